This is an optimization exercise on Yosys and OpenROAD, whose aim is small area, a short achievable clock period and few clock cycles per item, not a production implementation.
Function was checked by simulation only, so behaviour that the tests miss may differ from the original.
Runs are listed by start time; runs that overlapped did not see each other's results, and the first one shown may already differ from the original design.
Some runs may be left out. An edit can pass the tests and still lose a function that they never use.

<file path="flow/config.mk">
export PLATFORM = sky130hd
export DESIGN_NAME = firEngine
export DESIGN_NICKNAME = firEngine
export VERILOG_FILES = /design/flow/design.v
export SDC_FILE = /design/flow/constraint.sdc
export NUM_CORES = 4
export LEC_CHECK = 0
export CAP_MARGIN = 20
export CORE_MARGIN = 2
export CORE_UTILIZATION = 40
export SLEW_MARGIN = 20
</file>
<file path="flow/constraint.sdc">
create_clock -name core_clock -period 8.0 [get_ports {iClk}]
set_input_delay 1.6000 -clock core_clock [delete_from_list [all_inputs] [get_ports {iClk}]]
set_output_delay 1.6000 -clock core_clock [all_outputs]
set_load 0.01 [all_outputs]
</file>
<file path="flow/design.v">
package firPkg;
    typedef logic signed [17:0] sampleT;    
    localparam int AccW = 34;               
    localparam int ResultShift = 16;        
    localparam logic [287:0] InitCoef = {
        18'h00000, 18'h00000, 18'h00000, 18'h3c000, 18'h10000, 18'h09999, 18'h06666, 18'h03333,
        18'h00000, 18'h00000, 18'h01111, 18'h03333, 18'h0999a, 18'h26667, 18'h19999, 18'h06666
    };
endpackage
`timescale 1ns/10ps
module firChannel #(
    parameter int N = 6                       
) (
    input  logic                  iClk,
    input  logic                  iRst,
    input  logic                  iChg,         
    input  firPkg::sampleT        iData,
    input  logic                  iRestart,     
    input  logic [N*18-1:0]       iCoef,        
    output firPkg::sampleT        oData,
    output logic                  oChg
);
    localparam int W = firPkg::AccW;
    logic                 chgQ;
    logic                 pend;                 
    firPkg::sampleT       xin;
    firPkg::sampleT       hist [1:N-1];         
    logic [N-1:0]         step;                 
    logic                 pubNext;              
    logic                 doY;
    firPkg::sampleT       cSel;
    firPkg::sampleT       xSel;
    logic [18:0]          xExt;                 
    logic [8:0]           bOne, bTwo, bNeg;
    firPkg::sampleT       cR;
    logic [8:0]           bOneR, bTwoR, bNegR;
    logic                 firstR;
    logic                 pubR;
    logic [W-1:0]         accS, accC;
    logic [W-1:0]         nS, nC;
    logic [W-1:0]         accSum;
    firPkg::sampleT       outQ;
    logic                 pubQ;
    logic                 togQ;
    always_comb begin
        doY = step[0] & pend;
        cSel = '0;
        xSel = '0;
        for (int k = 0; k < N; k++)
            cSel = cSel | ({18{step[k]}} & iCoef[k*18 +: 18]);
        for (int k = 1; k < N; k++)
            xSel = xSel | ({18{step[k]}} & hist[k]);
        xSel = xSel | ({18{doY}} & xin);
    end
    assign xExt = {xSel, 1'b0};
    always_comb begin
        for (int i = 0; i < 9; i++) begin
            bOne[i] = xExt[2*i+1] ^ xExt[2*i];
            bTwo[i] = (xExt[2*i+2] & ~xExt[2*i+1] & ~xExt[2*i])
                    | (~xExt[2*i+2] & xExt[2*i+1] & xExt[2*i]);
            bNeg[i] = xExt[2*i+2] & ~(xExt[2*i+1] & xExt[2*i]);
        end
    end
    always_ff @(posedge iClk or posedge iRst) begin
        if (iRst) begin
            chgQ <= 1'b0;
            pend <= 1'b0;
            step <= N'(2);                      
            pubNext <= 1'b0;
            firstR <= 1'b0;
            pubR <= 1'b0;
            for (int k = 1; k < N; k++)
                hist[k] <= '0;
        end else begin
            if (iChg != chgQ) begin
                chgQ <= iChg;
                pend <= 1'b1;
            end else if (doY) begin
                pend <= 1'b0;
            end
            firstR <= step[1];
            pubR <= step[1] & pubNext;
            if (doY) begin
                hist[1] <= xin;
                for (int k = 2; k < N; k++)
                    hist[k] <= hist[k-1];
            end
            if (iRestart) begin
                step <= N'(2);
                pubNext <= 1'b0;
            end else if (step[0]) begin
                if (pend) begin
                    step <= N'(2);
                    pubNext <= 1'b1;
                end
            end else begin
                step <= {step[N-2:0], step[N-1]};
                if (step[1])
                    pubNext <= 1'b0;
            end
        end
    end
    always_ff @(posedge iClk) begin
        if (iChg != chgQ)
            xin <= iData;
        cR <= cSel;
        bOneR <= bOne;
        bTwoR <= bTwo;
        bNegR <= bNeg;
    end
    boothCsa uCsa (
        .c(cR), .bOne(bOneR), .bTwo(bTwoR), .bNeg(bNegR), .iFirst(firstR),
        .aS(accS), .aC(accC), .sS(nS), .sC(nC)
    );
    always_ff @(posedge iClk) begin
        accS <= nS;
        accC <= nC;
    end
    assign accSum = accS + accC;
    always_ff @(posedge iClk or posedge iRst) begin
        if (iRst) begin
            outQ <= '0;
            pubQ <= 1'b0;
            togQ <= 1'b0;
        end else begin
            if (pubR)
                outQ <= accSum[firPkg::ResultShift +: 18];
            pubQ <= pubR;
            togQ <= togQ ^ pubQ;
        end
    end
    assign oData = outQ;
    assign oChg = togQ;
endmodule
`timescale 1ns/10ps
module coefBank (
    input  logic            iClk,
    input  logic            iRst,
    input  logic            iCoefWrEn,
    input  logic [3:0]      iCoefWrAddr,
    input  firPkg::sampleT  iCoefWrData,
    output logic [6*18-1:0] coef0,        
    output logic [5*18-1:0] coef1         
);
    always_ff @(posedge iClk or posedge iRst) begin
        if (iRst) begin
            coef0 <= firPkg::InitCoef[0 +: 6*18];
            coef1 <= firPkg::InitCoef[8*18 +: 5*18];
        end else if (iCoefWrEn) begin
            for (int a = 0; a < 6; a++)
                if (iCoefWrAddr == 4'(a))
                    coef0[a*18 +: 18] <= iCoefWrData;
            for (int a = 0; a < 5; a++)
                if (iCoefWrAddr == 4'(a + 8))
                    coef1[a*18 +: 18] <= iCoefWrData;
        end
    end
endmodule
module boothCsa (
    input  logic [17:0] c,
    input  logic [8:0]  bOne,
    input  logic [8:0]  bTwo,
    input  logic [8:0]  bNeg,
    input  logic        iFirst,
    input  logic [33:0] aS,
    input  logic [33:0] aC,
    output logic [33:0] sS,
    output logic [33:0] sC
);
    logic [33:0] aSg;
    logic [33:0] aCg;
    assign aSg = iFirst ? '0 : aS;
    assign aCg = iFirst ? '0 : aC;
    logic p0, p1, p2, p3, p4, p5, p6, p7;
    logic p8, p9, p10, p11, p12, p13, p14, p15;
    logic p16, p17, p18, p19, p20, p21, p22, p23;
    logic p24, p25, p26, p27, p28, p29, p30, p31;
    logic p32, p33, p34, p35, p36, p37, p38, p39;
    logic p40, p41, p42, p43, p44, p45, p46, p47;
    logic p48, p49, p50, p51, p52, p53, p54, p55;
    logic p56, p57, p58, p59, p60, p61, p62, p63;
    logic p64, p65, p66, p67, p68, p69, p70, p71;
    logic p72, p73, p74, p75, p76, p77, p78, p79;
    logic p80, p81, p82, p83, p84, p85, p86, p87;
    logic p88, p89, p90, p91, p92, p93, p94, p95;
    logic p96, p97, p98, p99, p100, p101, p102, p103;
    logic p104, p105, p106, p107, p108, p109, p110, p111;
    logic p112, p113, p114, p115, p116, p117, p118, p119;
    logic p120, p121, p122, p123, p124, p125, p126, p127;
    logic p128, p129, p130, p131, p132, p133, p134, p135;
    logic p136, p137, p138, p139, p140, p141, p142, p143;
    logic p144, p145, p146, p147, p148, p149, p150, p151;
    logic p152, p153, p154, p155, p156, p157, p158, p159;
    logic p160, p161, p162, p163, p164, p165, p166, p167;
    logic p168, p169, p170, p171, p172, p173, p174, p175;
    logic p176, p177, p178, p179, p180, p181, p182, p183;
    logic p184, p185, p186, p187, p188, p189, p190, p191;
    logic p192, p193, p194, p195, p196, p197, p198, p199;
    logic p200, p201, p202, p203, p204, p205, p206, p207;
    logic p208, p209, p210, p211, p212, p213, p214, p215;
    logic p216, p217, p218, p219, p220, p221, p222, p223;
    logic p224, p225, p226, p227, p228, p229, p230, p231;
    logic p232, p233, p234, p235, p236, p237, p238, p239;
    logic p240, p241, p242, p243, p244, p245, p246, s0;
    logic k0, s1, k1, s2, k2, s3, k3, s4;
    logic k4, s5, k5, s6, k6, s7, k7, s8;
    logic k8, s9, k9, s10, k10, s11, k11, s12;
    logic k12, s13, k13, s14, k14, s15, k15, s16;
    logic k16, s17, k17, s18, k18, s19, k19, s20;
    logic k20, s21, k21, s22, k22, s23, k23, s24;
    logic k24, s25, k25, s26, k26, s27, k27, s28;
    logic k28, s29, k29, s30, k30, s31, k31, s32;
    logic k32, s33, k33, s34, k34, s35, k35, s36;
    logic k36, s37, k37, s38, k38, s39, k39, s40;
    logic k40, s41, k41, s42, k42, s43, k43, s44;
    logic k44, s45, k45, s46, k46, s47, k47, s48;
    logic k48, s49, k49, s50, k50, s51, k51, s52;
    logic k52, s53, k53, s54, k54, s55, k55, s56;
    logic k56, s57, k57, s58, k58, s59, k59, s60;
    logic k60, s61, k61, s62, k62, s63, k63, s64;
    logic k64, s65, k65, s66, k66, s67, k67, s68;
    logic k68, s69, k69, s70, k70, s71, k71, s72;
    logic k72, s73, k73, s74, k74, s75, k75, s76;
    logic k76, s77, k77, s78, k78, s79, k79, s80;
    logic k80, s81, k81, s82, k82, s83, k83, s84;
    logic k84, s85, k85, s86, k86, s87, k87, s88;
    logic k88, s89, k89, s90, k90, s91, k91, s92;
    logic k92, s93, k93, s94, k94, s95, k95, s96;
    logic k96, s97, k97, s98, k98, s99, k99, s100;
    logic k100, s101, k101, s102, k102, s103, k103, s104;
    logic k104, s105, k105, s106, k106, s107, k107, s108;
    logic k108, s109, k109, s110, k110, s111, k111, s112;
    logic k112, s113, k113, s114, k114, s115, k115, s116;
    logic k116, s117, k117, s118, k118, s119, k119, s120;
    logic k120, s121, k121, s122, k122, s123, k123, s124;
    logic k124, s125, k125, s126, k126, s127, k127, s128;
    logic k128, s129, k129, s130, k130, s131, k131, s132;
    logic k132, s133, k133, s134, k134, s135, k135, s136;
    logic k136, s137, k137, s138, k138, s139, k139, s140;
    logic k140, s141, k141, s142, k142, s143, k143, s144;
    logic k144, s145, k145, s146, k146, s147, k147, s148;
    logic k148, s149, k149, s150, k150, s151, k151, s152;
    logic k152, s153, k153, s154, k154, s155, k155, s156;
    logic k156, s157, k157, s158, k158, s159, k159, s160;
    logic k160, s161, k161, s162, k162, s163, k163, s164;
    logic k164, s165, k165, s166, k166, s167, k167, s168;
    logic k168, s169, k169, s170, k170, s171, k171, s172;
    logic k172, s173, k173, s174, k174, s175, k175, s176;
    logic k176, s177, k177, s178, k178, s179, k179, s180;
    logic k180, s181, k181, s182, k182, s183, k183, s184;
    logic k184, s185, k185, s186, k186, s187, k187, s188;
    logic k188, s189, k189, s190, k190, s191, k191, s192;
    logic k192, s193, k193, s194, k194, s195, k195, s196;
    logic k196, s197, k197, s198, k198, s199, k199, s200;
    logic k200, s201, k201, s202, k202, s203, k203, s204;
    logic k204, s205, k205, s206, k206, s207, k207, s208;
    logic k208, s209, k209, s210, k210, s211, k211;
    assign p0 = ((bOne[0] & c[0]) ^ bNeg[0]);
    assign p1 = bNeg[0];
    assign p2 = aSg[0];
    assign p3 = aCg[0];
    assign p4 = (((bOne[0] & c[1]) | (bTwo[0] & c[0])) ^ bNeg[0]);
    assign p5 = aSg[1];
    assign p6 = aCg[1];
    assign p7 = (((bOne[0] & c[2]) | (bTwo[0] & c[1])) ^ bNeg[0]);
    assign p8 = ((bOne[1] & c[0]) ^ bNeg[1]);
    assign p9 = bNeg[1];
    assign p10 = aSg[2];
    assign p11 = aCg[2];
    assign p12 = (((bOne[0] & c[3]) | (bTwo[0] & c[2])) ^ bNeg[0]);
    assign p13 = (((bOne[1] & c[1]) | (bTwo[1] & c[0])) ^ bNeg[1]);
    assign p14 = aSg[3];
    assign p15 = aCg[3];
    assign p16 = (((bOne[0] & c[4]) | (bTwo[0] & c[3])) ^ bNeg[0]);
    assign p17 = (((bOne[1] & c[2]) | (bTwo[1] & c[1])) ^ bNeg[1]);
    assign p18 = ((bOne[2] & c[0]) ^ bNeg[2]);
    assign p19 = bNeg[2];
    assign p20 = aSg[4];
    assign p21 = aCg[4];
    assign p22 = (((bOne[0] & c[5]) | (bTwo[0] & c[4])) ^ bNeg[0]);
    assign p23 = (((bOne[1] & c[3]) | (bTwo[1] & c[2])) ^ bNeg[1]);
    assign p24 = (((bOne[2] & c[1]) | (bTwo[2] & c[0])) ^ bNeg[2]);
    assign p25 = aSg[5];
    assign p26 = aCg[5];
    assign p27 = (((bOne[0] & c[6]) | (bTwo[0] & c[5])) ^ bNeg[0]);
    assign p28 = (((bOne[1] & c[4]) | (bTwo[1] & c[3])) ^ bNeg[1]);
    assign p29 = (((bOne[2] & c[2]) | (bTwo[2] & c[1])) ^ bNeg[2]);
    assign p30 = ((bOne[3] & c[0]) ^ bNeg[3]);
    assign p31 = bNeg[3];
    assign p32 = aSg[6];
    assign p33 = aCg[6];
    assign p34 = (((bOne[0] & c[7]) | (bTwo[0] & c[6])) ^ bNeg[0]);
    assign p35 = (((bOne[1] & c[5]) | (bTwo[1] & c[4])) ^ bNeg[1]);
    assign p36 = (((bOne[2] & c[3]) | (bTwo[2] & c[2])) ^ bNeg[2]);
    assign p37 = (((bOne[3] & c[1]) | (bTwo[3] & c[0])) ^ bNeg[3]);
    assign p38 = aSg[7];
    assign p39 = aCg[7];
    assign p40 = (((bOne[0] & c[8]) | (bTwo[0] & c[7])) ^ bNeg[0]);
    assign p41 = (((bOne[1] & c[6]) | (bTwo[1] & c[5])) ^ bNeg[1]);
    assign p42 = (((bOne[2] & c[4]) | (bTwo[2] & c[3])) ^ bNeg[2]);
    assign p43 = (((bOne[3] & c[2]) | (bTwo[3] & c[1])) ^ bNeg[3]);
    assign p44 = ((bOne[4] & c[0]) ^ bNeg[4]);
    assign p45 = bNeg[4];
    assign p46 = aSg[8];
    assign p47 = aCg[8];
    assign p48 = (((bOne[0] & c[9]) | (bTwo[0] & c[8])) ^ bNeg[0]);
    assign p49 = (((bOne[1] & c[7]) | (bTwo[1] & c[6])) ^ bNeg[1]);
    assign p50 = (((bOne[2] & c[5]) | (bTwo[2] & c[4])) ^ bNeg[2]);
    assign p51 = (((bOne[3] & c[3]) | (bTwo[3] & c[2])) ^ bNeg[3]);
    assign p52 = (((bOne[4] & c[1]) | (bTwo[4] & c[0])) ^ bNeg[4]);
    assign p53 = aSg[9];
    assign p54 = aCg[9];
    assign p55 = (((bOne[0] & c[10]) | (bTwo[0] & c[9])) ^ bNeg[0]);
    assign p56 = (((bOne[1] & c[8]) | (bTwo[1] & c[7])) ^ bNeg[1]);
    assign p57 = (((bOne[2] & c[6]) | (bTwo[2] & c[5])) ^ bNeg[2]);
    assign p58 = (((bOne[3] & c[4]) | (bTwo[3] & c[3])) ^ bNeg[3]);
    assign p59 = (((bOne[4] & c[2]) | (bTwo[4] & c[1])) ^ bNeg[4]);
    assign p60 = ((bOne[5] & c[0]) ^ bNeg[5]);
    assign p61 = bNeg[5];
    assign p62 = aSg[10];
    assign p63 = aCg[10];
    assign p64 = (((bOne[0] & c[11]) | (bTwo[0] & c[10])) ^ bNeg[0]);
    assign p65 = (((bOne[1] & c[9]) | (bTwo[1] & c[8])) ^ bNeg[1]);
    assign p66 = (((bOne[2] & c[7]) | (bTwo[2] & c[6])) ^ bNeg[2]);
    assign p67 = (((bOne[3] & c[5]) | (bTwo[3] & c[4])) ^ bNeg[3]);
    assign p68 = (((bOne[4] & c[3]) | (bTwo[4] & c[2])) ^ bNeg[4]);
    assign p69 = (((bOne[5] & c[1]) | (bTwo[5] & c[0])) ^ bNeg[5]);
    assign p70 = aSg[11];
    assign p71 = aCg[11];
    assign p72 = (((bOne[0] & c[12]) | (bTwo[0] & c[11])) ^ bNeg[0]);
    assign p73 = (((bOne[1] & c[10]) | (bTwo[1] & c[9])) ^ bNeg[1]);
    assign p74 = (((bOne[2] & c[8]) | (bTwo[2] & c[7])) ^ bNeg[2]);
    assign p75 = (((bOne[3] & c[6]) | (bTwo[3] & c[5])) ^ bNeg[3]);
    assign p76 = (((bOne[4] & c[4]) | (bTwo[4] & c[3])) ^ bNeg[4]);
    assign p77 = (((bOne[5] & c[2]) | (bTwo[5] & c[1])) ^ bNeg[5]);
    assign p78 = ((bOne[6] & c[0]) ^ bNeg[6]);
    assign p79 = bNeg[6];
    assign p80 = aSg[12];
    assign p81 = aCg[12];
    assign p82 = (((bOne[0] & c[13]) | (bTwo[0] & c[12])) ^ bNeg[0]);
    assign p83 = (((bOne[1] & c[11]) | (bTwo[1] & c[10])) ^ bNeg[1]);
    assign p84 = (((bOne[2] & c[9]) | (bTwo[2] & c[8])) ^ bNeg[2]);
    assign p85 = (((bOne[3] & c[7]) | (bTwo[3] & c[6])) ^ bNeg[3]);
    assign p86 = (((bOne[4] & c[5]) | (bTwo[4] & c[4])) ^ bNeg[4]);
    assign p87 = (((bOne[5] & c[3]) | (bTwo[5] & c[2])) ^ bNeg[5]);
    assign p88 = (((bOne[6] & c[1]) | (bTwo[6] & c[0])) ^ bNeg[6]);
    assign p89 = aSg[13];
    assign p90 = aCg[13];
    assign p91 = (((bOne[0] & c[14]) | (bTwo[0] & c[13])) ^ bNeg[0]);
    assign p92 = (((bOne[1] & c[12]) | (bTwo[1] & c[11])) ^ bNeg[1]);
    assign p93 = (((bOne[2] & c[10]) | (bTwo[2] & c[9])) ^ bNeg[2]);
    assign p94 = (((bOne[3] & c[8]) | (bTwo[3] & c[7])) ^ bNeg[3]);
    assign p95 = (((bOne[4] & c[6]) | (bTwo[4] & c[5])) ^ bNeg[4]);
    assign p96 = (((bOne[5] & c[4]) | (bTwo[5] & c[3])) ^ bNeg[5]);
    assign p97 = (((bOne[6] & c[2]) | (bTwo[6] & c[1])) ^ bNeg[6]);
    assign p98 = ((bOne[7] & c[0]) ^ bNeg[7]);
    assign p99 = bNeg[7];
    assign p100 = aSg[14];
    assign p101 = aCg[14];
    assign p102 = (((bOne[0] & c[15]) | (bTwo[0] & c[14])) ^ bNeg[0]);
    assign p103 = (((bOne[1] & c[13]) | (bTwo[1] & c[12])) ^ bNeg[1]);
    assign p104 = (((bOne[2] & c[11]) | (bTwo[2] & c[10])) ^ bNeg[2]);
    assign p105 = (((bOne[3] & c[9]) | (bTwo[3] & c[8])) ^ bNeg[3]);
    assign p106 = (((bOne[4] & c[7]) | (bTwo[4] & c[6])) ^ bNeg[4]);
    assign p107 = (((bOne[5] & c[5]) | (bTwo[5] & c[4])) ^ bNeg[5]);
    assign p108 = (((bOne[6] & c[3]) | (bTwo[6] & c[2])) ^ bNeg[6]);
    assign p109 = (((bOne[7] & c[1]) | (bTwo[7] & c[0])) ^ bNeg[7]);
    assign p110 = aSg[15];
    assign p111 = aCg[15];
    assign p112 = (((bOne[0] & c[16]) | (bTwo[0] & c[15])) ^ bNeg[0]);
    assign p113 = (((bOne[1] & c[14]) | (bTwo[1] & c[13])) ^ bNeg[1]);
    assign p114 = (((bOne[2] & c[12]) | (bTwo[2] & c[11])) ^ bNeg[2]);
    assign p115 = (((bOne[3] & c[10]) | (bTwo[3] & c[9])) ^ bNeg[3]);
    assign p116 = (((bOne[4] & c[8]) | (bTwo[4] & c[7])) ^ bNeg[4]);
    assign p117 = (((bOne[5] & c[6]) | (bTwo[5] & c[5])) ^ bNeg[5]);
    assign p118 = (((bOne[6] & c[4]) | (bTwo[6] & c[3])) ^ bNeg[6]);
    assign p119 = (((bOne[7] & c[2]) | (bTwo[7] & c[1])) ^ bNeg[7]);
    assign p120 = ((bOne[8] & c[0]) ^ bNeg[8]);
    assign p121 = bNeg[8];
    assign p122 = aSg[16];
    assign p123 = aCg[16];
    assign p124 = (((bOne[0] & c[17]) | (bTwo[0] & c[16])) ^ bNeg[0]);
    assign p125 = (((bOne[1] & c[15]) | (bTwo[1] & c[14])) ^ bNeg[1]);
    assign p126 = (((bOne[2] & c[13]) | (bTwo[2] & c[12])) ^ bNeg[2]);
    assign p127 = (((bOne[3] & c[11]) | (bTwo[3] & c[10])) ^ bNeg[3]);
    assign p128 = (((bOne[4] & c[9]) | (bTwo[4] & c[8])) ^ bNeg[4]);
    assign p129 = (((bOne[5] & c[7]) | (bTwo[5] & c[6])) ^ bNeg[5]);
    assign p130 = (((bOne[6] & c[5]) | (bTwo[6] & c[4])) ^ bNeg[6]);
    assign p131 = (((bOne[7] & c[3]) | (bTwo[7] & c[2])) ^ bNeg[7]);
    assign p132 = (((bOne[8] & c[1]) | (bTwo[8] & c[0])) ^ bNeg[8]);
    assign p133 = aSg[17];
    assign p134 = aCg[17];
    assign p135 = ~(((bOne[0] & c[17]) | (bTwo[0] & c[17])) ^ bNeg[0]);
    assign p136 = (((bOne[1] & c[16]) | (bTwo[1] & c[15])) ^ bNeg[1]);
    assign p137 = (((bOne[2] & c[14]) | (bTwo[2] & c[13])) ^ bNeg[2]);
    assign p138 = (((bOne[3] & c[12]) | (bTwo[3] & c[11])) ^ bNeg[3]);
    assign p139 = (((bOne[4] & c[10]) | (bTwo[4] & c[9])) ^ bNeg[4]);
    assign p140 = (((bOne[5] & c[8]) | (bTwo[5] & c[7])) ^ bNeg[5]);
    assign p141 = (((bOne[6] & c[6]) | (bTwo[6] & c[5])) ^ bNeg[6]);
    assign p142 = (((bOne[7] & c[4]) | (bTwo[7] & c[3])) ^ bNeg[7]);
    assign p143 = (((bOne[8] & c[2]) | (bTwo[8] & c[1])) ^ bNeg[8]);
    assign p144 = aSg[18];
    assign p145 = aCg[18];
    assign p146 = (((bOne[1] & c[17]) | (bTwo[1] & c[16])) ^ bNeg[1]);
    assign p147 = (((bOne[2] & c[15]) | (bTwo[2] & c[14])) ^ bNeg[2]);
    assign p148 = (((bOne[3] & c[13]) | (bTwo[3] & c[12])) ^ bNeg[3]);
    assign p149 = (((bOne[4] & c[11]) | (bTwo[4] & c[10])) ^ bNeg[4]);
    assign p150 = (((bOne[5] & c[9]) | (bTwo[5] & c[8])) ^ bNeg[5]);
    assign p151 = (((bOne[6] & c[7]) | (bTwo[6] & c[6])) ^ bNeg[6]);
    assign p152 = (((bOne[7] & c[5]) | (bTwo[7] & c[4])) ^ bNeg[7]);
    assign p153 = (((bOne[8] & c[3]) | (bTwo[8] & c[2])) ^ bNeg[8]);
    assign p154 = aSg[19];
    assign p155 = aCg[19];
    assign p156 = ~(((bOne[1] & c[17]) | (bTwo[1] & c[17])) ^ bNeg[1]);
    assign p157 = (((bOne[2] & c[16]) | (bTwo[2] & c[15])) ^ bNeg[2]);
    assign p158 = (((bOne[3] & c[14]) | (bTwo[3] & c[13])) ^ bNeg[3]);
    assign p159 = (((bOne[4] & c[12]) | (bTwo[4] & c[11])) ^ bNeg[4]);
    assign p160 = (((bOne[5] & c[10]) | (bTwo[5] & c[9])) ^ bNeg[5]);
    assign p161 = (((bOne[6] & c[8]) | (bTwo[6] & c[7])) ^ bNeg[6]);
    assign p162 = (((bOne[7] & c[6]) | (bTwo[7] & c[5])) ^ bNeg[7]);
    assign p163 = (((bOne[8] & c[4]) | (bTwo[8] & c[3])) ^ bNeg[8]);
    assign p164 = aSg[20];
    assign p165 = aCg[20];
    assign p166 = (((bOne[2] & c[17]) | (bTwo[2] & c[16])) ^ bNeg[2]);
    assign p167 = (((bOne[3] & c[15]) | (bTwo[3] & c[14])) ^ bNeg[3]);
    assign p168 = (((bOne[4] & c[13]) | (bTwo[4] & c[12])) ^ bNeg[4]);
    assign p169 = (((bOne[5] & c[11]) | (bTwo[5] & c[10])) ^ bNeg[5]);
    assign p170 = (((bOne[6] & c[9]) | (bTwo[6] & c[8])) ^ bNeg[6]);
    assign p171 = (((bOne[7] & c[7]) | (bTwo[7] & c[6])) ^ bNeg[7]);
    assign p172 = (((bOne[8] & c[5]) | (bTwo[8] & c[4])) ^ bNeg[8]);
    assign p173 = aSg[21];
    assign p174 = aCg[21];
    assign p175 = ~(((bOne[2] & c[17]) | (bTwo[2] & c[17])) ^ bNeg[2]);
    assign p176 = (((bOne[3] & c[16]) | (bTwo[3] & c[15])) ^ bNeg[3]);
    assign p177 = (((bOne[4] & c[14]) | (bTwo[4] & c[13])) ^ bNeg[4]);
    assign p178 = (((bOne[5] & c[12]) | (bTwo[5] & c[11])) ^ bNeg[5]);
    assign p179 = (((bOne[6] & c[10]) | (bTwo[6] & c[9])) ^ bNeg[6]);
    assign p180 = (((bOne[7] & c[8]) | (bTwo[7] & c[7])) ^ bNeg[7]);
    assign p181 = (((bOne[8] & c[6]) | (bTwo[8] & c[5])) ^ bNeg[8]);
    assign p182 = aSg[22];
    assign p183 = aCg[22];
    assign p184 = (((bOne[3] & c[17]) | (bTwo[3] & c[16])) ^ bNeg[3]);
    assign p185 = (((bOne[4] & c[15]) | (bTwo[4] & c[14])) ^ bNeg[4]);
    assign p186 = (((bOne[5] & c[13]) | (bTwo[5] & c[12])) ^ bNeg[5]);
    assign p187 = (((bOne[6] & c[11]) | (bTwo[6] & c[10])) ^ bNeg[6]);
    assign p188 = (((bOne[7] & c[9]) | (bTwo[7] & c[8])) ^ bNeg[7]);
    assign p189 = (((bOne[8] & c[7]) | (bTwo[8] & c[6])) ^ bNeg[8]);
    assign p190 = aSg[23];
    assign p191 = aCg[23];
    assign p192 = ~(((bOne[3] & c[17]) | (bTwo[3] & c[17])) ^ bNeg[3]);
    assign p193 = (((bOne[4] & c[16]) | (bTwo[4] & c[15])) ^ bNeg[4]);
    assign p194 = (((bOne[5] & c[14]) | (bTwo[5] & c[13])) ^ bNeg[5]);
    assign p195 = (((bOne[6] & c[12]) | (bTwo[6] & c[11])) ^ bNeg[6]);
    assign p196 = (((bOne[7] & c[10]) | (bTwo[7] & c[9])) ^ bNeg[7]);
    assign p197 = (((bOne[8] & c[8]) | (bTwo[8] & c[7])) ^ bNeg[8]);
    assign p198 = aSg[24];
    assign p199 = aCg[24];
    assign p200 = (((bOne[4] & c[17]) | (bTwo[4] & c[16])) ^ bNeg[4]);
    assign p201 = (((bOne[5] & c[15]) | (bTwo[5] & c[14])) ^ bNeg[5]);
    assign p202 = (((bOne[6] & c[13]) | (bTwo[6] & c[12])) ^ bNeg[6]);
    assign p203 = (((bOne[7] & c[11]) | (bTwo[7] & c[10])) ^ bNeg[7]);
    assign p204 = (((bOne[8] & c[9]) | (bTwo[8] & c[8])) ^ bNeg[8]);
    assign p205 = aSg[25];
    assign p206 = aCg[25];
    assign p207 = ~(((bOne[4] & c[17]) | (bTwo[4] & c[17])) ^ bNeg[4]);
    assign p208 = (((bOne[5] & c[16]) | (bTwo[5] & c[15])) ^ bNeg[5]);
    assign p209 = (((bOne[6] & c[14]) | (bTwo[6] & c[13])) ^ bNeg[6]);
    assign p210 = (((bOne[7] & c[12]) | (bTwo[7] & c[11])) ^ bNeg[7]);
    assign p211 = (((bOne[8] & c[10]) | (bTwo[8] & c[9])) ^ bNeg[8]);
    assign p212 = aSg[26];
    assign p213 = aCg[26];
    assign p214 = (((bOne[5] & c[17]) | (bTwo[5] & c[16])) ^ bNeg[5]);
    assign p215 = (((bOne[6] & c[15]) | (bTwo[6] & c[14])) ^ bNeg[6]);
    assign p216 = (((bOne[7] & c[13]) | (bTwo[7] & c[12])) ^ bNeg[7]);
    assign p217 = (((bOne[8] & c[11]) | (bTwo[8] & c[10])) ^ bNeg[8]);
    assign p218 = aSg[27];
    assign p219 = aCg[27];
    assign p220 = ~(((bOne[5] & c[17]) | (bTwo[5] & c[17])) ^ bNeg[5]);
    assign p221 = (((bOne[6] & c[16]) | (bTwo[6] & c[15])) ^ bNeg[6]);
    assign p222 = (((bOne[7] & c[14]) | (bTwo[7] & c[13])) ^ bNeg[7]);
    assign p223 = (((bOne[8] & c[12]) | (bTwo[8] & c[11])) ^ bNeg[8]);
    assign p224 = aSg[28];
    assign p225 = aCg[28];
    assign p226 = (((bOne[6] & c[17]) | (bTwo[6] & c[16])) ^ bNeg[6]);
    assign p227 = (((bOne[7] & c[15]) | (bTwo[7] & c[14])) ^ bNeg[7]);
    assign p228 = (((bOne[8] & c[13]) | (bTwo[8] & c[12])) ^ bNeg[8]);
    assign p229 = aSg[29];
    assign p230 = aCg[29];
    assign p231 = ~(((bOne[6] & c[17]) | (bTwo[6] & c[17])) ^ bNeg[6]);
    assign p232 = (((bOne[7] & c[16]) | (bTwo[7] & c[15])) ^ bNeg[7]);
    assign p233 = (((bOne[8] & c[14]) | (bTwo[8] & c[13])) ^ bNeg[8]);
    assign p234 = aSg[30];
    assign p235 = aCg[30];
    assign p236 = (((bOne[7] & c[17]) | (bTwo[7] & c[16])) ^ bNeg[7]);
    assign p237 = (((bOne[8] & c[15]) | (bTwo[8] & c[14])) ^ bNeg[8]);
    assign p238 = aSg[31];
    assign p239 = aCg[31];
    assign p240 = ~(((bOne[7] & c[17]) | (bTwo[7] & c[17])) ^ bNeg[7]);
    assign p241 = (((bOne[8] & c[16]) | (bTwo[8] & c[15])) ^ bNeg[8]);
    assign p242 = aSg[32];
    assign p243 = aCg[32];
    assign p244 = (((bOne[8] & c[17]) | (bTwo[8] & c[16])) ^ bNeg[8]);
    assign p245 = aSg[33];
    assign p246 = aCg[33];
    assign s0 = p72 ^ p73;
    assign k0 = p72 & p73;
    assign s1 = p82 ^ p83;
    assign k1 = p82 & p83;
    assign s2 = p91 ^ p92 ^ p93;
    assign k2 = (p91 & p92) | (p91 & p93) | (p92 & p93);
    assign s3 = p94 ^ p95;
    assign k3 = p94 & p95;
    assign s4 = p102 ^ p103 ^ p104;
    assign k4 = (p102 & p103) | (p102 & p104) | (p103 & p104);
    assign s5 = p105 ^ p106;
    assign k5 = p105 & p106;
    assign s6 = p112 ^ p113 ^ p114;
    assign k6 = (p112 & p113) | (p112 & p114) | (p113 & p114);
    assign s7 = p115 ^ p116 ^ p117;
    assign k7 = (p115 & p116) | (p115 & p117) | (p116 & p117);
    assign s8 = p118 ^ p119;
    assign k8 = p118 & p119;
    assign s9 = p124 ^ p125 ^ p126;
    assign k9 = (p124 & p125) | (p124 & p126) | (p125 & p126);
    assign s10 = p127 ^ p128 ^ p129;
    assign k10 = (p127 & p128) | (p127 & p129) | (p128 & p129);
    assign s11 = p130 ^ p131;
    assign k11 = p130 & p131;
    assign s12 = p135 ^ p136 ^ p137;
    assign k12 = (p135 & p136) | (p135 & p137) | (p136 & p137);
    assign s13 = p138 ^ p139 ^ p140;
    assign k13 = (p138 & p139) | (p138 & p140) | (p139 & p140);
    assign s14 = p141 ^ p142 ^ p143;
    assign k14 = (p141 & p142) | (p141 & p143) | (p142 & p143);
    assign s15 = p146 ^ p147 ^ p148;
    assign k15 = (p146 & p147) | (p146 & p148) | (p147 & p148);
    assign s16 = p149 ^ p150 ^ p151;
    assign k16 = (p149 & p150) | (p149 & p151) | (p150 & p151);
    assign s17 = p152 ^ p153;
    assign k17 = p152 & p153;
    assign s18 = p156 ^ p157 ^ p158;
    assign k18 = (p156 & p157) | (p156 & p158) | (p157 & p158);
    assign s19 = p159 ^ p160 ^ p161;
    assign k19 = (p159 & p160) | (p159 & p161) | (p160 & p161);
    assign s20 = p166 ^ p167 ^ p168;
    assign k20 = (p166 & p167) | (p166 & p168) | (p167 & p168);
    assign s21 = p169 ^ p170;
    assign k21 = p169 & p170;
    assign s22 = p175 ^ p176 ^ p177;
    assign k22 = (p175 & p176) | (p175 & p177) | (p176 & p177);
    assign s23 = p184 ^ p185;
    assign k23 = p184 & p185;
    assign s24 = p27 ^ p28;
    assign k24 = p27 & p28;
    assign s25 = p34 ^ p35;
    assign k25 = p34 & p35;
    assign s26 = p40 ^ p41 ^ p42;
    assign k26 = (p40 & p41) | (p40 & p42) | (p41 & p42);
    assign s27 = p43 ^ p44;
    assign k27 = p43 & p44;
    assign s28 = p48 ^ p49 ^ p50;
    assign k28 = (p48 & p49) | (p48 & p50) | (p49 & p50);
    assign s29 = p51 ^ p52;
    assign k29 = p51 & p52;
    assign s30 = p55 ^ p56 ^ p57;
    assign k30 = (p55 & p56) | (p55 & p57) | (p56 & p57);
    assign s31 = p58 ^ p59 ^ p60;
    assign k31 = (p58 & p59) | (p58 & p60) | (p59 & p60);
    assign s32 = p61 ^ p62;
    assign k32 = p61 & p62;
    assign s33 = p64 ^ p65 ^ p66;
    assign k33 = (p64 & p65) | (p64 & p66) | (p65 & p66);
    assign s34 = p67 ^ p68 ^ p69;
    assign k34 = (p67 & p68) | (p67 & p69) | (p68 & p69);
    assign s35 = p70 ^ p71;
    assign k35 = p70 & p71;
    assign s36 = s0 ^ p74 ^ p75;
    assign k36 = (s0 & p74) | (s0 & p75) | (p74 & p75);
    assign s37 = p76 ^ p77 ^ p78;
    assign k37 = (p76 & p77) | (p76 & p78) | (p77 & p78);
    assign s38 = p79 ^ p80 ^ p81;
    assign k38 = (p79 & p80) | (p79 & p81) | (p80 & p81);
    assign s39 = k0 ^ s1 ^ p84;
    assign k39 = (k0 & s1) | (k0 & p84) | (s1 & p84);
    assign s40 = p85 ^ p86 ^ p87;
    assign k40 = (p85 & p86) | (p85 & p87) | (p86 & p87);
    assign s41 = p88 ^ p89 ^ p90;
    assign k41 = (p88 & p89) | (p88 & p90) | (p89 & p90);
    assign s42 = k1 ^ s2 ^ s3;
    assign k42 = (k1 & s2) | (k1 & s3) | (s2 & s3);
    assign s43 = p96 ^ p97 ^ p98;
    assign k43 = (p96 & p97) | (p96 & p98) | (p97 & p98);
    assign s44 = p99 ^ p100 ^ p101;
    assign k44 = (p99 & p100) | (p99 & p101) | (p100 & p101);
    assign s45 = k2 ^ k3 ^ s4;
    assign k45 = (k2 & k3) | (k2 & s4) | (k3 & s4);
    assign s46 = s5 ^ p107 ^ p108;
    assign k46 = (s5 & p107) | (s5 & p108) | (p107 & p108);
    assign s47 = p109 ^ p110 ^ p111;
    assign k47 = (p109 & p110) | (p109 & p111) | (p110 & p111);
    assign s48 = k4 ^ k5 ^ s6;
    assign k48 = (k4 & k5) | (k4 & s6) | (k5 & s6);
    assign s49 = s7 ^ s8 ^ p120;
    assign k49 = (s7 & s8) | (s7 & p120) | (s8 & p120);
    assign s50 = p121 ^ p122 ^ p123;
    assign k50 = (p121 & p122) | (p121 & p123) | (p122 & p123);
    assign s51 = k6 ^ k7 ^ k8;
    assign k51 = (k6 & k7) | (k6 & k8) | (k7 & k8);
    assign s52 = s9 ^ s10 ^ s11;
    assign k52 = (s9 & s10) | (s9 & s11) | (s10 & s11);
    assign s53 = p132 ^ p133 ^ p134;
    assign k53 = (p132 & p133) | (p132 & p134) | (p133 & p134);
    assign s54 = k9 ^ k10 ^ k11;
    assign k54 = (k9 & k10) | (k9 & k11) | (k10 & k11);
    assign s55 = s12 ^ s13 ^ s14;
    assign k55 = (s12 & s13) | (s12 & s14) | (s13 & s14);
    assign s56 = 1'b1 ^ p144 ^ p145;
    assign k56 = (1'b1 & p144) | (1'b1 & p145) | (p144 & p145);
    assign s57 = k12 ^ k13 ^ k14;
    assign k57 = (k12 & k13) | (k12 & k14) | (k13 & k14);
    assign s58 = s15 ^ s16 ^ s17;
    assign k58 = (s15 & s16) | (s15 & s17) | (s16 & s17);
    assign s59 = 1'b1 ^ p154 ^ p155;
    assign k59 = (1'b1 & p154) | (1'b1 & p155) | (p154 & p155);
    assign s60 = k15 ^ k16 ^ k17;
    assign k60 = (k15 & k16) | (k15 & k17) | (k16 & k17);
    assign s61 = s18 ^ s19 ^ p162;
    assign k61 = (s18 & s19) | (s18 & p162) | (s19 & p162);
    assign s62 = p163 ^ p164 ^ p165;
    assign k62 = (p163 & p164) | (p163 & p165) | (p164 & p165);
    assign s63 = k18 ^ k19 ^ s20;
    assign k63 = (k18 & k19) | (k18 & s20) | (k19 & s20);
    assign s64 = s21 ^ p171 ^ p172;
    assign k64 = (s21 & p171) | (s21 & p172) | (p171 & p172);
    assign s65 = 1'b1 ^ p173 ^ p174;
    assign k65 = (1'b1 & p173) | (1'b1 & p174) | (p173 & p174);
    assign s66 = k20 ^ k21 ^ s22;
    assign k66 = (k20 & k21) | (k20 & s22) | (k21 & s22);
    assign s67 = p178 ^ p179 ^ p180;
    assign k67 = (p178 & p179) | (p178 & p180) | (p179 & p180);
    assign s68 = p181 ^ p182 ^ p183;
    assign k68 = (p181 & p182) | (p181 & p183) | (p182 & p183);
    assign s69 = k22 ^ s23 ^ p186;
    assign k69 = (k22 & s23) | (k22 & p186) | (s23 & p186);
    assign s70 = p187 ^ p188 ^ p189;
    assign k70 = (p187 & p188) | (p187 & p189) | (p188 & p189);
    assign s71 = 1'b1 ^ p190 ^ p191;
    assign k71 = (1'b1 & p190) | (1'b1 & p191) | (p190 & p191);
    assign s72 = k23 ^ p192 ^ p193;
    assign k72 = (k23 & p192) | (k23 & p193) | (p192 & p193);
    assign s73 = p194 ^ p195 ^ p196;
    assign k73 = (p194 & p195) | (p194 & p196) | (p195 & p196);
    assign s74 = p197 ^ p198 ^ p199;
    assign k74 = (p197 & p198) | (p197 & p199) | (p198 & p199);
    assign s75 = p200 ^ p201 ^ p202;
    assign k75 = (p200 & p201) | (p200 & p202) | (p201 & p202);
    assign s76 = p203 ^ p204 ^ 1'b1;
    assign k76 = (p203 & p204) | (p203 & 1'b1) | (p204 & 1'b1);
    assign s77 = p205 ^ p206;
    assign k77 = p205 & p206;
    assign s78 = p207 ^ p208 ^ p209;
    assign k78 = (p207 & p208) | (p207 & p209) | (p208 & p209);
    assign s79 = p210 ^ p211 ^ p212;
    assign k79 = (p210 & p211) | (p210 & p212) | (p211 & p212);
    assign s80 = p214 ^ p215 ^ p216;
    assign k80 = (p214 & p215) | (p214 & p216) | (p215 & p216);
    assign s81 = p217 ^ 1'b1;
    assign k81 = p217 & 1'b1;
    assign s82 = p220 ^ p221 ^ p222;
    assign k82 = (p220 & p221) | (p220 & p222) | (p221 & p222);
    assign s83 = p226 ^ p227;
    assign k83 = p226 & p227;
    assign s84 = p7 ^ p8;
    assign k84 = p7 & p8;
    assign s85 = p12 ^ p13;
    assign k85 = p12 & p13;
    assign s86 = p16 ^ p17 ^ p18;
    assign k86 = (p16 & p17) | (p16 & p18) | (p17 & p18);
    assign s87 = p19 ^ p20;
    assign k87 = p19 & p20;
    assign s88 = p22 ^ p23 ^ p24;
    assign k88 = (p22 & p23) | (p22 & p24) | (p23 & p24);
    assign s89 = p25 ^ p26;
    assign k89 = p25 & p26;
    assign s90 = s24 ^ p29 ^ p30;
    assign k90 = (s24 & p29) | (s24 & p30) | (p29 & p30);
    assign s91 = p31 ^ p32 ^ p33;
    assign k91 = (p31 & p32) | (p31 & p33) | (p32 & p33);
    assign s92 = k24 ^ s25 ^ p36;
    assign k92 = (k24 & s25) | (k24 & p36) | (s25 & p36);
    assign s93 = p37 ^ p38 ^ p39;
    assign k93 = (p37 & p38) | (p37 & p39) | (p38 & p39);
    assign s94 = k25 ^ s26 ^ s27;
    assign k94 = (k25 & s26) | (k25 & s27) | (s26 & s27);
    assign s95 = p45 ^ p46 ^ p47;
    assign k95 = (p45 & p46) | (p45 & p47) | (p46 & p47);
    assign s96 = k26 ^ k27 ^ s28;
    assign k96 = (k26 & k27) | (k26 & s28) | (k27 & s28);
    assign s97 = s29 ^ p53 ^ p54;
    assign k97 = (s29 & p53) | (s29 & p54) | (p53 & p54);
    assign s98 = k28 ^ k29 ^ s30;
    assign k98 = (k28 & k29) | (k28 & s30) | (k29 & s30);
    assign s99 = s31 ^ s32 ^ p63;
    assign k99 = (s31 & s32) | (s31 & p63) | (s32 & p63);
    assign s100 = k30 ^ k31 ^ k32;
    assign k100 = (k30 & k31) | (k30 & k32) | (k31 & k32);
    assign s101 = s33 ^ s34 ^ s35;
    assign k101 = (s33 & s34) | (s33 & s35) | (s34 & s35);
    assign s102 = k33 ^ k34 ^ k35;
    assign k102 = (k33 & k34) | (k33 & k35) | (k34 & k35);
    assign s103 = s36 ^ s37 ^ s38;
    assign k103 = (s36 & s37) | (s36 & s38) | (s37 & s38);
    assign s104 = k36 ^ k37 ^ k38;
    assign k104 = (k36 & k37) | (k36 & k38) | (k37 & k38);
    assign s105 = s39 ^ s40 ^ s41;
    assign k105 = (s39 & s40) | (s39 & s41) | (s40 & s41);
    assign s106 = k39 ^ k40 ^ k41;
    assign k106 = (k39 & k40) | (k39 & k41) | (k40 & k41);
    assign s107 = s42 ^ s43 ^ s44;
    assign k107 = (s42 & s43) | (s42 & s44) | (s43 & s44);
    assign s108 = k42 ^ k43 ^ k44;
    assign k108 = (k42 & k43) | (k42 & k44) | (k43 & k44);
    assign s109 = s45 ^ s46 ^ s47;
    assign k109 = (s45 & s46) | (s45 & s47) | (s46 & s47);
    assign s110 = k45 ^ k46 ^ k47;
    assign k110 = (k45 & k46) | (k45 & k47) | (k46 & k47);
    assign s111 = s48 ^ s49 ^ s50;
    assign k111 = (s48 & s49) | (s48 & s50) | (s49 & s50);
    assign s112 = k48 ^ k49 ^ k50;
    assign k112 = (k48 & k49) | (k48 & k50) | (k49 & k50);
    assign s113 = s51 ^ s52 ^ s53;
    assign k113 = (s51 & s52) | (s51 & s53) | (s52 & s53);
    assign s114 = k51 ^ k52 ^ k53;
    assign k114 = (k51 & k52) | (k51 & k53) | (k52 & k53);
    assign s115 = s54 ^ s55 ^ s56;
    assign k115 = (s54 & s55) | (s54 & s56) | (s55 & s56);
    assign s116 = k54 ^ k55 ^ k56;
    assign k116 = (k54 & k55) | (k54 & k56) | (k55 & k56);
    assign s117 = s57 ^ s58 ^ s59;
    assign k117 = (s57 & s58) | (s57 & s59) | (s58 & s59);
    assign s118 = k57 ^ k58 ^ k59;
    assign k118 = (k57 & k58) | (k57 & k59) | (k58 & k59);
    assign s119 = s60 ^ s61 ^ s62;
    assign k119 = (s60 & s61) | (s60 & s62) | (s61 & s62);
    assign s120 = k60 ^ k61 ^ k62;
    assign k120 = (k60 & k61) | (k60 & k62) | (k61 & k62);
    assign s121 = s63 ^ s64 ^ s65;
    assign k121 = (s63 & s64) | (s63 & s65) | (s64 & s65);
    assign s122 = k63 ^ k64 ^ k65;
    assign k122 = (k63 & k64) | (k63 & k65) | (k64 & k65);
    assign s123 = s66 ^ s67 ^ s68;
    assign k123 = (s66 & s67) | (s66 & s68) | (s67 & s68);
    assign s124 = k66 ^ k67 ^ k68;
    assign k124 = (k66 & k67) | (k66 & k68) | (k67 & k68);
    assign s125 = s69 ^ s70 ^ s71;
    assign k125 = (s69 & s70) | (s69 & s71) | (s70 & s71);
    assign s126 = k69 ^ k70 ^ k71;
    assign k126 = (k69 & k70) | (k69 & k71) | (k70 & k71);
    assign s127 = s72 ^ s73 ^ s74;
    assign k127 = (s72 & s73) | (s72 & s74) | (s73 & s74);
    assign s128 = k72 ^ k73 ^ k74;
    assign k128 = (k72 & k73) | (k72 & k74) | (k73 & k74);
    assign s129 = s75 ^ s76 ^ s77;
    assign k129 = (s75 & s76) | (s75 & s77) | (s76 & s77);
    assign s130 = k75 ^ k76 ^ k77;
    assign k130 = (k75 & k76) | (k75 & k77) | (k76 & k77);
    assign s131 = s78 ^ s79 ^ p213;
    assign k131 = (s78 & s79) | (s78 & p213) | (s79 & p213);
    assign s132 = k78 ^ k79 ^ s80;
    assign k132 = (k78 & k79) | (k78 & s80) | (k79 & s80);
    assign s133 = s81 ^ p218 ^ p219;
    assign k133 = (s81 & p218) | (s81 & p219) | (p218 & p219);
    assign s134 = k80 ^ k81 ^ s82;
    assign k134 = (k80 & k81) | (k80 & s82) | (k81 & s82);
    assign s135 = p223 ^ p224 ^ p225;
    assign k135 = (p223 & p224) | (p223 & p225) | (p224 & p225);
    assign s136 = k82 ^ s83 ^ p228;
    assign k136 = (k82 & s83) | (k82 & p228) | (s83 & p228);
    assign s137 = 1'b1 ^ p229 ^ p230;
    assign k137 = (1'b1 & p229) | (1'b1 & p230) | (p229 & p230);
    assign s138 = k83 ^ p231 ^ p232;
    assign k138 = (k83 & p231) | (k83 & p232) | (p231 & p232);
    assign s139 = p233 ^ p234 ^ p235;
    assign k139 = (p233 & p234) | (p233 & p235) | (p234 & p235);
    assign s140 = p236 ^ p237 ^ 1'b1;
    assign k140 = (p236 & p237) | (p236 & 1'b1) | (p237 & 1'b1);
    assign s141 = p238 ^ p239;
    assign k141 = p238 & p239;
    assign s142 = p240 ^ p241 ^ p242;
    assign k142 = (p240 & p241) | (p240 & p242) | (p241 & p242);
    assign s143 = p244 ^ 1'b1;
    assign k143 = p244 & 1'b1;
    assign s144 = p0 ^ p1;
    assign k144 = p0 & p1;
    assign s145 = p4 ^ p5;
    assign k145 = p4 & p5;
    assign s146 = s84 ^ p9 ^ p10;
    assign k146 = (s84 & p9) | (s84 & p10) | (p9 & p10);
    assign s147 = k84 ^ s85 ^ p14;
    assign k147 = (k84 & s85) | (k84 & p14) | (s85 & p14);
    assign s148 = k85 ^ s86 ^ s87;
    assign k148 = (k85 & s86) | (k85 & s87) | (s86 & s87);
    assign s149 = k86 ^ k87 ^ s88;
    assign k149 = (k86 & k87) | (k86 & s88) | (k87 & s88);
    assign s150 = k88 ^ k89 ^ s90;
    assign k150 = (k88 & k89) | (k88 & s90) | (k89 & s90);
    assign s151 = k90 ^ k91 ^ s92;
    assign k151 = (k90 & k91) | (k90 & s92) | (k91 & s92);
    assign s152 = k92 ^ k93 ^ s94;
    assign k152 = (k92 & k93) | (k92 & s94) | (k93 & s94);
    assign s153 = k94 ^ k95 ^ s96;
    assign k153 = (k94 & k95) | (k94 & s96) | (k95 & s96);
    assign s154 = k96 ^ k97 ^ s98;
    assign k154 = (k96 & k97) | (k96 & s98) | (k97 & s98);
    assign s155 = k98 ^ k99 ^ s100;
    assign k155 = (k98 & k99) | (k98 & s100) | (k99 & s100);
    assign s156 = k100 ^ k101 ^ s102;
    assign k156 = (k100 & k101) | (k100 & s102) | (k101 & s102);
    assign s157 = k102 ^ k103 ^ s104;
    assign k157 = (k102 & k103) | (k102 & s104) | (k103 & s104);
    assign s158 = k104 ^ k105 ^ s106;
    assign k158 = (k104 & k105) | (k104 & s106) | (k105 & s106);
    assign s159 = k106 ^ k107 ^ s108;
    assign k159 = (k106 & k107) | (k106 & s108) | (k107 & s108);
    assign s160 = k108 ^ k109 ^ s110;
    assign k160 = (k108 & k109) | (k108 & s110) | (k109 & s110);
    assign s161 = k110 ^ k111 ^ s112;
    assign k161 = (k110 & k111) | (k110 & s112) | (k111 & s112);
    assign s162 = k112 ^ k113 ^ s114;
    assign k162 = (k112 & k113) | (k112 & s114) | (k113 & s114);
    assign s163 = k114 ^ k115 ^ s116;
    assign k163 = (k114 & k115) | (k114 & s116) | (k115 & s116);
    assign s164 = k116 ^ k117 ^ s118;
    assign k164 = (k116 & k117) | (k116 & s118) | (k117 & s118);
    assign s165 = k118 ^ k119 ^ s120;
    assign k165 = (k118 & k119) | (k118 & s120) | (k119 & s120);
    assign s166 = k120 ^ k121 ^ s122;
    assign k166 = (k120 & k121) | (k120 & s122) | (k121 & s122);
    assign s167 = k122 ^ k123 ^ s124;
    assign k167 = (k122 & k123) | (k122 & s124) | (k123 & s124);
    assign s168 = k124 ^ k125 ^ s126;
    assign k168 = (k124 & k125) | (k124 & s126) | (k125 & s126);
    assign s169 = k126 ^ k127 ^ s128;
    assign k169 = (k126 & k127) | (k126 & s128) | (k127 & s128);
    assign s170 = k128 ^ k129 ^ s130;
    assign k170 = (k128 & k129) | (k128 & s130) | (k129 & s130);
    assign s171 = k130 ^ k131 ^ s132;
    assign k171 = (k130 & k131) | (k130 & s132) | (k131 & s132);
    assign s172 = k132 ^ k133 ^ s134;
    assign k172 = (k132 & k133) | (k132 & s134) | (k133 & s134);
    assign s173 = k134 ^ k135 ^ s136;
    assign k173 = (k134 & k135) | (k134 & s136) | (k135 & s136);
    assign s174 = k136 ^ k137 ^ s138;
    assign k174 = (k136 & k137) | (k136 & s138) | (k137 & s138);
    assign s175 = k138 ^ k139 ^ s140;
    assign k175 = (k138 & k139) | (k138 & s140) | (k139 & s140);
    assign s176 = k140 ^ k141 ^ s142;
    assign k176 = (k140 & k141) | (k140 & s142) | (k141 & s142);
    assign s177 = k142 ^ s143 ^ p245;
    assign k177 = (k142 & s143) | (k142 & p245) | (s143 & p245);
    assign s178 = s144 ^ p2;
    assign k178 = s144 & p2;
    assign s179 = k144 ^ s145 ^ p6;
    assign k179 = (k144 & s145) | (k144 & p6) | (s145 & p6);
    assign s180 = k145 ^ s146 ^ p11;
    assign k180 = (k145 & s146) | (k145 & p11) | (s146 & p11);
    assign s181 = k146 ^ s147 ^ p15;
    assign k181 = (k146 & s147) | (k146 & p15) | (s147 & p15);
    assign s182 = k147 ^ s148 ^ p21;
    assign k182 = (k147 & s148) | (k147 & p21) | (s148 & p21);
    assign s183 = k148 ^ s149 ^ s89;
    assign k183 = (k148 & s149) | (k148 & s89) | (s149 & s89);
    assign s184 = k149 ^ s150 ^ s91;
    assign k184 = (k149 & s150) | (k149 & s91) | (s150 & s91);
    assign s185 = k150 ^ s151 ^ s93;
    assign k185 = (k150 & s151) | (k150 & s93) | (s151 & s93);
    assign s186 = k151 ^ s152 ^ s95;
    assign k186 = (k151 & s152) | (k151 & s95) | (s152 & s95);
    assign s187 = k152 ^ s153 ^ s97;
    assign k187 = (k152 & s153) | (k152 & s97) | (s153 & s97);
    assign s188 = k153 ^ s154 ^ s99;
    assign k188 = (k153 & s154) | (k153 & s99) | (s154 & s99);
    assign s189 = k154 ^ s155 ^ s101;
    assign k189 = (k154 & s155) | (k154 & s101) | (s155 & s101);
    assign s190 = k155 ^ s156 ^ s103;
    assign k190 = (k155 & s156) | (k155 & s103) | (s156 & s103);
    assign s191 = k156 ^ s157 ^ s105;
    assign k191 = (k156 & s157) | (k156 & s105) | (s157 & s105);
    assign s192 = k157 ^ s158 ^ s107;
    assign k192 = (k157 & s158) | (k157 & s107) | (s158 & s107);
    assign s193 = k158 ^ s159 ^ s109;
    assign k193 = (k158 & s159) | (k158 & s109) | (s159 & s109);
    assign s194 = k159 ^ s160 ^ s111;
    assign k194 = (k159 & s160) | (k159 & s111) | (s160 & s111);
    assign s195 = k160 ^ s161 ^ s113;
    assign k195 = (k160 & s161) | (k160 & s113) | (s161 & s113);
    assign s196 = k161 ^ s162 ^ s115;
    assign k196 = (k161 & s162) | (k161 & s115) | (s162 & s115);
    assign s197 = k162 ^ s163 ^ s117;
    assign k197 = (k162 & s163) | (k162 & s117) | (s163 & s117);
    assign s198 = k163 ^ s164 ^ s119;
    assign k198 = (k163 & s164) | (k163 & s119) | (s164 & s119);
    assign s199 = k164 ^ s165 ^ s121;
    assign k199 = (k164 & s165) | (k164 & s121) | (s165 & s121);
    assign s200 = k165 ^ s166 ^ s123;
    assign k200 = (k165 & s166) | (k165 & s123) | (s166 & s123);
    assign s201 = k166 ^ s167 ^ s125;
    assign k201 = (k166 & s167) | (k166 & s125) | (s167 & s125);
    assign s202 = k167 ^ s168 ^ s127;
    assign k202 = (k167 & s168) | (k167 & s127) | (s168 & s127);
    assign s203 = k168 ^ s169 ^ s129;
    assign k203 = (k168 & s169) | (k168 & s129) | (s169 & s129);
    assign s204 = k169 ^ s170 ^ s131;
    assign k204 = (k169 & s170) | (k169 & s131) | (s170 & s131);
    assign s205 = k170 ^ s171 ^ s133;
    assign k205 = (k170 & s171) | (k170 & s133) | (s171 & s133);
    assign s206 = k171 ^ s172 ^ s135;
    assign k206 = (k171 & s172) | (k171 & s135) | (s172 & s135);
    assign s207 = k172 ^ s173 ^ s137;
    assign k207 = (k172 & s173) | (k172 & s137) | (s173 & s137);
    assign s208 = k173 ^ s174 ^ s139;
    assign k208 = (k173 & s174) | (k173 & s139) | (s174 & s139);
    assign s209 = k174 ^ s175 ^ s141;
    assign k209 = (k174 & s175) | (k174 & s141) | (s175 & s141);
    assign s210 = k175 ^ s176 ^ p243;
    assign k210 = (k175 & s176) | (k175 & p243) | (s176 & p243);
    assign s211 = k176 ^ s177 ^ p246;
    assign k211 = (k176 & s177) | (k176 & p246) | (s177 & p246);
    assign sS[0] = s178;
    assign sS[1] = k178;
    assign sS[2] = k179;
    assign sS[3] = k180;
    assign sS[4] = k181;
    assign sS[5] = k182;
    assign sS[6] = k183;
    assign sS[7] = k184;
    assign sS[8] = k185;
    assign sS[9] = k186;
    assign sS[10] = k187;
    assign sS[11] = k188;
    assign sS[12] = k189;
    assign sS[13] = k190;
    assign sS[14] = k191;
    assign sS[15] = k192;
    assign sS[16] = k193;
    assign sS[17] = k194;
    assign sS[18] = k195;
    assign sS[19] = k196;
    assign sS[20] = k197;
    assign sS[21] = k198;
    assign sS[22] = k199;
    assign sS[23] = k200;
    assign sS[24] = k201;
    assign sS[25] = k202;
    assign sS[26] = k203;
    assign sS[27] = k204;
    assign sS[28] = k205;
    assign sS[29] = k206;
    assign sS[30] = k207;
    assign sS[31] = k208;
    assign sS[32] = k209;
    assign sS[33] = k210;
    assign sC[0] = p3;
    assign sC[1] = s179;
    assign sC[2] = s180;
    assign sC[3] = s181;
    assign sC[4] = s182;
    assign sC[5] = s183;
    assign sC[6] = s184;
    assign sC[7] = s185;
    assign sC[8] = s186;
    assign sC[9] = s187;
    assign sC[10] = s188;
    assign sC[11] = s189;
    assign sC[12] = s190;
    assign sC[13] = s191;
    assign sC[14] = s192;
    assign sC[15] = s193;
    assign sC[16] = s194;
    assign sC[17] = s195;
    assign sC[18] = s196;
    assign sC[19] = s197;
    assign sC[20] = s198;
    assign sC[21] = s199;
    assign sC[22] = s200;
    assign sC[23] = s201;
    assign sC[24] = s202;
    assign sC[25] = s203;
    assign sC[26] = s204;
    assign sC[27] = s205;
    assign sC[28] = s206;
    assign sC[29] = s207;
    assign sC[30] = s208;
    assign sC[31] = s209;
    assign sC[32] = s210;
    assign sC[33] = s211;
endmodule
`timescale 1ns/10ps
module firEngine #(
    parameter int LogTimeSlices  = 5,
    parameter int LogBufferDepth = 4,
    parameter int LogNumFifos    = 1
) (
    input  logic                      iClk,
    input  logic                      iRst,
    input  logic                      iData0Changed,    
    input  firPkg::sampleT            iData0,
    input  logic                      iData1Changed,
    input  firPkg::sampleT            iData1,
    input  logic                      iCoefWrEn,
    input  logic [LogBufferDepth-1:0] iCoefWrAddr,
    input  firPkg::sampleT            iCoefWrData,
    output logic                      oData0Changed,    
    output firPkg::sampleT            oData0,
    output logic                      oData1Changed,
    output firPkg::sampleT            oData1
);
    logic [6*18-1:0] coef0;    
    logic [5*18-1:0] coef1;    
    coefBank uCoef (
        .iClk, .iRst, .iCoefWrEn, .iCoefWrAddr, .iCoefWrData, .coef0, .coef1
    );
    firChannel #(.N(6)) uCh0 (
        .iClk, .iRst, .iChg(iData0Changed), .iData(iData0), .iRestart(iCoefWrEn),
        .iCoef(coef0), .oData(oData0), .oChg(oData0Changed)
    );
    firChannel #(.N(5)) uCh1 (
        .iClk, .iRst, .iChg(iData1Changed), .iData(iData1), .iRestart(iCoefWrEn),
        .iCoef(coef1), .oData(oData1), .oChg(oData1Changed)
    );
endmodule
</file>
<file path="flow/run.sh">
#!/bin/bash
# synth_recipe.tcl (not shown) runs the flow's synth.tcl, then flattens the netlist and writes it again
# the make line also repeats each setting of config.mk as NAME=value (left out here)
make -C /OpenROAD-flow-scripts/flow DESIGN_CONFIG=/design/flow/config.mk WORK_HOME=/design/flow/orfs CLKGATE_MAP_FILE= SYNTH_SCRIPT=/design/flow/synth_recipe.tcl finish
</file>
==> results.toml, run 1 <==
[critical_path]
crit_family = "adder cells"
end_kind = "flop"
path_buf_inv = 3
path_common_cell = "fa_1"
path_cells = "a22oi_1 -> xor2_1 -> fa_1 -> inv_1 -> fa_1 -> inv_1 -> fa_1 -> fa_1 -> inv_1 -> fa_1"
slowest_delay_ns = 0.89
critPathRequiredTime_ns = 8.51
worstPathMaxFanout = 18
cp.arrival_ns = 4.58
r2r_slack_ns = 3.93
cp-start-kind = "flop"
r2r.worst_path.cells = 10
critical-path-slowest-cell = "dfxtp_1"
path_class = "flop to flop"
timing.rr.end = "uCh0.accC[18]"
rr_startpoint = "uCh0.cR[10]"

[sta]
tns_ns = 0
timing.final.crit_share_pct = 50.9
worst_slew_margin_rel_pct = 26.3
hold_viol = 0
rsz0062_at_grt = "no"
slew_violations = 0
fmax_ghz = 0.246
layout_min_cycle_time_ns = 4.07
clock_skew_ns = 0.0278
worst_slew_pin_slew_ns = 1.11
setup_violations = 0

[synth]
synth.distinct_cells = 66
yosys_register_bits = 681
async_flop_share_pct = 61.8
syn_inst = 4048
yosysSeqAreaShare_pct = 38.3
ys.warnings.count = 5
synth.avg_cell_area_um2 = 10.5
synth_fp_nets = 4603
synth_edf_count = 36
synth_area_um2 = 42300
ys.flop_type = "dfrtp_1"

[placement]
gp_congestion = 0.801
dp_hpwl_mm = 68.2
port_buffers = 100

[cts]
cts_setup_buffers = 0
clk_pin_slew_ns = 0.06
root_buffer = "clkbuf_16"
htree_levels = 3
cts_tree = "done"
cts_inserted_buffers = 74
ctsHoldBuffers = 0
cts_sinks = 681
clkLatencyLatePin_ns = 0.63
postCtsResizedCells = 0
cts_buffer_depth = 3

[run]
cap_viol_max_count = 0

[global_routing]
gr-usage-all-layers_pct = 18.7
met1_usage_pct = 27.3
antenna_found_initial = 11
grt_pass1_vias = 29000
grt.overflow.total = 0
use_met2_pct = 29.0
grt_first_pass_wirelength_mm = 163
grt_util_met3_pct = 3.49
grt_max_degree = 161
grt_busiest_layer = "met2"

[floorplanning]
die_w_um = 329
core_um2 = 105000
die-area_um2 = 108000
start_util_pct = 40.3
top_level_ports = 101
die_h_um = 329
fp-row-count = 119

[finish]
fillCellCount = 9904
area_growth_pct = 10.6
drive_gt1_share_pct = 12.0
finish.net_count = 4520

[min_path]
hold_end = "uCh1.togQ"
holdCritPathClass = "flop to flop"
hp-start = "uCh1.pubQ"
whs_path_depth = 1

[drt]
vias_per_cell = 5.22
drt-total-wl_mm = 100
first_pass_iters = 6
drtIter0Drc = 2313
route.detailed.wl_per_inst_um = 18.5
drtAntennaViolNets = 0
vias = 28300
post-route-drc-count = 0

[outcome]
status = "timing/DRC/antenna clean"
## cell usage after synthesis, types with 16 or more instances
cell type,count,area [um2]
dfstp_2,78,2050
nor2_1,58,218
nand2_1,575,2160
o21ai_0,42,210
o31ai_1,16,120
clkbuf_1,265,995
a21o_1,23,173
and3_1,23,144
inv_1,407,1530
dfxtp_1,224,4480
fa_1,352,7050
a22oi_1,428,3210
xnor2_1,231,2020
ha_1,140,1750
a21oi_1,38,190
buf_1,48,180
mux2_2,213,2400
dfrtp_1,343,8580
nor2b_1,71,444
nand2b_1,75,469
nand3_1,57,285
edfxtp_1,36,1080
xor2_1,137,1200
a222oi_1,37,370
## sequential cells by signal, indices dropped and copies added (netlist names), 5 cells and up
signal and count:
uCoef.coef0 108, uCh0.hist 90, uCoef.coef1 90, uCh1.hist 72
uCh0.accS 34, uCh1.accS 34, uCh0.accC 33, uCh1.accC 33
uCh0.cR 18, uCh0.outQ 18, uCh0.xin 18, uCh1.cR 18
uCh1.outQ 18, uCh1.xin 18, uCh0.bNegR 9, uCh0.bOneR 9
uCh0.bTwoR 9, uCh1.bNegR 9, uCh1.bOneR 9, uCh1.bTwoR 9
uCh0.step 6, uCh1.step 5
## logic make-up after synthesis
logic type               after synthesis  share of synthesized area [%]
AND/OR/NAND/NOR                      923                           9.82
multiplexers                         214                           5.69
XOR/XNOR                             368                           7.61
buffers and inverters                720                           6.38
adder cells (fa/ha/maj)              492                           20.8
AO/OA/AOI/OAI                        650                           11.5
flip-flops                           681                           38.3
## final cells by class
| class | count | area (um2) | area share, % |
|---|---|---|---|
| antenna | 1 | 2.50 | 0.00534 |
| clock buffer | 109 | 2170 | 4.64 |
| clock inverter | 27 | 289 | 0.617 |
| inverter | 407 | 1530 | 3.27 |
| multi-input combinational | 2647 | 23500 | 50.1 |
| sequential | 681 | 16200 | 34.6 |
| tap | 1391 | 1740 | 3.71 |
| timing repair buffer | 154 | 1430 | 3.05 |
## layer usage
layer,up-vias,part of all wire [%]
met3,124,5.7
met5,-,0.10
met1,14300,48
met4,16,1.6
met2,628,45
li1,13200,-
## how the worst max path moves through the flow
| stage | startpoint | endpoint | slack (ns) | cells after the start |
|---|---|---|---|---|
| final | uCh0.cR[10] | uCh0.accC[18] | 3.93 | 10 |
| after global routing | uCh0.bOneR[5] | uCh0.accC[18] | 3.72 | 10 |
| after CTS | uCh1.bNegR[1] | uCh1.accC[20] | 3.90 | 8 |
| after detailed placement | iCoefWrEn | uCoef.coef0[79] | 3.53 | 4 |
| after global placement | iCoefWrEn | uCoef.coef0[88] | 3.56 | 4 |
| after floorplan | iRst | uCh0.chgQ | 0.78 | 1 |
## worst register-to-register path, delay by kind of cell (launching register included)
kind,cells,cell delay (ns)
AO/OA/AOI/OAI,1,0.23
XOR/XNOR,1,0.21
adder cells (fa/ha/maj),5,2.43
buffers and inverters,3,0.17
flip-flops,1,0.89
## per-stage QoR
step                worst slack (ns)  std cells  hold WS (ns)  cell area (um2)  util, %
floorplan                      0.784       4048         0.372            42400        -
global placement                3.56       5280         0.424            44400     42.2
detailed placement              3.53       5280         0.427            44400     42.2
CTS                             3.90       5416         0.435            46800     44.6
global route                    3.72       5416         0.442            46900     44.6
finish                          3.93       5417         0.432            46900     44.6
## cells in the final DEF (no fill, tap or decap), drive strengths merged, types with 10 or more instances in the layout
master         instances
clkdlybuf4s50        100
nand2                575
nor2                  58
a21o                  23
dfstp                 78
o31ai                 16
a222oi                37
o21ai                 45
mux2                 213
nand3                 57
inv                  412
nor3                  14
buf                   54
nor2b                 71
a21oi                 39
ha                   140
a22oi                428
clkinv                17
xnor2                231
dfrtp                343
dfxtp                224
a211oi                10
xor2                 137
edfxtp                36
and3                  23
clkbuf               109
fa                   352
o21a                  10
nand2b                75
Testbench counts, summed over its fixed seeds: cycles 2,328, items 768.
Power of run 1 is not shown: the default activity estimate is doubtful for this run.
==> run 2: changes to the inputs <==
--- a/flow/config.mk
+++ b/flow/config.mk
@@ -8,4 +8,6 @@
 export CAP_MARGIN = 20
 export CORE_MARGIN = 2
 export CORE_UTILIZATION = 40
+export SETUP_SLACK_MARGIN = 4.2
 export SLEW_MARGIN = 20
+export TNS_END_PERCENT = 100
==> run 2 against run 1 <==
Against the previous run:
- fmax increased by 10%
- hold slack gained 0.00072 ns
- final area rose by 0.95%
- clock skew up 0.0056 ns
- first-iteration DRC count is 14% lower
- register-to-register slack gained 0.37 ns
- sequential share of layout area shrank 0.074 points
- worst setup slack gained 0.37 ns
- die area is the same
- critical path type unchanged
==> results.toml, run 2 <==
[outcome]
status = "timing/DRC/antenna clean"

[critical_path]
cp.arrival_ns = 4.23
cp-start-kind = "flop"
path_common_cell = "fa_1"
timing.rr.end = "uCh0.accC[19]"
slowest_delay_ns = 0.63
crit_family = "adder cells"
r2r.worst_path.cells = 9
critical-path-slowest-cell = "dfxtp_2"
critPathRequiredTime_ns = 8.53
path_cells = "a22oi_1 -> xnor2_1 -> fa_1 -> inv_1 -> fa_1 -> fa_1 -> fa_1 -> inv_1 -> fa_1"
worstPathMaxFanout = 18
end_kind = "flop"
r2r_slack_ns = 4.30
path_class = "flop to flop"
path_buf_inv = 2
rr_startpoint = "uCh0.cR[15]"

[min_path]
hold_end = "uCh1.togQ"
hp-start = "uCh1.pubQ"
whs_path_depth = 1
holdCritPathClass = "flop to flop"

[finish]
reg_top3 = "uCoef.coef0 (108), uCh0.hist (90), uCoef.coef1 (90)"
area_growth_pct = 11.7
finish.net_count = 4527
regArea_um2 = 16300
regMostFlops = "uCoef.coef0"
fillCellCount = 9884
layout_common_cells = "nand2_1 (573), a22oi_1 (428), inv_1 (406), fa_1 (352), dfrtp_1 (342)"
diodes = 0
multi_input_area_um2 = 23500
largest_reg_flops = 108
layout_commonest_cell = "nand2_1"
drive_gt1_share_pct = 13.9
fin_util_pct = 45.0

[synth]
synth_fp_nets = 4603
ys.flop_type = "dfrtp_1"
synthTopCellsByArea = "dfrtp_1 (20%), fa_1 (17%), dfxtp_1 (11%)"
ys.warnings.count = 5
syn_inst = 4048
synth_common_cells = "nand2_1 (575), a22oi_1 (428), inv_1 (407), fa_1 (352), dfrtp_1 (343)"
async_flop_share_pct = 61.8
yosys_register_bits = 681
synth_top_area_share_pct = 20.3
yosysTopAreaCell = "dfrtp_1"
yosysMostFrequentCell = "nand2_1"
synth.avg_cell_area_um2 = 10.5
synth_edf_count = 36
synth_area_um2 = 42300
synth.distinct_cells = 66
yosysSeqAreaShare_pct = 38.3

[sta]
slew_violations = 0
hold_viol = 0
timing.final.crit_share_pct = 46.2
tns_ns = 0
worst_slew_margin_rel_pct = 31.6
worst_slew_pin_slew_ns = 1.03
clock_skew_ns = 0.0334
setup_violations = 0
rsz0062_at_grt = "yes"
layout_min_cycle_time_ns = 3.70
fmax_ghz = 0.270

[cts]
htree_levels = 3
cts_tree = "done"
cts_inserted_buffers = 76
cts_buffer_depth = 3
clk_pin_slew_ns = 0.06
clkLatencyLatePin_ns = 0.65
cts_sinks = 681
root_buffer = "clkbuf_16"

[placement]
gp_congestion = 0.799
port_buffers = 100
dp_hpwl_mm = 68.8

[drt]
vias = 28300
first_pass_iters = 6
drt-total-wl_mm = 99.8
drtAntennaViolNets = 0
route.detailed.wl_per_inst_um = 18.4
post-route-drc-count = 0
vias_per_cell = 5.22
drtIter0Drc = 1981

[global_routing]
grt.overflow.total = 0
grt_pass1_vias = 28800
grt_max_degree = 154
grt_first_pass_wirelength_mm = 162
antenna_found_initial = 11
gr-usage-all-layers_pct = 18.6

[floorplanning]
fp-row-count = 119
start_util_pct = 40.3
die-area_um2 = 108000
core_um2 = 105000
top_level_ports = 101
die_w_um = 329
die_h_um = 329

[run]
cap_viol_max_count = 0
run 2: worst reg2reg max path: cells and delay by family, from the launching register on:
family / cells / cell delay (ns)
buffers and inverters: 2 / 0.14
adders and majority gates: 5 / 2.47
DFF: 1 / 0.63
xor gates and xnor gates: 1 / 0.18
AOI/OAI and AO/OA: 1 / 0.19
run 2: through the flow:
| stage | hold WS [ns] | setup slack [ns] | std cells | cell area (um2) |
|---|---|---|---|---|
| after floorplan | 0.372 | 0.784 | 4048 | 42400 |
| after detailed placement | 0.427 | 3.59 | 5283 | 44400 |
| after CTS | 0.436 | 4.20 | 5425 | 47200 |
| final | 0.433 | 4.30 | 5427 | 47300 |
| after global routing | 0.441 | 4.19 | 5427 | 47300 |
| after global placement | 0.423 | 3.64 | 5283 | 44400 |
run 2: how the worst max path moves through the flow:
| stage | start | depth (start not counted) | slack, ns | end |
|---|---|---|---|---|
| finish | uCh0.cR[15] | 9 | 4.30 | uCh0.accC[19] |
| detailed placement | iCoefWrEn | 4 | 3.59 | uCoef.coef0[83] |
| global route | uCh0.bOneR[0] | 9 | 4.19 | uCh0.accC[19] |
| global placement | iCoefWrEn | 4 | 3.64 | uCoef.coef0[44] |
| floorplan | iRst | 1 | 0.78 | uCh0.chgQ |
| CTS | uCh0.bOneR[8] | 8 | 4.20 | uCh0.accC[19] |
run 2: cell type report:
type                       count  share of cell area, %
sequential                   681                   34.5
timing repair buffer         159                   3.11
tap                         1391                   3.68
clock inverter                32                   1.02
inverter                     407                   3.24
multi-input combinational   2647                   49.6
clock buffer                 110                   4.81
run 2: per-layer routing:
layer | routed length [um] | global-route usage, % | up-vias
met1 | 48100 | 27.4 | 14300
met4 | 1620 | 4.19 | 20
li1 | - | - | 13300
met5 | 130 | 0 | -
met3 | 5380 | 3.23 | 118
met2 | 44600 | 28.6 | 606
run 2: cells by family after synthesis:
family	count (synthesis)	share of synthesized area [%]
simple gates	923	9.82
fa+ha+maj	492	20.8
buf+inv	720	6.38
mux	214	5.69
compound gates	650	11.5
xor+xnor	368	7.61
flops	681	38.3
run 2: what timing repair did:
item	in CTS	in global routing
pin swaps	0	2
hold buffers	0	0
setup buffers	0	2
resized for setup	56	25
endpoints found under the setup margin	42	56
Power of run 2 is not shown: the default activity estimate is doubtful for this run.
==> run 3: changes to the inputs <==
==> flow/design.v (replaced) <==
package firPkg;
    typedef logic signed [17:0] sampleT;    
    localparam int AccW = 34;               
    localparam int ResultShift = 16;        
    localparam logic [287:0] InitCoef = {
        18'h00000, 18'h00000, 18'h00000, 18'h3c000, 18'h10000, 18'h09999, 18'h06666, 18'h03333,
        18'h00000, 18'h00000, 18'h01111, 18'h03333, 18'h0999a, 18'h26667, 18'h19999, 18'h06666
    };
endpackage
`timescale 1ns/10ps
module firChannel #(
    parameter int N = 6                       
) (
    input  logic                  iClk,
    input  logic                  iRst,
    input  logic                  iChg,         
    input  firPkg::sampleT        iData,
    input  logic                  iRestart,     
    input  logic [N*18-1:0]       iCoef,        
    output firPkg::sampleT        oData,
    output logic                  oChg
);
    localparam int W = firPkg::AccW;
    logic                 chgQ;
    logic                 pend;                 
    firPkg::sampleT       xin;
    firPkg::sampleT       hist [1:N-1];         
    logic [N-1:0]         step;                 
    logic                 pubNext;              
    logic                 doY;
    firPkg::sampleT       cSel;
    firPkg::sampleT       xSel;
    logic [18:0]          xExt;                 
    logic [19:0]          c3Sel;                
    logic [5:0]           m1, m2, m3, m4, bNeg;
    firPkg::sampleT       cR;
    logic [19:0]          c3R;
    logic [5:0]           m1R, m2R, m3R, m4R, bNegR;
    logic                 firstR;
    logic                 pubR;
    logic [W-1:0]         accS, accC;
    logic [W-1:0]         nS, nC;
    logic [W-1:0]         accSum;
    firPkg::sampleT       outQ;
    logic                 pubQ;
    logic                 togQ;
    always_comb begin
        doY = step[0] & pend;
        cSel = '0;
        xSel = '0;
        for (int k = 0; k < N; k++)
            cSel = cSel | ({18{step[k]}} & iCoef[k*18 +: 18]);
        for (int k = 1; k < N; k++)
            xSel = xSel | ({18{step[k]}} & hist[k]);
        xSel = xSel | ({18{doY}} & xin);
    end
    assign xExt = {xSel, 1'b0};
    always_comb begin
        for (int i = 0; i < 6; i++) begin
            case (xExt[3*i +: 4])
                4'b0000, 4'b1111: {m4[i], m3[i], m2[i], m1[i], bNeg[i]} = 5'b00000;
                4'b0001, 4'b0010: {m4[i], m3[i], m2[i], m1[i], bNeg[i]} = 5'b00010;
                4'b0011, 4'b0100: {m4[i], m3[i], m2[i], m1[i], bNeg[i]} = 5'b00100;
                4'b0101, 4'b0110: {m4[i], m3[i], m2[i], m1[i], bNeg[i]} = 5'b01000;
                4'b0111:          {m4[i], m3[i], m2[i], m1[i], bNeg[i]} = 5'b10000;
                4'b1000:          {m4[i], m3[i], m2[i], m1[i], bNeg[i]} = 5'b10001;
                4'b1001, 4'b1010: {m4[i], m3[i], m2[i], m1[i], bNeg[i]} = 5'b01001;
                4'b1011, 4'b1100: {m4[i], m3[i], m2[i], m1[i], bNeg[i]} = 5'b00101;
                default:          {m4[i], m3[i], m2[i], m1[i], bNeg[i]} = 5'b00011;
            endcase
        end
    end
    assign c3Sel = {{2{cSel[17]}}, cSel} + {cSel[17], cSel, 1'b0};
    always_ff @(posedge iClk or posedge iRst) begin
        if (iRst) begin
            chgQ <= 1'b0;
            pend <= 1'b0;
            step <= N'(2);                      
            pubNext <= 1'b0;
            firstR <= 1'b0;
            pubR <= 1'b0;
            for (int k = 1; k < N; k++)
                hist[k] <= '0;
        end else begin
            if (iChg != chgQ) begin
                chgQ <= iChg;
                pend <= 1'b1;
            end else if (doY) begin
                pend <= 1'b0;
            end
            firstR <= step[1];
            pubR <= step[1] & pubNext;
            if (doY) begin
                hist[1] <= xin;
                for (int k = 2; k < N; k++)
                    hist[k] <= hist[k-1];
            end
            if (iRestart) begin
                step <= N'(2);
                pubNext <= 1'b0;
            end else if (step[0]) begin
                if (pend) begin
                    step <= N'(2);
                    pubNext <= 1'b1;
                end
            end else begin
                step <= {step[N-2:0], step[N-1]};
                if (step[1])
                    pubNext <= 1'b0;
            end
        end
    end
    always_ff @(posedge iClk) begin
        if (iChg != chgQ)
            xin <= iData;
        cR <= cSel;
        c3R <= c3Sel;
        m1R <= m1;
        m2R <= m2;
        m3R <= m3;
        m4R <= m4;
        bNegR <= bNeg;
    end
    boothCsa uCsa (
        .c(cR), .c3(c3R), .m1(m1R), .m2(m2R), .m3(m3R), .m4(m4R), .bNeg(bNegR),
        .iFirst(firstR),
        .aS(accS), .aC(accC), .sS(nS), .sC(nC)
    );
    always_ff @(posedge iClk) begin
        accS <= nS;
        accC <= nC;
    end
    assign accSum = accS + accC;
    always_ff @(posedge iClk or posedge iRst) begin
        if (iRst) begin
            outQ <= '0;
            pubQ <= 1'b0;
            togQ <= 1'b0;
        end else begin
            if (pubR)
                outQ <= accSum[firPkg::ResultShift +: 18];
            pubQ <= pubR;
            togQ <= togQ ^ pubQ;
        end
    end
    assign oData = outQ;
    assign oChg = togQ;
endmodule
`timescale 1ns/10ps
module coefBank (
    input  logic            iClk,
    input  logic            iRst,
    input  logic            iCoefWrEn,
    input  logic [3:0]      iCoefWrAddr,
    input  firPkg::sampleT  iCoefWrData,
    output logic [6*18-1:0] coef0,        
    output logic [5*18-1:0] coef1         
);
    always_ff @(posedge iClk or posedge iRst) begin
        if (iRst) begin
            coef0 <= firPkg::InitCoef[0 +: 6*18];
            coef1 <= firPkg::InitCoef[8*18 +: 5*18];
        end else if (iCoefWrEn) begin
            for (int a = 0; a < 6; a++)
                if (iCoefWrAddr == 4'(a))
                    coef0[a*18 +: 18] <= iCoefWrData;
            for (int a = 0; a < 5; a++)
                if (iCoefWrAddr == 4'(a + 8))
                    coef1[a*18 +: 18] <= iCoefWrData;
        end
    end
endmodule
module boothCsa (
    input  logic [17:0] c,
    input  logic [19:0] c3,
    input  logic [5:0]  m1,
    input  logic [5:0]  m2,
    input  logic [5:0]  m3,
    input  logic [5:0]  m4,
    input  logic [5:0]  bNeg,
    input  logic        iFirst,
    input  logic [33:0] aS,
    input  logic [33:0] aC,
    output logic [33:0] sS,
    output logic [33:0] sC
);
    logic [33:0] aSg;
    logic [33:0] aCg;
    assign aSg = iFirst ? '0 : aS;
    assign aCg = iFirst ? '0 : aC;
    logic p0, p1, p2, p3, p4, p5, p6, p7;
    logic p8, p9, p10, p11, p12, p13, p14, p15;
    logic p16, p17, p18, p19, p20, p21, p22, p23;
    logic p24, p25, p26, p27, p28, p29, p30, p31;
    logic p32, p33, p34, p35, p36, p37, p38, p39;
    logic p40, p41, p42, p43, p44, p45, p46, p47;
    logic p48, p49, p50, p51, p52, p53, p54, p55;
    logic p56, p57, p58, p59, p60, p61, p62, p63;
    logic p64, p65, p66, p67, p68, p69, p70, p71;
    logic p72, p73, p74, p75, p76, p77, p78, p79;
    logic p80, p81, p82, p83, p84, p85, p86, p87;
    logic p88, p89, p90, p91, p92, p93, p94, p95;
    logic p96, p97, p98, p99, p100, p101, p102, p103;
    logic p104, p105, p106, p107, p108, p109, p110, p111;
    logic p112, p113, p114, p115, p116, p117, p118, p119;
    logic p120, p121, p122, p123, p124, p125, p126, p127;
    logic p128, p129, p130, p131, p132, p133, p134, p135;
    logic p136, p137, p138, p139, p140, p141, p142, p143;
    logic p144, p145, p146, p147, p148, p149, p150, p151;
    logic p152, p153, p154, p155, p156, p157, p158, p159;
    logic p160, p161, p162, p163, p164, p165, p166, p167;
    logic p168, p169, p170, p171, p172, p173, p174, p175;
    logic p176, p177, p178, p179, p180, p181, p182, p183;
    logic p184, p185, p186, p187, p188, p189, p190, p191;
    logic p192, s0, k0, s1, k1, s2, k2, s3;
    logic k3, s4, k4, s5, k5, s6, k6, s7;
    logic k7, s8, k8, s9, k9, s10, k10, s11;
    logic k11, s12, k12, s13, k13, s14, k14, s15;
    logic k15, s16, k16, s17, k17, s18, k18, s19;
    logic k19, s20, k20, s21, k21, s22, k22, s23;
    logic k23, s24, k24, s25, k25, s26, k26, s27;
    logic k27, s28, k28, s29, k29, s30, k30, s31;
    logic k31, s32, k32, s33, k33, s34, k34, s35;
    logic k35, s36, k36, s37, k37, s38, k38, s39;
    logic k39, s40, k40, s41, k41, s42, k42, s43;
    logic k43, s44, k44, s45, k45, s46, k46, s47;
    logic k47, s48, k48, s49, k49, s50, k50, s51;
    logic k51, s52, k52, s53, k53, s54, k54, s55;
    logic k55, s56, k56, s57, k57, s58, k58, s59;
    logic k59, s60, k60, s61, k61, s62, k62, s63;
    logic k63, s64, k64, s65, k65, s66, k66, s67;
    logic k67, s68, k68, s69, k69, s70, k70, s71;
    logic k71, s72, k72, s73, k73, s74, k74, s75;
    logic k75, s76, k76, s77, k77, s78, k78, s79;
    logic k79, s80, k80, s81, k81, s82, k82, s83;
    logic k83, s84, k84, s85, k85, s86, k86, s87;
    logic k87, s88, k88, s89, k89, s90, k90, s91;
    logic k91, s92, k92, s93, k93, s94, k94, s95;
    logic k95, s96, k96, s97, k97, s98, k98, s99;
    logic k99, s100, k100, s101, k101, s102, k102, s103;
    logic k103, s104, k104, s105, k105, s106, k106, s107;
    logic k107, s108, k108, s109, k109, s110, k110, s111;
    logic k111, s112, k112, s113, k113, s114, k114, s115;
    logic k115, s116, k116, s117, k117, s118, k118, s119;
    logic k119, s120, k120, s121, k121, s122, k122, s123;
    logic k123, s124, k124, s125, k125, s126, k126, s127;
    logic k127, s128, k128, s129, k129, s130, k130, s131;
    logic k131, s132, k132, s133, k133, s134, k134, s135;
    logic k135, s136, k136, s137, k137, s138, k138, s139;
    logic k139, s140, k140, s141, k141, s142, k142, s143;
    logic k143, s144, k144, s145, k145, s146, k146, s147;
    logic k147, s148, k148, s149, k149, s150, k150, s151;
    logic k151, s152, k152, s153, k153, s154, k154, s155;
    logic k155, s156, k156, s157, k157, s158, k158, s159;
    logic k159, s160, k160, s161, k161, s162, k162;
    assign p0 = (((m1[0] & c[0]) | (m2[0] & 1'b0) | (m3[0] & c3[0]) | (m4[0] & 1'b0)) ^ bNeg[0]);
    assign p1 = bNeg[0];
    assign p2 = aSg[0];
    assign p3 = aCg[0];
    assign p4 = (((m1[0] & c[1]) | (m2[0] & c[0]) | (m3[0] & c3[1]) | (m4[0] & 1'b0)) ^ bNeg[0]);
    assign p5 = aSg[1];
    assign p6 = aCg[1];
    assign p7 = (((m1[0] & c[2]) | (m2[0] & c[1]) | (m3[0] & c3[2]) | (m4[0] & c[0])) ^ bNeg[0]);
    assign p8 = aSg[2];
    assign p9 = aCg[2];
    assign p10 = (((m1[0] & c[3]) | (m2[0] & c[2]) | (m3[0] & c3[3]) | (m4[0] & c[1])) ^ bNeg[0]);
    assign p11 = (((m1[1] & c[0]) | (m2[1] & 1'b0) | (m3[1] & c3[0]) | (m4[1] & 1'b0)) ^ bNeg[1]);
    assign p12 = bNeg[1];
    assign p13 = aSg[3];
    assign p14 = aCg[3];
    assign p15 = (((m1[0] & c[4]) | (m2[0] & c[3]) | (m3[0] & c3[4]) | (m4[0] & c[2])) ^ bNeg[0]);
    assign p16 = (((m1[1] & c[1]) | (m2[1] & c[0]) | (m3[1] & c3[1]) | (m4[1] & 1'b0)) ^ bNeg[1]);
    assign p17 = aSg[4];
    assign p18 = aCg[4];
    assign p19 = (((m1[0] & c[5]) | (m2[0] & c[4]) | (m3[0] & c3[5]) | (m4[0] & c[3])) ^ bNeg[0]);
    assign p20 = (((m1[1] & c[2]) | (m2[1] & c[1]) | (m3[1] & c3[2]) | (m4[1] & c[0])) ^ bNeg[1]);
    assign p21 = aSg[5];
    assign p22 = aCg[5];
    assign p23 = (((m1[0] & c[6]) | (m2[0] & c[5]) | (m3[0] & c3[6]) | (m4[0] & c[4])) ^ bNeg[0]);
    assign p24 = (((m1[1] & c[3]) | (m2[1] & c[2]) | (m3[1] & c3[3]) | (m4[1] & c[1])) ^ bNeg[1]);
    assign p25 = (((m1[2] & c[0]) | (m2[2] & 1'b0) | (m3[2] & c3[0]) | (m4[2] & 1'b0)) ^ bNeg[2]);
    assign p26 = bNeg[2];
    assign p27 = aSg[6];
    assign p28 = aCg[6];
    assign p29 = (((m1[0] & c[7]) | (m2[0] & c[6]) | (m3[0] & c3[7]) | (m4[0] & c[5])) ^ bNeg[0]);
    assign p30 = (((m1[1] & c[4]) | (m2[1] & c[3]) | (m3[1] & c3[4]) | (m4[1] & c[2])) ^ bNeg[1]);
    assign p31 = (((m1[2] & c[1]) | (m2[2] & c[0]) | (m3[2] & c3[1]) | (m4[2] & 1'b0)) ^ bNeg[2]);
    assign p32 = aSg[7];
    assign p33 = aCg[7];
    assign p34 = (((m1[0] & c[8]) | (m2[0] & c[7]) | (m3[0] & c3[8]) | (m4[0] & c[6])) ^ bNeg[0]);
    assign p35 = (((m1[1] & c[5]) | (m2[1] & c[4]) | (m3[1] & c3[5]) | (m4[1] & c[3])) ^ bNeg[1]);
    assign p36 = (((m1[2] & c[2]) | (m2[2] & c[1]) | (m3[2] & c3[2]) | (m4[2] & c[0])) ^ bNeg[2]);
    assign p37 = aSg[8];
    assign p38 = aCg[8];
    assign p39 = (((m1[0] & c[9]) | (m2[0] & c[8]) | (m3[0] & c3[9]) | (m4[0] & c[7])) ^ bNeg[0]);
    assign p40 = (((m1[1] & c[6]) | (m2[1] & c[5]) | (m3[1] & c3[6]) | (m4[1] & c[4])) ^ bNeg[1]);
    assign p41 = (((m1[2] & c[3]) | (m2[2] & c[2]) | (m3[2] & c3[3]) | (m4[2] & c[1])) ^ bNeg[2]);
    assign p42 = (((m1[3] & c[0]) | (m2[3] & 1'b0) | (m3[3] & c3[0]) | (m4[3] & 1'b0)) ^ bNeg[3]);
    assign p43 = bNeg[3];
    assign p44 = aSg[9];
    assign p45 = aCg[9];
    assign p46 = (((m1[0] & c[10]) | (m2[0] & c[9]) | (m3[0] & c3[10]) | (m4[0] & c[8])) ^ bNeg[0]);
    assign p47 = (((m1[1] & c[7]) | (m2[1] & c[6]) | (m3[1] & c3[7]) | (m4[1] & c[5])) ^ bNeg[1]);
    assign p48 = (((m1[2] & c[4]) | (m2[2] & c[3]) | (m3[2] & c3[4]) | (m4[2] & c[2])) ^ bNeg[2]);
    assign p49 = (((m1[3] & c[1]) | (m2[3] & c[0]) | (m3[3] & c3[1]) | (m4[3] & 1'b0)) ^ bNeg[3]);
    assign p50 = aSg[10];
    assign p51 = aCg[10];
    assign p52 = (((m1[0] & c[11]) | (m2[0] & c[10]) | (m3[0] & c3[11]) | (m4[0] & c[9])) ^ bNeg[0]);
    assign p53 = (((m1[1] & c[8]) | (m2[1] & c[7]) | (m3[1] & c3[8]) | (m4[1] & c[6])) ^ bNeg[1]);
    assign p54 = (((m1[2] & c[5]) | (m2[2] & c[4]) | (m3[2] & c3[5]) | (m4[2] & c[3])) ^ bNeg[2]);
    assign p55 = (((m1[3] & c[2]) | (m2[3] & c[1]) | (m3[3] & c3[2]) | (m4[3] & c[0])) ^ bNeg[3]);
    assign p56 = aSg[11];
    assign p57 = aCg[11];
    assign p58 = (((m1[0] & c[12]) | (m2[0] & c[11]) | (m3[0] & c3[12]) | (m4[0] & c[10])) ^ bNeg[0]);
    assign p59 = (((m1[1] & c[9]) | (m2[1] & c[8]) | (m3[1] & c3[9]) | (m4[1] & c[7])) ^ bNeg[1]);
    assign p60 = (((m1[2] & c[6]) | (m2[2] & c[5]) | (m3[2] & c3[6]) | (m4[2] & c[4])) ^ bNeg[2]);
    assign p61 = (((m1[3] & c[3]) | (m2[3] & c[2]) | (m3[3] & c3[3]) | (m4[3] & c[1])) ^ bNeg[3]);
    assign p62 = (((m1[4] & c[0]) | (m2[4] & 1'b0) | (m3[4] & c3[0]) | (m4[4] & 1'b0)) ^ bNeg[4]);
    assign p63 = bNeg[4];
    assign p64 = aSg[12];
    assign p65 = aCg[12];
    assign p66 = (((m1[0] & c[13]) | (m2[0] & c[12]) | (m3[0] & c3[13]) | (m4[0] & c[11])) ^ bNeg[0]);
    assign p67 = (((m1[1] & c[10]) | (m2[1] & c[9]) | (m3[1] & c3[10]) | (m4[1] & c[8])) ^ bNeg[1]);
    assign p68 = (((m1[2] & c[7]) | (m2[2] & c[6]) | (m3[2] & c3[7]) | (m4[2] & c[5])) ^ bNeg[2]);
    assign p69 = (((m1[3] & c[4]) | (m2[3] & c[3]) | (m3[3] & c3[4]) | (m4[3] & c[2])) ^ bNeg[3]);
    assign p70 = (((m1[4] & c[1]) | (m2[4] & c[0]) | (m3[4] & c3[1]) | (m4[4] & 1'b0)) ^ bNeg[4]);
    assign p71 = aSg[13];
    assign p72 = aCg[13];
    assign p73 = (((m1[0] & c[14]) | (m2[0] & c[13]) | (m3[0] & c3[14]) | (m4[0] & c[12])) ^ bNeg[0]);
    assign p74 = (((m1[1] & c[11]) | (m2[1] & c[10]) | (m3[1] & c3[11]) | (m4[1] & c[9])) ^ bNeg[1]);
    assign p75 = (((m1[2] & c[8]) | (m2[2] & c[7]) | (m3[2] & c3[8]) | (m4[2] & c[6])) ^ bNeg[2]);
    assign p76 = (((m1[3] & c[5]) | (m2[3] & c[4]) | (m3[3] & c3[5]) | (m4[3] & c[3])) ^ bNeg[3]);
    assign p77 = (((m1[4] & c[2]) | (m2[4] & c[1]) | (m3[4] & c3[2]) | (m4[4] & c[0])) ^ bNeg[4]);
    assign p78 = aSg[14];
    assign p79 = aCg[14];
    assign p80 = (((m1[0] & c[15]) | (m2[0] & c[14]) | (m3[0] & c3[15]) | (m4[0] & c[13])) ^ bNeg[0]);
    assign p81 = (((m1[1] & c[12]) | (m2[1] & c[11]) | (m3[1] & c3[12]) | (m4[1] & c[10])) ^ bNeg[1]);
    assign p82 = (((m1[2] & c[9]) | (m2[2] & c[8]) | (m3[2] & c3[9]) | (m4[2] & c[7])) ^ bNeg[2]);
    assign p83 = (((m1[3] & c[6]) | (m2[3] & c[5]) | (m3[3] & c3[6]) | (m4[3] & c[4])) ^ bNeg[3]);
    assign p84 = (((m1[4] & c[3]) | (m2[4] & c[2]) | (m3[4] & c3[3]) | (m4[4] & c[1])) ^ bNeg[4]);
    assign p85 = (((m1[5] & c[0]) | (m2[5] & 1'b0) | (m3[5] & c3[0]) | (m4[5] & 1'b0)) ^ bNeg[5]);
    assign p86 = bNeg[5];
    assign p87 = aSg[15];
    assign p88 = aCg[15];
    assign p89 = (((m1[0] & c[16]) | (m2[0] & c[15]) | (m3[0] & c3[16]) | (m4[0] & c[14])) ^ bNeg[0]);
    assign p90 = (((m1[1] & c[13]) | (m2[1] & c[12]) | (m3[1] & c3[13]) | (m4[1] & c[11])) ^ bNeg[1]);
    assign p91 = (((m1[2] & c[10]) | (m2[2] & c[9]) | (m3[2] & c3[10]) | (m4[2] & c[8])) ^ bNeg[2]);
    assign p92 = (((m1[3] & c[7]) | (m2[3] & c[6]) | (m3[3] & c3[7]) | (m4[3] & c[5])) ^ bNeg[3]);
    assign p93 = (((m1[4] & c[4]) | (m2[4] & c[3]) | (m3[4] & c3[4]) | (m4[4] & c[2])) ^ bNeg[4]);
    assign p94 = (((m1[5] & c[1]) | (m2[5] & c[0]) | (m3[5] & c3[1]) | (m4[5] & 1'b0)) ^ bNeg[5]);
    assign p95 = aSg[16];
    assign p96 = aCg[16];
    assign p97 = (((m1[0] & c[17]) | (m2[0] & c[16]) | (m3[0] & c3[17]) | (m4[0] & c[15])) ^ bNeg[0]);
    assign p98 = (((m1[1] & c[14]) | (m2[1] & c[13]) | (m3[1] & c3[14]) | (m4[1] & c[12])) ^ bNeg[1]);
    assign p99 = (((m1[2] & c[11]) | (m2[2] & c[10]) | (m3[2] & c3[11]) | (m4[2] & c[9])) ^ bNeg[2]);
    assign p100 = (((m1[3] & c[8]) | (m2[3] & c[7]) | (m3[3] & c3[8]) | (m4[3] & c[6])) ^ bNeg[3]);
    assign p101 = (((m1[4] & c[5]) | (m2[4] & c[4]) | (m3[4] & c3[5]) | (m4[4] & c[3])) ^ bNeg[4]);
    assign p102 = (((m1[5] & c[2]) | (m2[5] & c[1]) | (m3[5] & c3[2]) | (m4[5] & c[0])) ^ bNeg[5]);
    assign p103 = aSg[17];
    assign p104 = aCg[17];
    assign p105 = (((m1[0] & c[17]) | (m2[0] & c[17]) | (m3[0] & c3[18]) | (m4[0] & c[16])) ^ bNeg[0]);
    assign p106 = (((m1[1] & c[15]) | (m2[1] & c[14]) | (m3[1] & c3[15]) | (m4[1] & c[13])) ^ bNeg[1]);
    assign p107 = (((m1[2] & c[12]) | (m2[2] & c[11]) | (m3[2] & c3[12]) | (m4[2] & c[10])) ^ bNeg[2]);
    assign p108 = (((m1[3] & c[9]) | (m2[3] & c[8]) | (m3[3] & c3[9]) | (m4[3] & c[7])) ^ bNeg[3]);
    assign p109 = (((m1[4] & c[6]) | (m2[4] & c[5]) | (m3[4] & c3[6]) | (m4[4] & c[4])) ^ bNeg[4]);
    assign p110 = (((m1[5] & c[3]) | (m2[5] & c[2]) | (m3[5] & c3[3]) | (m4[5] & c[1])) ^ bNeg[5]);
    assign p111 = aSg[18];
    assign p112 = aCg[18];
    assign p113 = ~(((m1[0] & c[17]) | (m2[0] & c[17]) | (m3[0] & c3[19]) | (m4[0] & c[17])) ^ bNeg[0]);
    assign p114 = (((m1[1] & c[16]) | (m2[1] & c[15]) | (m3[1] & c3[16]) | (m4[1] & c[14])) ^ bNeg[1]);
    assign p115 = (((m1[2] & c[13]) | (m2[2] & c[12]) | (m3[2] & c3[13]) | (m4[2] & c[11])) ^ bNeg[2]);
    assign p116 = (((m1[3] & c[10]) | (m2[3] & c[9]) | (m3[3] & c3[10]) | (m4[3] & c[8])) ^ bNeg[3]);
    assign p117 = (((m1[4] & c[7]) | (m2[4] & c[6]) | (m3[4] & c3[7]) | (m4[4] & c[5])) ^ bNeg[4]);
    assign p118 = (((m1[5] & c[4]) | (m2[5] & c[3]) | (m3[5] & c3[4]) | (m4[5] & c[2])) ^ bNeg[5]);
    assign p119 = aSg[19];
    assign p120 = aCg[19];
    assign p121 = (((m1[1] & c[17]) | (m2[1] & c[16]) | (m3[1] & c3[17]) | (m4[1] & c[15])) ^ bNeg[1]);
    assign p122 = (((m1[2] & c[14]) | (m2[2] & c[13]) | (m3[2] & c3[14]) | (m4[2] & c[12])) ^ bNeg[2]);
    assign p123 = (((m1[3] & c[11]) | (m2[3] & c[10]) | (m3[3] & c3[11]) | (m4[3] & c[9])) ^ bNeg[3]);
    assign p124 = (((m1[4] & c[8]) | (m2[4] & c[7]) | (m3[4] & c3[8]) | (m4[4] & c[6])) ^ bNeg[4]);
    assign p125 = (((m1[5] & c[5]) | (m2[5] & c[4]) | (m3[5] & c3[5]) | (m4[5] & c[3])) ^ bNeg[5]);
    assign p126 = aSg[20];
    assign p127 = aCg[20];
    assign p128 = (((m1[1] & c[17]) | (m2[1] & c[17]) | (m3[1] & c3[18]) | (m4[1] & c[16])) ^ bNeg[1]);
    assign p129 = (((m1[2] & c[15]) | (m2[2] & c[14]) | (m3[2] & c3[15]) | (m4[2] & c[13])) ^ bNeg[2]);
    assign p130 = (((m1[3] & c[12]) | (m2[3] & c[11]) | (m3[3] & c3[12]) | (m4[3] & c[10])) ^ bNeg[3]);
    assign p131 = (((m1[4] & c[9]) | (m2[4] & c[8]) | (m3[4] & c3[9]) | (m4[4] & c[7])) ^ bNeg[4]);
    assign p132 = (((m1[5] & c[6]) | (m2[5] & c[5]) | (m3[5] & c3[6]) | (m4[5] & c[4])) ^ bNeg[5]);
    assign p133 = aSg[21];
    assign p134 = aCg[21];
    assign p135 = ~(((m1[1] & c[17]) | (m2[1] & c[17]) | (m3[1] & c3[19]) | (m4[1] & c[17])) ^ bNeg[1]);
    assign p136 = (((m1[2] & c[16]) | (m2[2] & c[15]) | (m3[2] & c3[16]) | (m4[2] & c[14])) ^ bNeg[2]);
    assign p137 = (((m1[3] & c[13]) | (m2[3] & c[12]) | (m3[3] & c3[13]) | (m4[3] & c[11])) ^ bNeg[3]);
    assign p138 = (((m1[4] & c[10]) | (m2[4] & c[9]) | (m3[4] & c3[10]) | (m4[4] & c[8])) ^ bNeg[4]);
    assign p139 = (((m1[5] & c[7]) | (m2[5] & c[6]) | (m3[5] & c3[7]) | (m4[5] & c[5])) ^ bNeg[5]);
    assign p140 = aSg[22];
    assign p141 = aCg[22];
    assign p142 = (((m1[2] & c[17]) | (m2[2] & c[16]) | (m3[2] & c3[17]) | (m4[2] & c[15])) ^ bNeg[2]);
    assign p143 = (((m1[3] & c[14]) | (m2[3] & c[13]) | (m3[3] & c3[14]) | (m4[3] & c[12])) ^ bNeg[3]);
    assign p144 = (((m1[4] & c[11]) | (m2[4] & c[10]) | (m3[4] & c3[11]) | (m4[4] & c[9])) ^ bNeg[4]);
    assign p145 = (((m1[5] & c[8]) | (m2[5] & c[7]) | (m3[5] & c3[8]) | (m4[5] & c[6])) ^ bNeg[5]);
    assign p146 = aSg[23];
    assign p147 = aCg[23];
    assign p148 = (((m1[2] & c[17]) | (m2[2] & c[17]) | (m3[2] & c3[18]) | (m4[2] & c[16])) ^ bNeg[2]);
    assign p149 = (((m1[3] & c[15]) | (m2[3] & c[14]) | (m3[3] & c3[15]) | (m4[3] & c[13])) ^ bNeg[3]);
    assign p150 = (((m1[4] & c[12]) | (m2[4] & c[11]) | (m3[4] & c3[12]) | (m4[4] & c[10])) ^ bNeg[4]);
    assign p151 = (((m1[5] & c[9]) | (m2[5] & c[8]) | (m3[5] & c3[9]) | (m4[5] & c[7])) ^ bNeg[5]);
    assign p152 = aSg[24];
    assign p153 = aCg[24];
    assign p154 = ~(((m1[2] & c[17]) | (m2[2] & c[17]) | (m3[2] & c3[19]) | (m4[2] & c[17])) ^ bNeg[2]);
    assign p155 = (((m1[3] & c[16]) | (m2[3] & c[15]) | (m3[3] & c3[16]) | (m4[3] & c[14])) ^ bNeg[3]);
    assign p156 = (((m1[4] & c[13]) | (m2[4] & c[12]) | (m3[4] & c3[13]) | (m4[4] & c[11])) ^ bNeg[4]);
    assign p157 = (((m1[5] & c[10]) | (m2[5] & c[9]) | (m3[5] & c3[10]) | (m4[5] & c[8])) ^ bNeg[5]);
    assign p158 = aSg[25];
    assign p159 = aCg[25];
    assign p160 = (((m1[3] & c[17]) | (m2[3] & c[16]) | (m3[3] & c3[17]) | (m4[3] & c[15])) ^ bNeg[3]);
    assign p161 = (((m1[4] & c[14]) | (m2[4] & c[13]) | (m3[4] & c3[14]) | (m4[4] & c[12])) ^ bNeg[4]);
    assign p162 = (((m1[5] & c[11]) | (m2[5] & c[10]) | (m3[5] & c3[11]) | (m4[5] & c[9])) ^ bNeg[5]);
    assign p163 = aSg[26];
    assign p164 = aCg[26];
    assign p165 = (((m1[3] & c[17]) | (m2[3] & c[17]) | (m3[3] & c3[18]) | (m4[3] & c[16])) ^ bNeg[3]);
    assign p166 = (((m1[4] & c[15]) | (m2[4] & c[14]) | (m3[4] & c3[15]) | (m4[4] & c[13])) ^ bNeg[4]);
    assign p167 = (((m1[5] & c[12]) | (m2[5] & c[11]) | (m3[5] & c3[12]) | (m4[5] & c[10])) ^ bNeg[5]);
    assign p168 = aSg[27];
    assign p169 = aCg[27];
    assign p170 = ~(((m1[3] & c[17]) | (m2[3] & c[17]) | (m3[3] & c3[19]) | (m4[3] & c[17])) ^ bNeg[3]);
    assign p171 = (((m1[4] & c[16]) | (m2[4] & c[15]) | (m3[4] & c3[16]) | (m4[4] & c[14])) ^ bNeg[4]);
    assign p172 = (((m1[5] & c[13]) | (m2[5] & c[12]) | (m3[5] & c3[13]) | (m4[5] & c[11])) ^ bNeg[5]);
    assign p173 = aSg[28];
    assign p174 = aCg[28];
    assign p175 = (((m1[4] & c[17]) | (m2[4] & c[16]) | (m3[4] & c3[17]) | (m4[4] & c[15])) ^ bNeg[4]);
    assign p176 = (((m1[5] & c[14]) | (m2[5] & c[13]) | (m3[5] & c3[14]) | (m4[5] & c[12])) ^ bNeg[5]);
    assign p177 = aSg[29];
    assign p178 = aCg[29];
    assign p179 = (((m1[4] & c[17]) | (m2[4] & c[17]) | (m3[4] & c3[18]) | (m4[4] & c[16])) ^ bNeg[4]);
    assign p180 = (((m1[5] & c[15]) | (m2[5] & c[14]) | (m3[5] & c3[15]) | (m4[5] & c[13])) ^ bNeg[5]);
    assign p181 = aSg[30];
    assign p182 = aCg[30];
    assign p183 = ~(((m1[4] & c[17]) | (m2[4] & c[17]) | (m3[4] & c3[19]) | (m4[4] & c[17])) ^ bNeg[4]);
    assign p184 = (((m1[5] & c[16]) | (m2[5] & c[15]) | (m3[5] & c3[16]) | (m4[5] & c[14])) ^ bNeg[5]);
    assign p185 = aSg[31];
    assign p186 = aCg[31];
    assign p187 = (((m1[5] & c[17]) | (m2[5] & c[16]) | (m3[5] & c3[17]) | (m4[5] & c[15])) ^ bNeg[5]);
    assign p188 = aSg[32];
    assign p189 = aCg[32];
    assign p190 = (((m1[5] & c[17]) | (m2[5] & c[17]) | (m3[5] & c3[18]) | (m4[5] & c[16])) ^ bNeg[5]);
    assign p191 = aSg[33];
    assign p192 = aCg[33];
    assign s0 = p39 ^ p40;
    assign k0 = p39 & p40;
    assign s1 = p46 ^ p47;
    assign k1 = p46 & p47;
    assign s2 = p52 ^ p53;
    assign k2 = p52 & p53;
    assign s3 = p58 ^ p59 ^ p60;
    assign k3 = (p58 & p59) | (p58 & p60) | (p59 & p60);
    assign s4 = p61 ^ p62;
    assign k4 = p61 & p62;
    assign s5 = p66 ^ p67 ^ p68;
    assign k5 = (p66 & p67) | (p66 & p68) | (p67 & p68);
    assign s6 = p69 ^ p70;
    assign k6 = p69 & p70;
    assign s7 = p73 ^ p74 ^ p75;
    assign k7 = (p73 & p74) | (p73 & p75) | (p74 & p75);
    assign s8 = p76 ^ p77;
    assign k8 = p76 & p77;
    assign s9 = p80 ^ p81 ^ p82;
    assign k9 = (p80 & p81) | (p80 & p82) | (p81 & p82);
    assign s10 = p83 ^ p84 ^ p85;
    assign k10 = (p83 & p84) | (p83 & p85) | (p84 & p85);
    assign s11 = p86 ^ p87;
    assign k11 = p86 & p87;
    assign s12 = p89 ^ p90 ^ p91;
    assign k12 = (p89 & p90) | (p89 & p91) | (p90 & p91);
    assign s13 = p92 ^ p93 ^ p94;
    assign k13 = (p92 & p93) | (p92 & p94) | (p93 & p94);
    assign s14 = p95 ^ p96;
    assign k14 = p95 & p96;
    assign s15 = p97 ^ p98 ^ p99;
    assign k15 = (p97 & p98) | (p97 & p99) | (p98 & p99);
    assign s16 = p100 ^ p101 ^ p102;
    assign k16 = (p100 & p101) | (p100 & p102) | (p101 & p102);
    assign s17 = p103 ^ p104;
    assign k17 = p103 & p104;
    assign s18 = p105 ^ p106 ^ p107;
    assign k18 = (p105 & p106) | (p105 & p107) | (p106 & p107);
    assign s19 = p108 ^ p109 ^ p110;
    assign k19 = (p108 & p109) | (p108 & p110) | (p109 & p110);
    assign s20 = p111 ^ p112;
    assign k20 = p111 & p112;
    assign s21 = p113 ^ p114 ^ p115;
    assign k21 = (p113 & p114) | (p113 & p115) | (p114 & p115);
    assign s22 = p116 ^ p117 ^ p118;
    assign k22 = (p116 & p117) | (p116 & p118) | (p117 & p118);
    assign s23 = 1'b1 ^ p119 ^ p120;
    assign k23 = (1'b1 & p119) | (1'b1 & p120) | (p119 & p120);
    assign s24 = p121 ^ p122 ^ p123;
    assign k24 = (p121 & p122) | (p121 & p123) | (p122 & p123);
    assign s25 = p124 ^ p125 ^ 1'b1;
    assign k25 = (p124 & p125) | (p124 & 1'b1) | (p125 & 1'b1);
    assign s26 = p126 ^ p127;
    assign k26 = p126 & p127;
    assign s27 = p128 ^ p129 ^ p130;
    assign k27 = (p128 & p129) | (p128 & p130) | (p129 & p130);
    assign s28 = p131 ^ p132 ^ 1'b1;
    assign k28 = (p131 & p132) | (p131 & 1'b1) | (p132 & 1'b1);
    assign s29 = p133 ^ p134;
    assign k29 = p133 & p134;
    assign s30 = p135 ^ p136 ^ p137;
    assign k30 = (p135 & p136) | (p135 & p137) | (p136 & p137);
    assign s31 = p138 ^ p139 ^ p140;
    assign k31 = (p138 & p139) | (p138 & p140) | (p139 & p140);
    assign s32 = p142 ^ p143 ^ p144;
    assign k32 = (p142 & p143) | (p142 & p144) | (p143 & p144);
    assign s33 = p145 ^ 1'b1;
    assign k33 = p145 & 1'b1;
    assign s34 = p148 ^ p149 ^ p150;
    assign k34 = (p148 & p149) | (p148 & p150) | (p149 & p150);
    assign s35 = p151 ^ 1'b1;
    assign k35 = p151 & 1'b1;
    assign s36 = p154 ^ p155 ^ p156;
    assign k36 = (p154 & p155) | (p154 & p156) | (p155 & p156);
    assign s37 = p160 ^ p161;
    assign k37 = p160 & p161;
    assign s38 = p165 ^ p166;
    assign k38 = p165 & p166;
    assign s39 = p10 ^ p11;
    assign k39 = p10 & p11;
    assign s40 = p15 ^ p16;
    assign k40 = p15 & p16;
    assign s41 = p19 ^ p20;
    assign k41 = p19 & p20;
    assign s42 = p23 ^ p24 ^ p25;
    assign k42 = (p23 & p24) | (p23 & p25) | (p24 & p25);
    assign s43 = p26 ^ p27;
    assign k43 = p26 & p27;
    assign s44 = p29 ^ p30 ^ p31;
    assign k44 = (p29 & p30) | (p29 & p31) | (p30 & p31);
    assign s45 = p32 ^ p33;
    assign k45 = p32 & p33;
    assign s46 = p34 ^ p35 ^ p36;
    assign k46 = (p34 & p35) | (p34 & p36) | (p35 & p36);
    assign s47 = p37 ^ p38;
    assign k47 = p37 & p38;
    assign s48 = s0 ^ p41 ^ p42;
    assign k48 = (s0 & p41) | (s0 & p42) | (p41 & p42);
    assign s49 = p43 ^ p44 ^ p45;
    assign k49 = (p43 & p44) | (p43 & p45) | (p44 & p45);
    assign s50 = k0 ^ s1 ^ p48;
    assign k50 = (k0 & s1) | (k0 & p48) | (s1 & p48);
    assign s51 = p49 ^ p50 ^ p51;
    assign k51 = (p49 & p50) | (p49 & p51) | (p50 & p51);
    assign s52 = k1 ^ s2 ^ p54;
    assign k52 = (k1 & s2) | (k1 & p54) | (s2 & p54);
    assign s53 = p55 ^ p56 ^ p57;
    assign k53 = (p55 & p56) | (p55 & p57) | (p56 & p57);
    assign s54 = k2 ^ s3 ^ s4;
    assign k54 = (k2 & s3) | (k2 & s4) | (s3 & s4);
    assign s55 = p63 ^ p64 ^ p65;
    assign k55 = (p63 & p64) | (p63 & p65) | (p64 & p65);
    assign s56 = k3 ^ k4 ^ s5;
    assign k56 = (k3 & k4) | (k3 & s5) | (k4 & s5);
    assign s57 = s6 ^ p71 ^ p72;
    assign k57 = (s6 & p71) | (s6 & p72) | (p71 & p72);
    assign s58 = k5 ^ k6 ^ s7;
    assign k58 = (k5 & k6) | (k5 & s7) | (k6 & s7);
    assign s59 = s8 ^ p78 ^ p79;
    assign k59 = (s8 & p78) | (s8 & p79) | (p78 & p79);
    assign s60 = k7 ^ k8 ^ s9;
    assign k60 = (k7 & k8) | (k7 & s9) | (k8 & s9);
    assign s61 = s10 ^ s11 ^ p88;
    assign k61 = (s10 & s11) | (s10 & p88) | (s11 & p88);
    assign s62 = k9 ^ k10 ^ k11;
    assign k62 = (k9 & k10) | (k9 & k11) | (k10 & k11);
    assign s63 = s12 ^ s13 ^ s14;
    assign k63 = (s12 & s13) | (s12 & s14) | (s13 & s14);
    assign s64 = k12 ^ k13 ^ k14;
    assign k64 = (k12 & k13) | (k12 & k14) | (k13 & k14);
    assign s65 = s15 ^ s16 ^ s17;
    assign k65 = (s15 & s16) | (s15 & s17) | (s16 & s17);
    assign s66 = k15 ^ k16 ^ k17;
    assign k66 = (k15 & k16) | (k15 & k17) | (k16 & k17);
    assign s67 = s18 ^ s19 ^ s20;
    assign k67 = (s18 & s19) | (s18 & s20) | (s19 & s20);
    assign s68 = k18 ^ k19 ^ k20;
    assign k68 = (k18 & k19) | (k18 & k20) | (k19 & k20);
    assign s69 = s21 ^ s22 ^ s23;
    assign k69 = (s21 & s22) | (s21 & s23) | (s22 & s23);
    assign s70 = k21 ^ k22 ^ k23;
    assign k70 = (k21 & k22) | (k21 & k23) | (k22 & k23);
    assign s71 = s24 ^ s25 ^ s26;
    assign k71 = (s24 & s25) | (s24 & s26) | (s25 & s26);
    assign s72 = k24 ^ k25 ^ k26;
    assign k72 = (k24 & k25) | (k24 & k26) | (k25 & k26);
    assign s73 = s27 ^ s28 ^ s29;
    assign k73 = (s27 & s28) | (s27 & s29) | (s28 & s29);
    assign s74 = k27 ^ k28 ^ k29;
    assign k74 = (k27 & k28) | (k27 & k29) | (k28 & k29);
    assign s75 = s30 ^ s31 ^ p141;
    assign k75 = (s30 & s31) | (s30 & p141) | (s31 & p141);
    assign s76 = k30 ^ k31 ^ s32;
    assign k76 = (k30 & k31) | (k30 & s32) | (k31 & s32);
    assign s77 = s33 ^ p146 ^ p147;
    assign k77 = (s33 & p146) | (s33 & p147) | (p146 & p147);
    assign s78 = k32 ^ k33 ^ s34;
    assign k78 = (k32 & k33) | (k32 & s34) | (k33 & s34);
    assign s79 = s35 ^ p152 ^ p153;
    assign k79 = (s35 & p152) | (s35 & p153) | (p152 & p153);
    assign s80 = k34 ^ k35 ^ s36;
    assign k80 = (k34 & k35) | (k34 & s36) | (k35 & s36);
    assign s81 = p157 ^ p158 ^ p159;
    assign k81 = (p157 & p158) | (p157 & p159) | (p158 & p159);
    assign s82 = k36 ^ s37 ^ p162;
    assign k82 = (k36 & s37) | (k36 & p162) | (s37 & p162);
    assign s83 = 1'b1 ^ p163 ^ p164;
    assign k83 = (1'b1 & p163) | (1'b1 & p164) | (p163 & p164);
    assign s84 = k37 ^ s38 ^ p167;
    assign k84 = (k37 & s38) | (k37 & p167) | (s38 & p167);
    assign s85 = 1'b1 ^ p168 ^ p169;
    assign k85 = (1'b1 & p168) | (1'b1 & p169) | (p168 & p169);
    assign s86 = k38 ^ p170 ^ p171;
    assign k86 = (k38 & p170) | (k38 & p171) | (p170 & p171);
    assign s87 = p172 ^ p173 ^ p174;
    assign k87 = (p172 & p173) | (p172 & p174) | (p173 & p174);
    assign s88 = p175 ^ p176 ^ 1'b1;
    assign k88 = (p175 & p176) | (p175 & 1'b1) | (p176 & 1'b1);
    assign s89 = p177 ^ p178;
    assign k89 = p177 & p178;
    assign s90 = p179 ^ p180 ^ 1'b1;
    assign k90 = (p179 & p180) | (p179 & 1'b1) | (p180 & 1'b1);
    assign s91 = p181 ^ p182;
    assign k91 = p181 & p182;
    assign s92 = p183 ^ p184 ^ p185;
    assign k92 = (p183 & p184) | (p183 & p185) | (p184 & p185);
    assign s93 = p187 ^ 1'b1;
    assign k93 = p187 & 1'b1;
    assign s94 = p190 ^ 1'b1;
    assign k94 = p190 & 1'b1;
    assign s95 = p0 ^ p1;
    assign k95 = p0 & p1;
    assign s96 = p4 ^ p5;
    assign k96 = p4 & p5;
    assign s97 = p7 ^ p8;
    assign k97 = p7 & p8;
    assign s98 = s39 ^ p12 ^ p13;
    assign k98 = (s39 & p12) | (s39 & p13) | (p12 & p13);
    assign s99 = k39 ^ s40 ^ p17;
    assign k99 = (k39 & s40) | (k39 & p17) | (s40 & p17);
    assign s100 = k40 ^ s41 ^ p21;
    assign k100 = (k40 & s41) | (k40 & p21) | (s41 & p21);
    assign s101 = k41 ^ s42 ^ s43;
    assign k101 = (k41 & s42) | (k41 & s43) | (s42 & s43);
    assign s102 = k42 ^ k43 ^ s44;
    assign k102 = (k42 & k43) | (k42 & s44) | (k43 & s44);
    assign s103 = k44 ^ k45 ^ s46;
    assign k103 = (k44 & k45) | (k44 & s46) | (k45 & s46);
    assign s104 = k46 ^ k47 ^ s48;
    assign k104 = (k46 & k47) | (k46 & s48) | (k47 & s48);
    assign s105 = k48 ^ k49 ^ s50;
    assign k105 = (k48 & k49) | (k48 & s50) | (k49 & s50);
    assign s106 = k50 ^ k51 ^ s52;
    assign k106 = (k50 & k51) | (k50 & s52) | (k51 & s52);
    assign s107 = k52 ^ k53 ^ s54;
    assign k107 = (k52 & k53) | (k52 & s54) | (k53 & s54);
    assign s108 = k54 ^ k55 ^ s56;
    assign k108 = (k54 & k55) | (k54 & s56) | (k55 & s56);
    assign s109 = k56 ^ k57 ^ s58;
    assign k109 = (k56 & k57) | (k56 & s58) | (k57 & s58);
    assign s110 = k58 ^ k59 ^ s60;
    assign k110 = (k58 & k59) | (k58 & s60) | (k59 & s60);
    assign s111 = k60 ^ k61 ^ s62;
    assign k111 = (k60 & k61) | (k60 & s62) | (k61 & s62);
    assign s112 = k62 ^ k63 ^ s64;
    assign k112 = (k62 & k63) | (k62 & s64) | (k63 & s64);
    assign s113 = k64 ^ k65 ^ s66;
    assign k113 = (k64 & k65) | (k64 & s66) | (k65 & s66);
    assign s114 = k66 ^ k67 ^ s68;
    assign k114 = (k66 & k67) | (k66 & s68) | (k67 & s68);
    assign s115 = k68 ^ k69 ^ s70;
    assign k115 = (k68 & k69) | (k68 & s70) | (k69 & s70);
    assign s116 = k70 ^ k71 ^ s72;
    assign k116 = (k70 & k71) | (k70 & s72) | (k71 & s72);
    assign s117 = k72 ^ k73 ^ s74;
    assign k117 = (k72 & k73) | (k72 & s74) | (k73 & s74);
    assign s118 = k74 ^ k75 ^ s76;
    assign k118 = (k74 & k75) | (k74 & s76) | (k75 & s76);
    assign s119 = k76 ^ k77 ^ s78;
    assign k119 = (k76 & k77) | (k76 & s78) | (k77 & s78);
    assign s120 = k78 ^ k79 ^ s80;
    assign k120 = (k78 & k79) | (k78 & s80) | (k79 & s80);
    assign s121 = k80 ^ k81 ^ s82;
    assign k121 = (k80 & k81) | (k80 & s82) | (k81 & s82);
    assign s122 = k82 ^ k83 ^ s84;
    assign k122 = (k82 & k83) | (k82 & s84) | (k83 & s84);
    assign s123 = k84 ^ k85 ^ s86;
    assign k123 = (k84 & k85) | (k84 & s86) | (k85 & s86);
    assign s124 = k86 ^ k87 ^ s88;
    assign k124 = (k86 & k87) | (k86 & s88) | (k87 & s88);
    assign s125 = k88 ^ k89 ^ s90;
    assign k125 = (k88 & k89) | (k88 & s90) | (k89 & s90);
    assign s126 = k90 ^ k91 ^ s92;
    assign k126 = (k90 & k91) | (k90 & s92) | (k91 & s92);
    assign s127 = k92 ^ s93 ^ p188;
    assign k127 = (k92 & s93) | (k92 & p188) | (s93 & p188);
    assign s128 = k93 ^ s94 ^ p191;
    assign k128 = (k93 & s94) | (k93 & p191) | (s94 & p191);
    assign s129 = s95 ^ p2;
    assign k129 = s95 & p2;
    assign s130 = k95 ^ s96 ^ p6;
    assign k130 = (k95 & s96) | (k95 & p6) | (s96 & p6);
    assign s131 = k96 ^ s97 ^ p9;
    assign k131 = (k96 & s97) | (k96 & p9) | (s97 & p9);
    assign s132 = k97 ^ s98 ^ p14;
    assign k132 = (k97 & s98) | (k97 & p14) | (s98 & p14);
    assign s133 = k98 ^ s99 ^ p18;
    assign k133 = (k98 & s99) | (k98 & p18) | (s99 & p18);
    assign s134 = k99 ^ s100 ^ p22;
    assign k134 = (k99 & s100) | (k99 & p22) | (s100 & p22);
    assign s135 = k100 ^ s101 ^ p28;
    assign k135 = (k100 & s101) | (k100 & p28) | (s101 & p28);
    assign s136 = k101 ^ s102 ^ s45;
    assign k136 = (k101 & s102) | (k101 & s45) | (s102 & s45);
    assign s137 = k102 ^ s103 ^ s47;
    assign k137 = (k102 & s103) | (k102 & s47) | (s103 & s47);
    assign s138 = k103 ^ s104 ^ s49;
    assign k138 = (k103 & s104) | (k103 & s49) | (s104 & s49);
    assign s139 = k104 ^ s105 ^ s51;
    assign k139 = (k104 & s105) | (k104 & s51) | (s105 & s51);
    assign s140 = k105 ^ s106 ^ s53;
    assign k140 = (k105 & s106) | (k105 & s53) | (s106 & s53);
    assign s141 = k106 ^ s107 ^ s55;
    assign k141 = (k106 & s107) | (k106 & s55) | (s107 & s55);
    assign s142 = k107 ^ s108 ^ s57;
    assign k142 = (k107 & s108) | (k107 & s57) | (s108 & s57);
    assign s143 = k108 ^ s109 ^ s59;
    assign k143 = (k108 & s109) | (k108 & s59) | (s109 & s59);
    assign s144 = k109 ^ s110 ^ s61;
    assign k144 = (k109 & s110) | (k109 & s61) | (s110 & s61);
    assign s145 = k110 ^ s111 ^ s63;
    assign k145 = (k110 & s111) | (k110 & s63) | (s111 & s63);
    assign s146 = k111 ^ s112 ^ s65;
    assign k146 = (k111 & s112) | (k111 & s65) | (s112 & s65);
    assign s147 = k112 ^ s113 ^ s67;
    assign k147 = (k112 & s113) | (k112 & s67) | (s113 & s67);
    assign s148 = k113 ^ s114 ^ s69;
    assign k148 = (k113 & s114) | (k113 & s69) | (s114 & s69);
    assign s149 = k114 ^ s115 ^ s71;
    assign k149 = (k114 & s115) | (k114 & s71) | (s115 & s71);
    assign s150 = k115 ^ s116 ^ s73;
    assign k150 = (k115 & s116) | (k115 & s73) | (s116 & s73);
    assign s151 = k116 ^ s117 ^ s75;
    assign k151 = (k116 & s117) | (k116 & s75) | (s117 & s75);
    assign s152 = k117 ^ s118 ^ s77;
    assign k152 = (k117 & s118) | (k117 & s77) | (s118 & s77);
    assign s153 = k118 ^ s119 ^ s79;
    assign k153 = (k118 & s119) | (k118 & s79) | (s119 & s79);
    assign s154 = k119 ^ s120 ^ s81;
    assign k154 = (k119 & s120) | (k119 & s81) | (s120 & s81);
    assign s155 = k120 ^ s121 ^ s83;
    assign k155 = (k120 & s121) | (k120 & s83) | (s121 & s83);
    assign s156 = k121 ^ s122 ^ s85;
    assign k156 = (k121 & s122) | (k121 & s85) | (s122 & s85);
    assign s157 = k122 ^ s123 ^ s87;
    assign k157 = (k122 & s123) | (k122 & s87) | (s123 & s87);
    assign s158 = k123 ^ s124 ^ s89;
    assign k158 = (k123 & s124) | (k123 & s89) | (s124 & s89);
    assign s159 = k124 ^ s125 ^ s91;
    assign k159 = (k124 & s125) | (k124 & s91) | (s125 & s91);
    assign s160 = k125 ^ s126 ^ p186;
    assign k160 = (k125 & s126) | (k125 & p186) | (s126 & p186);
    assign s161 = k126 ^ s127 ^ p189;
    assign k161 = (k126 & s127) | (k126 & p189) | (s127 & p189);
    assign s162 = k127 ^ s128 ^ p192;
    assign k162 = (k127 & s128) | (k127 & p192) | (s128 & p192);
    assign sS[0] = s129;
    assign sS[1] = k129;
    assign sS[2] = k130;
    assign sS[3] = k131;
    assign sS[4] = k132;
    assign sS[5] = k133;
    assign sS[6] = k134;
    assign sS[7] = k135;
    assign sS[8] = k136;
    assign sS[9] = k137;
    assign sS[10] = k138;
    assign sS[11] = k139;
    assign sS[12] = k140;
    assign sS[13] = k141;
    assign sS[14] = k142;
    assign sS[15] = k143;
    assign sS[16] = k144;
    assign sS[17] = k145;
    assign sS[18] = k146;
    assign sS[19] = k147;
    assign sS[20] = k148;
    assign sS[21] = k149;
    assign sS[22] = k150;
    assign sS[23] = k151;
    assign sS[24] = k152;
    assign sS[25] = k153;
    assign sS[26] = k154;
    assign sS[27] = k155;
    assign sS[28] = k156;
    assign sS[29] = k157;
    assign sS[30] = k158;
    assign sS[31] = k159;
    assign sS[32] = k160;
    assign sS[33] = k161;
    assign sC[0] = p3;
    assign sC[1] = s130;
    assign sC[2] = s131;
    assign sC[3] = s132;
    assign sC[4] = s133;
    assign sC[5] = s134;
    assign sC[6] = s135;
    assign sC[7] = s136;
    assign sC[8] = s137;
    assign sC[9] = s138;
    assign sC[10] = s139;
    assign sC[11] = s140;
    assign sC[12] = s141;
    assign sC[13] = s142;
    assign sC[14] = s143;
    assign sC[15] = s144;
    assign sC[16] = s145;
    assign sC[17] = s146;
    assign sC[18] = s147;
    assign sC[19] = s148;
    assign sC[20] = s149;
    assign sC[21] = s150;
    assign sC[22] = s151;
    assign sC[23] = s152;
    assign sC[24] = s153;
    assign sC[25] = s154;
    assign sC[26] = s155;
    assign sC[27] = s156;
    assign sC[28] = s157;
    assign sC[29] = s158;
    assign sC[30] = s159;
    assign sC[31] = s160;
    assign sC[32] = s161;
    assign sC[33] = s162;
endmodule
`timescale 1ns/10ps
module firEngine #(
    parameter int LogTimeSlices  = 5,
    parameter int LogBufferDepth = 4,
    parameter int LogNumFifos    = 1
) (
    input  logic                      iClk,
    input  logic                      iRst,
    input  logic                      iData0Changed,    
    input  firPkg::sampleT            iData0,
    input  logic                      iData1Changed,
    input  firPkg::sampleT            iData1,
    input  logic                      iCoefWrEn,
    input  logic [LogBufferDepth-1:0] iCoefWrAddr,
    input  firPkg::sampleT            iCoefWrData,
    output logic                      oData0Changed,    
    output firPkg::sampleT            oData0,
    output logic                      oData1Changed,
    output firPkg::sampleT            oData1
);
    logic [6*18-1:0] coef0;    
    logic [5*18-1:0] coef1;    
    coefBank uCoef (
        .iClk, .iRst, .iCoefWrEn, .iCoefWrAddr, .iCoefWrData, .coef0, .coef1
    );
    firChannel #(.N(6)) uCh0 (
        .iClk, .iRst, .iChg(iData0Changed), .iData(iData0), .iRestart(iCoefWrEn),
        .iCoef(coef0), .oData(oData0), .oChg(oData0Changed)
    );
    firChannel #(.N(5)) uCh1 (
        .iClk, .iRst, .iChg(iData1Changed), .iData(iData1), .iRestart(iCoefWrEn),
        .iCoef(coef1), .oData(oData1), .oChg(oData1Changed)
    );
endmodule
--- a/flow/config.mk
+++ b/flow/config.mk
@@ -8,6 +8,4 @@
 export CAP_MARGIN = 20
 export CORE_MARGIN = 2
 export CORE_UTILIZATION = 40
-export SETUP_SLACK_MARGIN = 4.2
 export SLEW_MARGIN = 20
-export TNS_END_PERCENT = 100
==> run 3 against run 2 <==
Against the previous run:
- critical path depth grew 4
- final cell count grew 0.61%
- count of clock-buffer cells in the layout grew 6
- first-iteration DRC count grew 25%
- worst setup slack lost 0.21 ns
==> results.toml, run 3 <==
[global_routing]
grt_first_pass_wirelength_mm = 169
grt_pass1_vias = 29900
antenna_found_initial = 4
gr-usage-all-layers_pct = 18.9
grt.overflow.total = 0
grt_max_degree = 126

[synth]
yosysSeqAreaShare_pct = 39.8
synthTopCellsByArea = "dfrtp_1 (20%), dfxtp_1 (12%), fa_1 (12%)"
ys.warnings.count = 5
async_flop_share_pct = 58.2
yosys_register_bits = 723
synth.distinct_cells = 73
yosysTopAreaCell = "dfrtp_1"
synth_area_um2 = 42800
synth_fp_nets = 4587
ys.flop_type = "dfrtp_1"
synth.avg_cell_area_um2 = 10.5
synth_edf_count = 36
syn_inst = 4092
yosysMostFrequentCell = "nand2_1"
synth_common_cells = "nand2_1 (572), dfrtp_1 (343), inv_1 (315), clkbuf_1 (269), dfxtp_1 (266)"
synth_top_area_share_pct = 20.0

[cts]
postCtsResizedCells = 0
cts_sinks = 723
ctsHoldBuffers = 0
htree_levels = 3
cts_setup_buffers = 0
cts_inserted_buffers = 78
cts_tree = "done"
clkLatencyLatePin_ns = 0.64
cts_buffer_depth = 3
root_buffer = "clkbuf_16"
clk_pin_slew_ns = 0.06

[critical_path]
end_kind = "flop"
critPathRequiredTime_ns = 8.56
r2r_slack_ns = 4.09
rr_startpoint = "uCh1.step[1]"
cp-start-kind = "flop"
crit_start = "uCh1.step[1]"
cp.arrival_ns = 4.47
worstPathMaxFanout = 40
path_class = "flop to flop"

[placement]
dp_hpwl_mm = 71.8
port_buffers = 100
gp_congestion = 0.868

[floorplanning]
core_um2 = 107000
die_h_um = 331
die-area_um2 = 110000
fp-row-count = 120
die_w_um = 331
start_util_pct = 40.2
top_level_ports = 101

[sta]
slew_violations = 0
setup_violations = 0
worst_slew_margin_rel_pct = 34.2
fmax_ghz = 0.256
timing.final.crit_share_pct = 48.8
clock_skew_ns = 0.0163
worst_slew_pin_slew_ns = 0.983
tns_ns = 0
layout_min_cycle_time_ns = 3.91
rsz0062_at_grt = "no"
hold_viol = 0

[drt]
vias_per_cell = 5.41
highest_layer = "met5"
wl_met1_mm = 50.2
route.detailed.wl_per_inst_um = 19.0
drtAntennaViolNets = 0
met2WireLength_mm = 45.0
drtIter0Drc = 2476
first_pass_iters = 8
dr_wl_met3_mm = 6.34
vias = 29500
drt-total-wl_mm = 104
post-route-drc-count = 0

[finish]
layout_commonest_cell = "nand2_1"
drive_gt1_share_pct = 12.7
layout_common_cells = "nand2_1 (570), dfrtp_1 (341), inv_1 (314), dfxtp_1 (265), fa_1 (250)"
reg_top3 = "uCoef.coef0 (108), uCh0.hist (90), uCoef.coef1 (90)"
finish.net_count = 4485
largest_reg_flops = 108
area_growth_pct = 10.9
regMostFlops = "uCoef.coef0"

[min_path]
holdCritPathClass = "flop to flop"
hp-start = "uCh0.pubQ"

[run]
cap_viol_max_count = 0

[outcome]
status = "timing/DRC/antenna clean"
## run 3: cell type report
class                   instances  area (um2)
fillers                      9987       59100
multi-input cells            2727       23500
flip-flops and latches        723       17000
clock buffers                 116        2320
well taps                    1403        1760
repair buffers                145        1370
inverters                     315        1190
clock inverters                29         383
diodes                          2        5.00
## run 3: logic make-up after synthesis
family,synth area share (%)
AND/OR/NAND/NOR,9.94
AO/OA/AOI/OAI,15.2
flip-flops,39.8
buffers and inverters,5.63
XOR/XNOR,6.30
multiplexers,6.15
adder cells (fa/ha/maj),17.0
## run 3: final timing paths
path,depth (start not counted),endpoint
hold / removal,1,uCh0.togQ
hold reg to reg,1,uCh0.togQ
max in group asynchronous,4,uCh0.chgQ
min in group asynchronous,2,uCh1.chgQ
setup / recovery,13,uCh1.c3R[17]
setup reg to reg,13,uCh1.c3R[17]
## run 3: stage by stage
stage	utilization (%)	hold WS [ns]	setup WS [ns]	cell area [um2]	std cells
6_report	44.6	0.434	4.09	47500	5460
5_1_grt	44.6	0.462	3.78	47500	5460
4_1_cts	44.5	0.438	4.12	47500	5456
3_3_place_gp	42.0	0.424	3.77	44800	5311
2_1_floorplan	-	0.352	0.784	42900	4092
3_5_place_dp	42.0	0.429	3.76	44800	5311
## run 3: layer usage
metal,track usage (%),vias to the layer above
met2,28.4,862
li1,-,14000
met5,0,-
met4,5.02,4
met1,27.8,14500
met3,3.44,153
## run 3: worst max-delay path, stage by stage (launching register included)
cell and delay, ns:
dfstp_2 0.66, a222oi_1 0.37, nand2_1 0.21, ha_1 0.28
fa_1 0.41, a21o_1 0.18, a21oi_1 0.22, o21bai_1 0.13
a31oi_1 0.30, o21ai_1 0.14, and4_1 0.22, a2111oi_2 0.36
o2bb2ai_1 0.18, xnor2_1 0.14
Testbench counts for the RTL of run 3, summed over its fixed seeds: cycles 2,328, items 768.
Power of run 3 is not shown: the default activity estimate is doubtful for this run.

==> separate check: timing with driven ports <==
No port has a modelled driver above. Below, the same layouts with a new extraction and two added sets of constraints.
Step 1 (the two cells are an assumption about what drives the block):
set clk [get_ports {iClk}]
set_driving_cell -lib_cell sky130_fd_sc_hd__clkbuf_16 $clk
set_driving_cell -lib_cell sky130_fd_sc_hd__buf_2 [delete_from_list [all_inputs] $clk]
Step 2 times the ports against the registers' clock, not the clock port: input delays grow and output delays shrink by t, the midpoint of the rising clock arrivals with the driver on.
a / b / c = ideal / step 1 / step 2; a / b = the first two.
run	shift t [ns]	setup slack, ns	worst hold slack (ns)	worst setup path at the end	worst register clock-pin slew, ns
run 1	0.693	3.931 / 3.931 / 3.561	0.432 / 0.432 / 0.432	input to register	0.07 / 0.07
run 2	0.699	4.302 / 4.302 / 3.654	0.433 / 0.433 / 0.433	input to register	0.07 / 0.07
run 3	0.699	4.092 / 4.092 / 3.762	0.434 / 0.434 / 0.434	input to register	0.07 / 0.07
After both steps setup and hold are still met in every run listed. For run 2, which loses most, drivers alone change the setup slack by 0.000 ns; drivers and shift together by -0.648 ns.
